What follows belongs to an exercise in optimizing a design on an open flow for small area; a production flow would make more cautious choices.
The RTL was checked by simulation tests, not by an equivalence proof against the original design.
Runs are listed by start time; runs that overlapped did not see each other's results, and the first one shown may already differ from the original design.
Some runs may be left out. An edit can pass the tests and still lose a function that they never use.
No activity file was given, so power comes from the tool's default toggle rates. The clock port is modelled as an ideal driver; clocking choices that lean on that would not hold on a real chip.

==> flow/design.v <==
package fp_writeback_pkg;
  localparam logic [1:0] STATUS_OK  = 2'b00;
  localparam logic [1:0] STATUS_EXC = 2'b10;
  localparam logic [1:0] STATUS_EOF = 2'b11;
endpackage
module fp_rf_aoi222 (
  input  logic a0, b0, a1, b1, a2, b2,
  output logic y
);
  assign y = ~((a0 & b0) | (a1 & b1) | (a2 & b2));
endmodule
module fp_rf_ao22 (
  input  logic a0, b0, a1, b1,
  output logic y
);
  assign y = (a0 & b0) | (a1 & b1);
endmodule
module fp_rf_nand4 (
  input  logic a, b, c, d,
  output logic y
);
  assign y = ~(a & b & c & d);
endmodule
module fp_rf_nand2 (
  input  logic a, b,
  output logic y
);
  assign y = ~(a & b);
endmodule
module fp_rf_or4 (
  input  logic a, b, c, d,
  output logic y
);
  assign y = a | b | c | d;
endmodule
module fp_rf_rdbit (
  input  logic [31:0] i_sel,
  input  logic [31:0] i_bit,
  output logic        o_bit
);
  logic [9:0] w_n;
  logic [3:0] w_p;
  for (genvar g = 0; g < 10; g++) begin : g_aoi
    fp_rf_aoi222 u_aoi (
      .a0 (i_sel[3*g]),   .b0 (i_bit[3*g]),
      .a1 (i_sel[3*g+1]), .b1 (i_bit[3*g+1]),
      .a2 (i_sel[3*g+2]), .b2 (i_bit[3*g+2]),
      .y  (w_n[g])
    );
  end
  fp_rf_nand4 u_p0 (.a(w_n[0]), .b(w_n[1]), .c(w_n[2]), .d(w_n[3]), .y(w_p[0]));
  fp_rf_nand4 u_p1 (.a(w_n[4]), .b(w_n[5]), .c(w_n[6]), .d(w_n[7]), .y(w_p[1]));
  fp_rf_nand2 u_p2 (.a(w_n[8]), .b(w_n[9]), .y(w_p[2]));
  fp_rf_ao22  u_p3 (
    .a0 (i_sel[30]), .b0 (i_bit[30]),
    .a1 (i_sel[31]), .b1 (i_bit[31]),
    .y  (w_p[3])
  );
  fp_rf_or4   u_o  (.a(w_p[0]), .b(w_p[1]), .c(w_p[2]), .d(w_p[3]), .y(o_bit));
endmodule
module fp_writeback (
  input  logic        i_clk,
  input  logic        i_rst,
  input  logic        i_valid,
  output logic        o_ready,
  input  logic [31:0] i_result,
  input  logic        i_exception,
  input  logic [4:0]  i_rd,
  input  logic        i_eof,
  input  logic [4:0]  i_rs1_addr,
  input  logic [4:0]  i_rs2_addr,
  output logic [31:0] o_rs1_data,
  output logic [31:0] o_rs2_data,
  output logic        o_status_valid,
  output logic [1:0]  o_status,
  output logic        o_halt,
  output logic [15:0] o_retired
);
  logic [31:0] r_wdata;
  logic [4:0]  r_wrd;
  logic        r_we;
  logic        r_status_valid;
  logic [1:0]  r_status;
  logic        r_halt;
  logic [15:0] r_retired;
  logic        w_transfer;
  logic [31:0] r_mem [32];
  logic [31:0] r_empty;
  assign w_transfer = i_valid && !r_halt;
  always_ff @(posedge i_clk) begin
    r_wdata <= i_result;
    r_wrd   <= i_rd;
  end
  always_ff @(posedge i_clk) begin
    if (i_rst) begin
      r_we           <= 1'b0;
      r_status_valid <= 1'b0;
      r_status       <= fp_writeback_pkg::STATUS_OK;
      r_halt         <= 1'b0;
      r_retired      <= '0;
    end else begin
      r_we           <= w_transfer && !i_exception;
      r_status_valid <= w_transfer;
      if (w_transfer) begin
        r_status <= i_exception ? fp_writeback_pkg::STATUS_EXC :
                    i_eof       ? fp_writeback_pkg::STATUS_EOF : fp_writeback_pkg::STATUS_OK;
        if (i_exception || i_eof) r_halt <= 1'b1;
      end
      if (r_we && (r_retired != 16'hFFFF)) r_retired <= r_retired + 16'd1;
    end
  end
  for (genvar gi = 0; gi < 32; gi++) begin : g_row
    always_ff @(posedge i_clk) begin
      if (r_we && (r_wrd == 5'(gi))) r_mem[gi] <= r_wdata;
    end
  end
  always_ff @(posedge i_clk) begin
    if (i_rst) r_empty <= '1;
    else if (r_we) r_empty[r_wrd] <= 1'b0;
  end
  logic [31:0] w_sel1, w_sel2;
  always_comb begin
    for (int i = 0; i < 32; i++) begin
      w_sel1[i] = !r_empty[i] && (i_rs1_addr == 5'(i));
      w_sel2[i] = !r_empty[i] && (i_rs2_addr == 5'(i));
    end
  end
  for (genvar gb = 0; gb < 32; gb++) begin : g_rd
    logic [31:0] w_col;
    for (genvar gr = 0; gr < 32; gr++) begin : g_col
      assign w_col[gr] = r_mem[gr][gb];
    end
    fp_rf_rdbit u_rd1 (.i_sel(w_sel1), .i_bit(w_col), .o_bit(o_rs1_data[gb]));
    fp_rf_rdbit u_rd2 (.i_sel(w_sel2), .i_bit(w_col), .o_bit(o_rs2_data[gb]));
  end
  assign o_status_valid = r_status_valid && !i_rst;
  assign o_status       = r_status;
  assign o_halt         = r_halt;
  assign o_retired      = r_retired;
  assign o_ready        = !r_halt;
endmodule
==> flow/run.sh <==
#!/bin/bash
# synth_recipe.tcl (not shown) runs the flow's synth.tcl, then flattens the netlist and writes it again
# the make line also repeats each setting of config.mk as NAME=value (left out here)
make -C /OpenROAD-flow-scripts/flow DESIGN_CONFIG=/design/flow/config.mk WORK_HOME=/design/flow/orfs CLKGATE_MAP_FILE= SYNTH_SCRIPT=/design/flow/synth_recipe.tcl finish
==> flow/config.mk <==
export PLATFORM = sky130hd
export DESIGN_NAME = fp_writeback
export DESIGN_NICKNAME = fp_writeback
export VERILOG_FILES = /design/flow/design.v
export SDC_FILE = /design/flow/constraint.sdc
export NUM_CORES = 4
export LEC_CHECK = 0
export CAP_MARGIN = 20
export CORE_MARGIN = 2
export CORE_UTILIZATION = 50
export CTS_BUF_LIST = sky130_fd_sc_hd__clkbuf_16
export CTS_CLUSTER_DIAMETER = 70
export CTS_CLUSTER_SIZE = 25
export SLEW_MARGIN = 20
export SYNTH_HIERARCHICAL = 1
export SYNTH_MINIMUM_KEEP_SIZE = 0
==> flow/constraint.sdc <==
create_clock -name core_clock -period 8.0 [get_ports {i_clk}]
set_input_delay 1.6000 -clock core_clock [delete_from_list [all_inputs] [get_ports {i_clk}]]
set_output_delay 1.6000 -clock core_clock [all_outputs]
set_load 0.01 [all_outputs]
==> results of run 1 <==
-- worst min-delay path: stages (launching register included) --
cell and delay (ns):
sky130_fd_sc_hd__dfxtp_1 0.33, sky130_fd_sc_hd__inv_1 0.07, sky130_fd_sc_hd__a21oi_1 0.06
-- modules after synthesis (local to each module, per instance), excerpt --
module,copies in the design,area [um2],flops+latches,cells
fp_rf_or4,64,7.51,0,1
fp_rf_nand4,128,6.26,0,1
fp_rf_aoi222,640,10.0,0,1
fp_writeback,1,34400,1114,1458
fp_rf_ao22,64,8.76,0,1
fp_rf_nand2,64,3.75,0,1
-- per-layer routing --
metal | vias up | track usage [%]
met5 | - | 0
met4 | 0 | 22.8
met3 | 667 | 10.8
met2 | 2961 | 56.4
met1 | 15800 | 46.1
li1 | 12200 | -
-- sequential cells by signal, summed over array words and instances (netlist names), 2 cells and up --
name	cells
r_status	2
r_wdata	32
r_retired	16
r_empty	32
r_wrd	5
r_mem	1024
-- worst paths after layout --
path	start	to	slack, ns
worst max-delay path	i_rs1_addr[2]	o_rs1_data[1]	1.07
worst min-delay path	r_halt	r_halt	0.50
worst max register to register	r_wrd[2]	r_mem[22][23]	5.02
worst min register to register	r_halt	r_halt	0.50
-- cell families (layout without fill, tap and decap cells) --
| logic type | Yosys count | after routing |
|---|---|---|
| flops | 1114 | 1114 |
| compound gates | 765 | 765 |
| simple gates | 503 | 503 |
| buf+inv | 23 | 354 |
| fa+ha+maj | 7 | 7 |
| xor+xnor | 4 | 4 |
| mux | 2 | 2 |
| other cells | 0 | 3 |
-- placed cells by master (no fill, tap or decap), types with 7 or more instances in the layout --
master / instances
sky130_fd_sc_hd__dfxtp_1: 75
sky130_fd_sc_hd__a22o_1: 64
sky130_fd_sc_hd__nand2b_1: 7
sky130_fd_sc_hd__clkdlybuf4s50_1: 135
sky130_fd_sc_hd__nor2_1: 47
sky130_fd_sc_hd__nor3_1: 10
sky130_fd_sc_hd__or4_1: 66
sky130_fd_sc_hd__nand3_1: 10
sky130_fd_sc_hd__clkbuf_16: 59
sky130_fd_sc_hd__or3_1: 8
sky130_fd_sc_hd__nor2_4: 12
sky130_fd_sc_hd__nor3_2: 66
sky130_fd_sc_hd__o21ai_0: 15
sky130_fd_sc_hd__and2_2: 14
sky130_fd_sc_hd__buf_4: 106
sky130_fd_sc_hd__dfxtp_2: 15
sky130_fd_sc_hd__nand4_1: 132
sky130_fd_sc_hd__a21oi_1: 34
sky130_fd_sc_hd__ha_1: 7
sky130_fd_sc_hd__edfxtp_1: 1024
sky130_fd_sc_hd__a222oi_1: 640
sky130_fd_sc_hd__nand2_1: 93
sky130_fd_sc_hd__inv_1: 20
-- where the power goes --
group          total (uW)  internal (uW)  switching, uW
combinational         107           40.0           66.8
clock                3530           1590           1940
sequential           6450           6370           87.0
-- stage by stage --
step | cell area [um2] | util (%)
global placement | 46900 | 55.0
detailed placement | 46900 | 55.0
floorplan | 42900 | -
finish | 48900 | 57.4
global route | 48900 | 57.4
CTS | 48800 | 57.3
-- final cells by class --
| type | instances | share of cell area [%] |
|---|---|---|
| diodes | 3 | 0.0154 |
| clock buffers | 59 | 3.02 |
| clock inverters | 45 | 0.976 |
| inverters | 7 | 0.0538 |
| multi-input cells | 1281 | 21.9 |
| flip-flops and latches | 1114 | 66.7 |
| well taps | 1144 | 2.93 |
| repair buffers | 243 | 4.44 |
==> qor.tcl, run 1 <==
set qor(netlist_top_cells_area) {sky130_fd_sc_hd__edfxtp_1, sky130_fd_sc_hd__a222oi_1, sky130_fd_sc_hd__dfxtp_1}
set qor(part_of_the_yosys_area_used_for_sequential_elements_pct) 75.9
set qor(dominantRegCellSynth) {sky130_fd_sc_hd__edfxtp_1}
set qor(final_hold_viol_count) 0
set qor(synthSimpleGateAreaFrac_pct) 6.51
set qor(peak_supply_drop_uv) 167
set qor(rsz0062_at_grt) {false}
set qor(clk_pin_slew_worst_paths_ns) 0.08
set qor(path_delay_family) {simple AND/OR/NAND/NOR gates}
set qor(fillers) 6573
set qor(crit_path_max_fanout) 14
set qor(clk_path_buf_depth) 3
set qor(synthXorXnorAreaFrac_pct) 0.0817
set qor(syn_to_final_growth_pct) 13.9
set qor(total_routed_wirelength_mm) 167
set qor(min_path_type) {reg -> reg}
set qor(cp-start-kind) {input port}
set qor(yosys.area.top_type) {sky130_fd_sc_hd__edfxtp_1}
set qor(total_of_max_cap_violations) 0
set qor(worstPathCellList) {clkdlybuf4s50_1, or3_1, nor3_2, buf_4, a222oi_1, nand4_1, or4_1, clkdlybuf4s50_1}
set qor(proportion_of_synthesized_area_in_mux_cells_pct) 0.0496
set qor(final-instance-count-excl-fill) 3896
set qor(share_of_the_clock_period_used_by_the_worst_path_pct) 86.6
set qor(fin_nets) 2764
set qor(multi_input_comb_area_mm2) 0.0107
set qor(status) {finished clean}
set qor(tritoncts_clock_tree) {built}
set qor(design.core.area_mm2) 0.0851
set qor(ys.warnings.count) 8
set qor(io_buffers) 136
set qor(total_nets_after_synthesis) 2477
set qor(dp.cells) 3788
set qor(dieHeight_um) 297
set qor(synth.most_common_cell) {sky130_fd_sc_hd__edfxtp_1}
set qor(crit_arrival_ns) 5.33
set qor(critPathBufInv) 3
set qor(first_global_vias) 31400
set qor(total_number_of_vias) 31700
set qor(drcViolationCount) 0
set qor(numClockSinks) 1114
set qor(power-per-cell-area_mw_per_mm2) 207
set qor(gr-usage-all-layers_pct) 36.8
set qor(synthDominantCellAreaShare_pct) 71.7
set qor(cts_root_buffer) {sky130_fd_sc_hd__clkbuf_16}
set qor(synth.cell_area_mm2) 0.0429
set qor(synth_comb_area_leader) {compound AO/OA/AOI/OAI gates}
set qor(timing.final.max_slew_violations) 0
set qor(detailedRoute.firstPassIterationCount) 13
set qor(seq_area_mm2) 0.0326
set qor(cellLeakagePower_uw) 0.0152
set qor(ctsHtreeMaxLevel) 2
set qor(dpl_worst_slack_ns) 1.28
set qor(postRouteAntennaNets) 0
set qor(routed_vias_inst) 8.13
set qor(synth_fa_ha_area_share_pct) 0.204
set qor(dpl.hpwl_mm) 88.4
set qor(route.met3.wl_mm) 24.3
set qor(critPathMostFrequentCell) {sky130_fd_sc_hd__clkdlybuf4s50_1}
set qor(timing.reg2reg.worst_path_depth) 4
set qor(worstMarginPinSlew_ns) 1.15
set qor(cp_data_required_time_ns) 6.40
set qor(grt.overflow.total) 0
set qor(synth_async_sr_flop_share_pct) 0
set qor(final_critical_path_setup_slack_ns) 1.07
set qor(final_period_minus_worst_setup_slack_ns) 6.93
set qor(gp_congestion) 0.897
set qor(post_cts_buffers) 0
set qor(post_synth_edffs) 1024
set qor(floorplan.initialDensity_pct) 50.4
set qor(skew_ns) 0.0312
set qor(floorplan.rows) 107
set qor(setup.worst_path.class) {in -> out}
set qor(detailedRoute.firstIterationViolations) 7824
set qor(floorplan.die.width_um) 297
set qor(fin_total_pwr_uw) 10100
set qor(number_of_storage_elements_in_the_synthesis_netlist) 1114
set qor(grt_antenna_before_repair) 3
set qor(cpPeakStageDelay_ns) 0.95
set qor(avgRoutedWirePerCell_um) 42.8
set qor(setup.worst_path.end_class) {output pin}
set qor(post_synthesis_compound_gate_area_fraction_pct) 17.1
set qor(clock_insertion_delay_at_the_later_pin_of_the_skew_report_ns) 0.69
set qor(smallest_hold_slack_ns) 0.502
set qor(fin_setup_tns_ns) 0
set qor(hold_depth) 2
set qor(max-slew-margin-rel_pct) 23.4
set qor(met1Wirelength_mm) 55.7
set qor(routed.top_layer) {met4}
set qor(design.portCount) 137
set qor(grt_max_degree) 51
set qor(ctsResizeCount) 0
set qor(die_area_mm2) 0.0881
set qor(synth_cell_type_count) 48
set qor(maximum_achievable_frequency_ghz) 0.144
set qor(grt_pass1_wl_mm) 230
set qor(crit_path_top_delay_cell) {sky130_fd_sc_hd__nor3_2}
set qor(avgSynthCellArea_um2) 17.7
set qor(setup_viol_count_final) 0
set qor(cp.depth) 8
set qor(synth.cells.most_frequent) {sky130_fd_sc_hd__edfxtp_1, sky130_fd_sc_hd__a222oi_1, sky130_fd_sc_hd__nand4_1}
set qor(wl_met2_mm) 74.8
set qor(fraction_of_layout_cells_with_a_size_suffix_above_1_pct) 11.6
set qor(cells_after_synth) 2418
set qor(hold_bufs_at_cts) 0
set qor(cts_buf_count) 58
==> run 2: changes to the inputs <==
==> flow/flow/run.sh (new file) <==
#!/bin/bash
# Layout flow: the standard ORFS flow (standard.sh), with two changes passed to ORFS
# through its own variables:
#  - the port buffers are buf_1 cells instead of the buffer buffer_ports picks by default;
#  - clock tree synthesis clusters sinks under clkbuf_16 buffers without dummy loads.
# make's full output goes to standard.log here; ORFS writes each step's log under orfs/logs.
set -euo pipefail
export BUFFER_PORTS_ARGS="-buffer_cell sky130_fd_sc_hd__buf_1"
export CTS_ARGS="-sink_clustering_enable -repair_clock_nets -dont_use_dummy_load -buf_list sky130_fd_sc_hd__clkbuf_16 -sink_clustering_size 30 -sink_clustering_max_diameter 70"
bash standard.sh > standard.log 2>&1
==> flow/standard.sh (new file) <==
#!/bin/bash
# synth_recipe.tcl (not shown) runs the flow's synth.tcl, then flattens the netlist and writes it again
# the make line also repeats each setting of config.mk as NAME=value (left out here)
make -C /OpenROAD-flow-scripts/flow DESIGN_CONFIG=/design/flow/config.mk WORK_HOME=/design/flow/orfs CLKGATE_MAP_FILE= SYNTH_SCRIPT=/design/flow/synth_recipe.tcl "${@:-finish}"
removed: flow/run.sh
==> qor.tcl, run 2 <==
set qor(status) {finished clean}
set qor(ys.warnings.count) 8 ;# unchanged
set qor(cellLeakagePower_uw) 0.0145 ;# -4.5%
set qor(synth_cell_type_count) 48 ;# unchanged
set qor(avgSynthCellArea_um2) 17.7 ;# unchanged
set qor(largest_reg_flops) 1024 ;# unchanged
set qor(fin_total_pwr_uw) 9470 ;# -6.2%
set qor(fin_setup_tns_ns) 0 ;# unchanged
set qor(antennaDiodeCount) 0 ;# -3
set qor(detailedRoute.firstIterationViolations) 7974 ;# +1.9%
set qor(routed_vias_inst) 8.18 ;# +0.64%
set qor(grt_pass1_wl_mm) 218 ;# -4.9%
set qor(skew_ns) 0.0632 ;# +0.0321 ns
set qor(netlist_top_cells_area) {sky130_fd_sc_hd__edfxtp_1, sky130_fd_sc_hd__a222oi_1, sky130_fd_sc_hd__dfxtp_1}
set qor(min_path_type) {reg -> reg}
set qor(grt.overflow.total) 0 ;# unchanged
set qor(stdcell_area_mm2) 0.0474 ;# -3.0%
set qor(dieHeight_um) 297 ;# unchanged
set qor(total_number_of_vias) 31400 ;# -0.80%
set qor(clock_insertion_delay_at_the_later_pin_of_the_skew_report_ns) 0.67 ;# -0.02 ns
set qor(ctsResizeCount) 0 ;# unchanged
set qor(syn_to_final_growth_pct) 10.4
set qor(part_of_the_yosys_area_used_for_sequential_elements_pct) 75.9 ;# unchanged
set qor(crit_path_from) {i_rs1_addr[1]}
set qor(maximum_achievable_frequency_ghz) 0.165 ;# +14%
set qor(drcViolationCount) 0 ;# unchanged
set qor(max-slew-margin-rel_pct) 22.4 ;# -0.93 points
set qor(number_of_storage_elements_in_the_synthesis_netlist) 1114 ;# unchanged
set qor(cp-start-kind) {input port}
set qor(layout_top_registers) {r_mem x1024, r_empty x32, r_wdata x32}
set qor(startpoint_of_the_lowest_slack_hold_path) {r_empty[24]}
set qor(first_global_vias) 30400 ;# -3.2%
set qor(dpl.hpwl_mm) 86.3 ;# -2.3%
set qor(synth.most_common_cell) {sky130_fd_sc_hd__edfxtp_1}
set qor(design.portCount) 137 ;# unchanged
set qor(gp_congestion) 0.888 ;# -0.99%
set qor(power-per-cell-area_mw_per_mm2) 200 ;# -3.2%
set qor(gr-usage-all-layers_pct) 34.6 ;# -2.2 points
set qor(hold_bufs_at_cts) 0 ;# unchanged
set qor(worstMarginPinSlew_ns) 1.16 ;# +0.0140 ns
set qor(ctsHtreeMaxLevel) 2 ;# unchanged
set qor(crit_path_max_fanout) 32 ;# +18
set qor(cts_buf_count) 54 ;# -6.9%
set qor(tritoncts_clock_tree) {built}
set qor(total_nets_after_synthesis) 2477 ;# unchanged
set qor(regToRegStartpoint) {r_wrd[0]}
set qor(total_routed_wirelength_mm) 158 ;# -5.2%
set qor(rsz0062_at_grt) {false}
set qor(clk_pin_slew_worst_paths_ns) 0.08 ;# about the same
set qor(fillers) 6726 ;# +2.3%
set qor(io_buffers) 136 ;# unchanged
set qor(final_hold_viol_count) 0 ;# unchanged
set qor(grt_max_degree) 51 ;# unchanged
set qor(floorplan.die.width_um) 297 ;# unchanged
set qor(total_of_max_cap_violations) 0 ;# unchanged
set qor(share_of_the_clock_period_used_by_the_worst_path_pct) 75.7 ;# -11 points
set qor(setup.worst_path.class) {in -> out}
set qor(synth.cells.most_frequent) {sky130_fd_sc_hd__edfxtp_1, sky130_fd_sc_hd__a222oi_1, sky130_fd_sc_hd__nand4_1}
set qor(synth.cell_area_mm2) 0.0429 ;# unchanged
set qor(cp_data_required_time_ns) 6.40 ;# about the same
set qor(place_area_mm2) 0.0460 ;# -1.9%
set qor(synth_async_sr_flop_share_pct) 0 ;# unchanged
set qor(grt_antenna_before_repair) 6 ;# +3
set qor(floorplan.initialDensity_pct) 50.4 ;# unchanged
set qor(timing.final.max_slew_violations) 0 ;# unchanged
set qor(post_cts_buffers) 0 ;# unchanged
set qor(fin_nets) 2757 ;# -0.25%
set qor(post_synth_edffs) 1024 ;# unchanged
set qor(detailedRoute.firstPassIterationCount) 14 ;# +1
set qor(postRouteAntennaNets) 0 ;# unchanged
set qor(synthDominantCellAreaShare_pct) 71.7 ;# unchanged
set qor(crit_arrival_ns) 4.46 ;# -0.87 ns
set qor(design.core.area_mm2) 0.0851 ;# unchanged
set qor(commonest_non_fill_non_tap_cells_in_the_layout) {sky130_fd_sc_hd__edfxtp_1, sky130_fd_sc_hd__a222oi_1, sky130_fd_sc_hd__buf_1}
set qor(cells_after_synth) 2418 ;# unchanged
set qor(final_period_minus_worst_setup_slack_ns) 6.06 ;# -0.872 ns
set qor(peak_supply_drop_uv) 195 ;# +17%
set qor(layout_commonest_cell) {sky130_fd_sc_hd__edfxtp_1}
set qor(floorplan.rows) 107 ;# unchanged
set qor(yosys.area.top_type) {sky130_fd_sc_hd__edfxtp_1}
set qor(fraction_of_layout_cells_with_a_size_suffix_above_1_pct) 10.5 ;# -1.1 points
set qor(cts_root_buffer) {sky130_fd_sc_hd__clkbuf_16}
set qor(dominantRegCellSynth) {sky130_fd_sc_hd__edfxtp_1}
set qor(smallest_hold_slack_ns) 0.509 ;# +0.00668 ns
set qor(clk_path_buf_depth) 3 ;# unchanged
set qor(setup.worst_path.end_class) {output pin}
set qor(regMostFlops) {r_mem}
set qor(die_area_mm2) 0.0881 ;# unchanged
set qor(setup_viol_count_final) 0 ;# unchanged
set qor(numClockSinks) 1114 ;# unchanged
set qor(avgRoutedWirePerCell_um) 41.1 ;# -3.8%
-- run 2: kinds of logic (layout without fill, tap and decap cells) --
group | after synthesis | count (layout) | share of synthesized area, %
compound gates | 765 | 765 | 17.1
xor+xnor | 4 | 4 | 0.0817
fa+ha+maj | 7 | 7 | 0.204
buf+inv | 23 | 301 | 0.213
flops | 1114 | 1114 | 75.9
mux | 2 | 2 | 0.0496
simple gates | 503 | 503 | 6.51
-- run 2: area by class of cell --
cell class              instances  area (um2)  area share [%]
clock buffers                  54        1350            2.85
inverters                       7        26.3          0.0555
multi-input cells            1281       10700            22.6
flip-flops and latches       1114       32600            68.8
well taps                    1144        1430            3.02
repair buffers                240        1300            2.74
-- run 2: layer usage --
metal  wire (um)  GRT usage (%)
met2       72200           54.8
met3       24000           10.7
met1       53100           44.0
met4        8660           15.5
met5          16          0.433
-- run 2: per-module statistics from Yosys (local to each module, per instance), excerpt --
module        cell area, um2  times used  flops+latches
fp_rf_ao22              8.76          64              0
fp_rf_aoi222            10.0         640              0
fp_rf_nand2             3.75          64              0
fp_rf_nand4             6.26         128              0
fp_rf_or4               7.51          64              0
fp_writeback           34400           1           1114
-- run 2: per-stage QoR --
step	util [%]	std cells	worst slack, ns
after floorplan	-	2418	2.04
after global placement	54.0	3785	2.18
after detailed placement	54.0	3785	2.12
after CTS	55.6	3839	2.12
after global routing	55.6	3840	2.00
final	55.6	3840	1.94
-- run 2: path summary, 6_finish.rpt --
path,endpoint,slack (ns),depth (start not counted)
setup reg to reg,r_mem[5][25],5.05,4
hold / removal,r_empty[24],0.51,2
hold reg to reg,r_empty[24],0.51,2
setup / recovery,o_rs1_data[26],1.94,8
-- run 2: report_power, final --
group          internal [uW]  leakage [uW]  switching, uW
combinational           20.9       0.00390           68.0
clock                   1200      0.000665           1730
sequential              6370       0.00995           83.9
-- run 2: worst max-delay path, cell delays in order --
cell                       delay [ns]
sky130_fd_sc_hd__buf_1           0.14
sky130_fd_sc_hd__nand2b_1        0.53
sky130_fd_sc_hd__nor3_2          0.09
sky130_fd_sc_hd__buf_4           0.36
sky130_fd_sc_hd__a222oi_1        0.57
sky130_fd_sc_hd__nand4_1         0.35
sky130_fd_sc_hd__or4_1           0.63
sky130_fd_sc_hd__buf_1           0.16
==> run 3: changes to the inputs <==
--- a/flow/design.v
+++ b/flow/design.v
@@ -14,6 +14,18 @@
   output logic y
 );
   assign y = (a0 & b0) | (a1 & b1);
+endmodule
+module fp_rf_and3 (
+  input  logic a, b, c,
+  output logic y
+);
+  assign y = a & b & c;
+endmodule
+module fp_rf_and2 (
+  input  logic a, b,
+  output logic y
+);
+  assign y = a & b;
 endmodule
 module fp_rf_nand4 (
   input  logic a, b, c, d,
@@ -85,7 +97,7 @@
   logic [15:0] r_retired;
   logic        w_transfer;
   logic [31:0] r_mem [32];
-  logic [31:0] r_empty;
+  logic [31:0] r_valid;
   assign w_transfer = i_valid && !r_halt;
   always_ff @(posedge i_clk) begin
     r_wdata <= i_result;
@@ -109,20 +121,31 @@
       if (r_we && (r_retired != 16'hFFFF)) r_retired <= r_retired + 16'd1;
     end
   end
-  for (genvar gi = 0; gi < 32; gi++) begin : g_row
-    always_ff @(posedge i_clk) begin
-      if (r_we && (r_wrd == 5'(gi))) r_mem[gi] <= r_wdata;
+  logic [3:0] w_wlo, w_lo1, w_lo2;
+  logic [7:0] w_whi, w_hi1, w_hi2;
+  always_comb begin
+    for (int k = 0; k < 4; k++) begin
+      w_wlo[k] = (r_wrd[1:0] == 2'(k));
+      w_lo1[k] = (i_rs1_addr[1:0] == 2'(k));
+      w_lo2[k] = (i_rs2_addr[1:0] == 2'(k));
+    end
+    for (int k = 0; k < 8; k++) begin
+      w_whi[k] = r_we && (r_wrd[4:2] == 3'(k));
+      w_hi1[k] = (i_rs1_addr[4:2] == 3'(k));
+      w_hi2[k] = (i_rs2_addr[4:2] == 3'(k));
     end
   end
-  always_ff @(posedge i_clk) begin
-    if (i_rst) r_empty <= '1;
-    else if (r_we) r_empty[r_wrd] <= 1'b0;
-  end
-  logic [31:0] w_sel1, w_sel2;
-  always_comb begin
-    for (int i = 0; i < 32; i++) begin
-      w_sel1[i] = !r_empty[i] && (i_rs1_addr == 5'(i));
-      w_sel2[i] = !r_empty[i] && (i_rs2_addr == 5'(i));
+  logic [31:0] w_we, w_sel1, w_sel2;
+  for (genvar gi = 0; gi < 32; gi++) begin : g_row
+    fp_rf_and2 u_we   (.a(w_wlo[gi % 4]), .b(w_whi[gi / 4]), .y(w_we[gi]));
+    fp_rf_and3 u_sel1 (.a(r_valid[gi]), .b(w_lo1[gi % 4]), .c(w_hi1[gi / 4]), .y(w_sel1[gi]));
+    fp_rf_and3 u_sel2 (.a(r_valid[gi]), .b(w_lo2[gi % 4]), .c(w_hi2[gi / 4]), .y(w_sel2[gi]));
+    always_ff @(posedge i_clk) begin
+      if (w_we[gi]) r_mem[gi] <= r_wdata;
+    end
+    always_ff @(posedge i_clk) begin
+      if (i_rst) r_valid[gi] <= 1'b0;
+      else if (w_we[gi]) r_valid[gi] <= 1'b1;
     end
   end
   for (genvar gb = 0; gb < 32; gb++) begin : g_rd
==> qor.tcl, run 3 <==
set qor(status) {finished clean}
set qor(grt_antenna_before_repair) 2 ;# -4
set qor(design.core.area_mm2) 0.0849 ;# -0.31%
set qor(dieHeight_um) 296 ;# -0.26%
set qor(dp.cells) 3719 ;# -1.7%
set qor(postRouteAntennaNets) 0 ;# unchanged
set qor(grt.overflow.total) 0 ;# unchanged
set qor(grt_max_degree) 55 ;# +7.8%
set qor(floorplan.die.width_um) 296 ;# -0.26%
set qor(setup.worst_path.class) {in -> out}
set qor(max-slew-margin-rel_pct) 20.7 ;# -1.7 points
set qor(power-per-cell-area_mw_per_mm2) 203 ;# +1.3%
set qor(maximum_achievable_frequency_ghz) 0.160 ;# -3.0%
set qor(ctsResizeCount) 0 ;# unchanged
set qor(grt_pass1_wl_mm) 206 ;# -5.6%
set qor(netlist_top_cells_area) {sky130_fd_sc_hd__edfxtp_1, sky130_fd_sc_hd__a222oi_1, sky130_fd_sc_hd__dfxtp_1}
set qor(yosys.area.top_type) {sky130_fd_sc_hd__edfxtp_1}
set qor(layout_top_registers) {r_mem x1024, r_valid x32, r_wdata x32}
set qor(final_critical_path_setup_slack_ns) 1.76 ;# -0.186 ns
set qor(detailedRoute.firstPassIterationCount) 11 ;# -3
set qor(number_of_storage_elements_in_the_synthesis_netlist) 1114 ;# unchanged
set qor(clk_pin_slew_worst_paths_ns) 0.07 ;# about the same
set qor(largest_reg_flops) 1024 ;# unchanged
set qor(layout_commonest_cell) {sky130_fd_sc_hd__edfxtp_1}
set qor(cellLeakagePower_uw) 0.0147 ;# +1.3%
set qor(gr-usage-all-layers_pct) 33.1 ;# -1.5 points
set qor(dpl_worst_slack_ns) 1.89 ;# -0.227 ns
set qor(commonest_non_fill_non_tap_cells_in_the_layout) {sky130_fd_sc_hd__edfxtp_1, sky130_fd_sc_hd__a222oi_1, sky130_fd_sc_hd__buf_1}
set qor(total_of_max_cap_violations) 0 ;# unchanged
set qor(final_hold_viol_count) 0 ;# unchanged
set qor(setup.worst_path.end_class) {output pin}
set qor(routed_vias_inst) 7.94 ;# -3.0%
set qor(synth_async_sr_flop_share_pct) 0 ;# unchanged
set qor(tritoncts_clock_tree) {built}
set qor(final_period_minus_worst_setup_slack_ns) 6.24 ;# +0.186 ns
set qor(avgRoutedWirePerCell_um) 39.4 ;# -4.2%
set qor(share_of_the_clock_period_used_by_the_worst_path_pct) 78.0 ;# +2.3 points
set qor(first_global_vias) 29100 ;# -4.3%
set qor(rsz0062_at_grt) {false}
set qor(ctsHtreeMaxLevel) 2 ;# unchanged
set qor(final-instance-count-excl-fill) 3775 ;# -1.7%
set qor(worstMarginPinSlew_ns) 1.19 ;# +0.0276 ns
set qor(total_number_of_vias) 30000 ;# -4.6%
set qor(gp_congestion) 0.912 ;# +2.6%
set qor(skew_ns) 0.0533 ;# -0.00998 ns
set qor(design.portCount) 137 ;# unchanged
set qor(avgSynthCellArea_um2) 18.0 ;# +1.5%
set qor(post_synth_edffs) 1024 ;# unchanged
set qor(dpl.hpwl_mm) 83.6 ;# -3.1%
set qor(fin_setup_tns_ns) 0 ;# unchanged
set qor(peak_supply_drop_uv) 173 ;# -11%
set qor(fin_nets) 2685 ;# -2.6%
set qor(floorplan.rows) 107 ;# unchanged
set qor(clk_path_buf_depth) 3 ;# unchanged
set qor(setup.reg_to_reg.worst_slack_ns) 5.46 ;# +0.41 ns
set qor(synth_cell_type_count) 36 ;# -25%
set qor(synth.cells.most_frequent) {sky130_fd_sc_hd__edfxtp_1, sky130_fd_sc_hd__a222oi_1, sky130_fd_sc_hd__nand4_1}
set qor(detailedRoute.firstIterationViolations) 7001 ;# -12%
set qor(setup_viol_count_final) 0 ;# unchanged
set qor(cts_root_buffer) {sky130_fd_sc_hd__clkbuf_16}
set qor(total_nets_after_synthesis) 2423 ;# -2.2%
set qor(total_routed_wirelength_mm) 149 ;# -5.9%
set qor(synth.cell_area_mm2) 0.0427 ;# -0.53%
set qor(die_area_mm2) 0.0877 ;# -0.53%
set qor(regMostFlops) {r_mem}
set qor(drcViolationCount) 0 ;# unchanged
set qor(min_path_type) {reg -> reg}
set qor(timing.final.max_slew_violations) 0 ;# unchanged
set qor(ys.warnings.count) 8 ;# unchanged
set qor(io_buffers) 136 ;# unchanged
set qor(clock_insertion_delay_at_the_later_pin_of_the_skew_report_ns) 0.68 ;# about the same
set qor(crit_path_max_fanout) 32 ;# unchanged
set qor(fin_total_pwr_uw) 9440 ;# -0.26%
set qor(cts_buf_count) 54 ;# unchanged
set qor(synth.most_common_cell) {sky130_fd_sc_hd__edfxtp_1}
set qor(numClockSinks) 1114 ;# unchanged
set qor(cp_data_required_time_ns) 6.40 ;# about the same
set qor(cells_after_synth) 2370 ;# -2.0%
set qor(floorplan.initialDensity_pct) 50.3 ;# -0.11 points
set qor(part_of_the_yosys_area_used_for_sequential_elements_pct) 76.3 ;# +0.41 points
set qor(dominantRegCellSynth) {sky130_fd_sc_hd__edfxtp_1}
set qor(syn_to_final_growth_pct) 9.29
set qor(fraction_of_layout_cells_with_a_size_suffix_above_1_pct) 7.87 ;# -2.6 points
set qor(synthDominantCellAreaShare_pct) 72.1 ;# +0.38 points
set qor(post_cts_buffers) 0 ;# unchanged
set qor(hold_bufs_at_cts) 0 ;# unchanged
set qor(cp-start-kind) {input port}
set qor(crit_arrival_ns) 4.64 ;# +0.18 ns
-- run 3: changes by cell type after synthesis, sizes merged, moves of 5 or more --
cell and delta:
nand3b -6, and2 +17, and3 +63, nand3 -8, a21oi -22, clkbuf -5
o21ai -11, inv -5, nor3b +5, nand2 -18, ha -6, nor2 +27
nor3 -70
-- run 3: power breakdown --
| group | total [uW] | internal (uW) | switching, uW |
|---|---|---|---|
| clock | 2920 | 1200 | 1720 |
| combinational | 89.2 | 18.8 | 70.4 |
| sequential | 6430 | 6360 | 66.7 |
-- run 3: Yosys stat by module, one instance, submodules excluded, excerpt --
module	area [um2]	cells	flip-flops and latches
fp_writeback	33600	1314	1114
fp_rf_aoi222	10.0	1	0
fp_rf_ao22	8.76	1	0
fp_rf_or4	7.51	1	0
fp_rf_and2	6.26	1	0
fp_rf_and3	6.26	1	0
fp_rf_nand4	6.26	1	0
fp_rf_nand2	3.75	1	0
-- run 3: metrics by stage --
stage	hold WS, ns	util [%]	area, um2
final	0.495	54.9	46600
after global placement	0.456	53.3	45200
after CTS	0.498	54.9	46600
after floorplan	0.447	-	42700
after global routing	0.513	54.9	46600
after detailed placement	0.478	53.3	45200
-- run 3: cells by family (layout without fill, tap and decap cells) --
kind of cell    after synthesis  count (layout)  synth area share (%)
compound gates              731             731                  16.7
flops                      1114            1114                  76.3
xor+xnor                      2               2                0.0411
buf+inv                      10             270                0.0909
fa+ha+maj                     1               1                0.0293
mux                           2               2                0.0469
simple gates                510             510                  6.79
other cells                   0               1                     0
-- run 3: layer usage --
layer | routed length, um | vias up | share of wire [%] | GRT usage, %
met1 | 52500 | 15100 | 35 | 44.2
met5 | 9 | - | 0.0061 | 0
met2 | 67100 | 2610 | 45 | 51.1
met3 | 21200 | 335 | 14 | 8.09
li1 | - | 11900 | - | -
met4 | 7960 | 2 | 5.3 | 16.0
-- run 3: worst max-delay path, cell delays in order --
cell                       delay [ns]
sky130_fd_sc_hd__buf_1           0.15
sky130_fd_sc_hd__nor2b_1         0.69
sky130_fd_sc_hd__and3_2          1.04
sky130_fd_sc_hd__a222oi_1        0.32
sky130_fd_sc_hd__nand4_1         0.30
sky130_fd_sc_hd__or4_1           0.30
sky130_fd_sc_hd__buf_1           0.19
-- run 3: final timing paths --
| path | start | to | cells after the start |
|---|---|---|---|
| setup / recovery | i_rs2_addr[0] | o_rs2_data[27] | 7 |
| hold reg to reg | r_status[0] | r_status[0] | 2 |
| hold / removal | r_status[0] | r_status[0] | 2 |
| setup reg to reg | r_wrd[0] | r_mem[17][22] | 2 |
-- run 3: final cells by class --
cell class | count | area [um2]
Antenna cell | 1 | 2.50
Clock buffer | 54 | 1350
Fill cell | 6791 | 38300
Inverter | 2 | 7.51
Multi-Input combinational cell | 1246 | 10200
Sequential cell | 1114 | 32600
Tap cell | 1144 | 1430
Timing Repair Buffer | 214 | 1110
==> run 4: changes to the inputs <==
--- a/flow/flow/run.sh
+++ b/flow/flow/run.sh
@@ -6,5 +6,5 @@
 # make's full output goes to standard.log here; ORFS writes each step's log under orfs/logs.
 set -euo pipefail
 export BUFFER_PORTS_ARGS="-buffer_cell sky130_fd_sc_hd__buf_1"
-export CTS_ARGS="-sink_clustering_enable -repair_clock_nets -dont_use_dummy_load -buf_list sky130_fd_sc_hd__clkbuf_16 -sink_clustering_size 30 -sink_clustering_max_diameter 70"
+export CTS_ARGS="-sink_clustering_enable -repair_clock_nets -dont_use_dummy_load -buf_list sky130_fd_sc_hd__clkbuf_16 -sink_clustering_size 30 -sink_clustering_max_diameter 100"
 bash standard.sh > standard.log 2>&1
==> qor.tcl, run 4 <==
set qor(status) {finished clean}
set qor(crit_arrival_ns) 4.63 ;# about the same
set qor(max-slew-margin-rel_pct) 20.4 ;# -0.27 points
set qor(design.portCount) 137 ;# unchanged
set qor(floorplan.die.width_um) 296 ;# unchanged
set qor(total_number_of_vias) 29800 ;# -0.59%
set qor(avgSynthCellArea_um2) 18.0 ;# unchanged
set qor(hold_bufs_at_cts) 0 ;# unchanged
set qor(cells_after_synth) 2370 ;# unchanged
set qor(yosys.area.top_type) {sky130_fd_sc_hd__edfxtp_1}
set qor(fin_setup_tns_ns) 0 ;# unchanged
set qor(setup.worst_path.end_class) {output pin}
set qor(maximum_achievable_frequency_ghz) 0.161 ;# +0.19%
set qor(dp.cells) 3719 ;# unchanged
set qor(stdcell_area_mm2) 0.0463 ;# -0.62%
set qor(final_hold_viol_count) 0 ;# unchanged
set qor(io_buffers) 136 ;# unchanged
set qor(post_synth_edffs) 1024 ;# unchanged
set qor(layout_commonest_cell) {sky130_fd_sc_hd__edfxtp_1}
set qor(synthSimpleGateAreaFrac_pct) 6.79 ;# unchanged
set qor(drcViolationCount) 0 ;# unchanged
set qor(power-per-cell-area_mw_per_mm2) 198 ;# -2.4%
set qor(gp_congestion) 0.912 ;# unchanged
set qor(grt_antenna_before_repair) 2 ;# unchanged
set qor(grt_pass1_wl_mm) 205 ;# -0.41%
set qor(part_of_the_yosys_area_used_for_sequential_elements_pct) 76.3 ;# unchanged
set qor(post_synthesis_compound_gate_area_fraction_pct) 16.7 ;# unchanged
set qor(smallest_hold_slack_ns) 0.499 ;# +0.00418 ns
set qor(total_routed_wirelength_mm) 148 ;# -0.39%
set qor(final_period_minus_worst_setup_slack_ns) 6.23 ;# -0.0120 ns
set qor(timing.final.max_slew_violations) 0 ;# unchanged
set qor(post_cts_buffers) 0 ;# unchanged
set qor(regMostFlops) {r_mem}
set qor(ctsResizeCount) 0 ;# unchanged
set qor(fin_total_pwr_uw) 9160 ;# -3.0%
set qor(floorplan.initialDensity_pct) 50.3 ;# unchanged
set qor(clk_path_buf_depth) 3 ;# unchanged
set qor(cts_buf_count) 43 ;# -20%
set qor(synth.cells.most_frequent) {sky130_fd_sc_hd__edfxtp_1, sky130_fd_sc_hd__a222oi_1, sky130_fd_sc_hd__nand4_1}
set qor(tritoncts_clock_tree) {built}
set qor(cp-start-kind) {input port}
set qor(rsz0062_at_grt) {false}
set qor(peak_supply_drop_uv) 162 ;# -6.7%
set qor(commonest_non_fill_non_tap_cells_in_the_layout) {sky130_fd_sc_hd__edfxtp_1, sky130_fd_sc_hd__a222oi_1, sky130_fd_sc_hd__buf_1}
set qor(setup.worst_path.class) {in -> out}
set qor(synth_async_sr_flop_share_pct) 0 ;# unchanged
set qor(grt_max_degree) 55 ;# unchanged
set qor(setup.reg_to_reg.worst_slack_ns) 5.43 ;# -0.03 ns
set qor(grt.overflow.total) 0 ;# unchanged
set qor(clock_insertion_delay_at_the_later_pin_of_the_skew_report_ns) 0.64 ;# -0.04 ns
set qor(largest_reg_flops) 1024 ;# unchanged
set qor(setup_viol_count_final) 0 ;# unchanged
set qor(cp_data_required_time_ns) 6.40 ;# about the same
set qor(design.core.area_mm2) 0.0849 ;# unchanged
set qor(share_of_the_clock_period_used_by_the_worst_path_pct) 77.9 ;# -0.15 points
set qor(detailedRoute.firstIterationViolations) 7062 ;# +0.87%
set qor(synth_cell_type_count) 36 ;# unchanged
set qor(place_area_mm2) 0.0452 ;# unchanged
set qor(clk_pin_slew_worst_paths_ns) 0.09 ;# +0.02 ns
set qor(ctsHtreeMaxLevel) 2 ;# unchanged
set qor(ys.warnings.count) 8 ;# unchanged
set qor(skew_ns) 0.0391 ;# -0.0141 ns
set qor(synth_comb_area_leader) {compound AO/OA/AOI/OAI gates}
set qor(synth.cell_area_mm2) 0.0427 ;# unchanged
set qor(number_of_storage_elements_in_the_synthesis_netlist) 1114 ;# unchanged
set qor(final-instance-count-excl-fill) 3765 ;# -0.26%
set qor(floorplan.rows) 107 ;# unchanged
set qor(netlist_top_cells_area) {sky130_fd_sc_hd__edfxtp_1, sky130_fd_sc_hd__a222oi_1, sky130_fd_sc_hd__dfxtp_1}
set qor(avgRoutedWirePerCell_um) 39.3 ;# -0.13%
set qor(worstMarginPinSlew_ns) 1.19 ;# +0.00403 ns
set qor(crit_path_max_fanout) 32 ;# unchanged
set qor(proportion_of_synthesized_area_in_mux_cells_pct) 0.0469 ;# unchanged
set qor(fin_nets) 2673 ;# -0.45%
set qor(synth_fa_ha_area_share_pct) 0.0293 ;# unchanged
set qor(syn_to_final_growth_pct) 8.61
set qor(synthXorXnorAreaFrac_pct) 0.0411 ;# unchanged
set qor(die_area_mm2) 0.0877 ;# unchanged
set qor(cts_root_buffer) {sky130_fd_sc_hd__clkbuf_16}
set qor(dominantRegCellSynth) {sky130_fd_sc_hd__edfxtp_1}
set qor(first_global_vias) 28900 ;# -0.63%
set qor(synthDominantCellAreaShare_pct) 72.1 ;# unchanged
set qor(fraction_of_layout_cells_with_a_size_suffix_above_1_pct) 7.45 ;# -0.42 points
set qor(detailedRoute.firstPassIterationCount) 13 ;# +2
set qor(routed_vias_inst) 7.91 ;# -0.33%
set qor(synth.most_common_cell) {sky130_fd_sc_hd__edfxtp_1}
set qor(gr-usage-all-layers_pct) 32.9 ;# -0.15 points
set qor(dieHeight_um) 296 ;# unchanged
set qor(total_of_max_cap_violations) 0 ;# unchanged
set qor(total_nets_after_synthesis) 2423 ;# unchanged
set qor(postRouteAntennaNets) 0 ;# unchanged
set qor(layout_top_registers) {r_mem x1024, r_valid x32, r_wdata x32}
set qor(dpl.hpwl_mm) 83.6 ;# unchanged
set qor(cellLeakagePower_uw) 0.0146 ;# -0.98%
set qor(numClockSinks) 1114 ;# unchanged
set qor(min_path_type) {reg -> reg}
==> run 4: kinds of logic after synthesis <==
group,Yosys count
flops,1114
simple gates,510
compound gates,731
mux,2
buf+inv,10
fa+ha+maj,1
xor+xnor,2
==> run 4: layer usage <==
layer	share of wire (%)	global-route usage, %
met1	36	44.3
met5	0.0088	0
met4	5.7	16.1
met2	45	50.8
met3	14	7.68
==> run 4: power breakdown <==
| group | internal (uW) | switching [uW] |
|---|---|---|
| combinational | 18.7 | 70.0 |
| sequential | 6370 | 66.4 |
| clock | 976 | 1670 |
| total | 7360 | 1800 |
==> run 4: layout make-up <==
class	instances	area, um2
Clock buffer	43	1080
Sequential cell	1114	32600
Antenna cell	3	7.51
Timing Repair Buffer	213	1090
Fill cell	6824	38500
Tap cell	1144	1430
Inverter	2	7.51
Multi-Input combinational cell	1246	10200
==> run 4: worst max-delay path: stages <==
cell and delay (ns):
sky130_fd_sc_hd__buf_1 0.15, sky130_fd_sc_hd__nor2b_1 0.67, sky130_fd_sc_hd__and3_2 1.05, sky130_fd_sc_hd__a222oi_1 0.29
sky130_fd_sc_hd__nand4_1 0.31, sky130_fd_sc_hd__or4_1 0.17, sky130_fd_sc_hd__buf_1 0.33
==> run 4: modules after synthesis, one instance, submodules excluded, excerpt <==
module        cells inside  area [um2]  copies in the design  flip-flops and latches
fp_writeback          1314       33600                     1                    1114
fp_rf_aoi222             1        10.0                   640                       0
fp_rf_ao22               1        8.76                    64                       0
fp_rf_or4                1        7.51                    64                       0
fp_rf_nand4              1        6.26                   128                       0
fp_rf_and3               1        6.26                    64                       0
fp_rf_and2               1        6.26                    32                       0
fp_rf_nand2              1        3.75                    64                       0
==> run 4: final timing paths <==
kind / startpoint / end / cells after the start
worst min-delay path: r_valid[9] / r_valid[9] / 2
worst max register to register: r_we / r_mem[17][25] / 3
worst max-delay path: i_rs2_addr[0] / o_rs2_data[13] / 7
worst min register to register: r_valid[9] / r_valid[9] / 2
==> run 4: per-stage QoR <==
| step | util, % | setup slack (ns) |
|---|---|---|
| finish | 54.6 | 1.77 |
| global route | 54.6 | 1.77 |
| CTS | 54.5 | 1.89 |
| detailed placement | 53.3 | 1.89 |
| global placement | 53.3 | 1.93 |
| floorplan | - | 3.11 |
==> run 5: changes to the inputs <==
--- a/flow/design.v
+++ b/flow/design.v
@@ -8,12 +8,6 @@
   output logic y
 );
   assign y = ~((a0 & b0) | (a1 & b1) | (a2 & b2));
-endmodule
-module fp_rf_ao22 (
-  input  logic a0, b0, a1, b1,
-  output logic y
-);
-  assign y = (a0 & b0) | (a1 & b1);
 endmodule
 module fp_rf_and3 (
   input  logic a, b, c,
@@ -33,17 +27,17 @@
 );
   assign y = ~(a & b & c & d);
 endmodule
-module fp_rf_nand2 (
+module fp_rf_nor2 (
   input  logic a, b,
   output logic y
 );
-  assign y = ~(a & b);
+  assign y = ~(a | b);
 endmodule
-module fp_rf_or4 (
-  input  logic a, b, c, d,
+module fp_rf_tail (
+  input  logic q, n0, n1, a0, b0, a1, b1,
   output logic y
 );
-  assign y = a | b | c | d;
+  assign y = ~(q & n0 & n1 & ~((a0 & b0) | (a1 & b1)));
 endmodule
 module fp_rf_rdbit (
   input  logic [31:0] i_sel,
@@ -51,7 +45,8 @@
   output logic        o_bit
 );
   logic [9:0] w_n;
-  logic [3:0] w_p;
+  logic [1:0] w_p;
+  logic       w_q;
   for (genvar g = 0; g < 10; g++) begin : g_aoi
     fp_rf_aoi222 u_aoi (
       .a0 (i_sel[3*g]),   .b0 (i_bit[3*g]),
@@ -62,13 +57,13 @@
   end
   fp_rf_nand4 u_p0 (.a(w_n[0]), .b(w_n[1]), .c(w_n[2]), .d(w_n[3]), .y(w_p[0]));
   fp_rf_nand4 u_p1 (.a(w_n[4]), .b(w_n[5]), .c(w_n[6]), .d(w_n[7]), .y(w_p[1]));
-  fp_rf_nand2 u_p2 (.a(w_n[8]), .b(w_n[9]), .y(w_p[2]));
-  fp_rf_ao22  u_p3 (
+  fp_rf_nor2  u_q  (.a(w_p[0]), .b(w_p[1]), .y(w_q));
+  fp_rf_tail  u_o  (
+    .q  (w_q), .n0 (w_n[8]), .n1 (w_n[9]),
     .a0 (i_sel[30]), .b0 (i_bit[30]),
     .a1 (i_sel[31]), .b1 (i_bit[31]),
-    .y  (w_p[3])
+    .y  (o_bit)
   );
-  fp_rf_or4   u_o  (.a(w_p[0]), .b(w_p[1]), .c(w_p[2]), .d(w_p[3]), .y(o_bit));
 endmodule
 module fp_writeback (
   input  logic        i_clk,
==> qor.tcl, run 5 <==
set qor(status) {finished clean}
set qor(number_of_storage_elements_in_the_synthesis_netlist) 1114 ;# unchanged
set qor(regToRegStartpoint) {r_we}
set qor(final_core_utilization_pct) 55.4 ;# +0.77 points
set qor(largest_reg_flops) 1024 ;# unchanged
set qor(place_area_mm2) 0.0453 ;# +0.15%
set qor(crit_path_max_fanout) 14 ;# -56%
set qor(max-slew-margin-rel_pct) 21.7 ;# +1.3 points
set qor(gp_congestion) 0.925 ;# +1.5%
set qor(layout_commonest_cell) {sky130_fd_sc_hd__edfxtp_1}
set qor(synthDominantCellAreaShare_pct) 72.3 ;# +0.27 points
set qor(power-per-cell-area_mw_per_mm2) 197 ;# -0.16%
set qor(routed_vias_inst) 8.09 ;# +2.3%
set qor(gr-usage-all-layers_pct) 34.8 ;# +1.9 points
set qor(cts_buf_count) 43 ;# unchanged
set qor(share_of_the_clock_period_used_by_the_worst_path_pct) 78.0 ;# +0.18 points
set qor(design.portCount) 137 ;# unchanged
set qor(final_period_minus_worst_setup_slack_ns) 6.24 ;# +0.0144 ns
set qor(tritoncts_clock_tree) {built}
set qor(layout_top_registers) {r_mem x1024, r_valid x32, r_wdata x32}
set qor(synth.most_common_cell) {sky130_fd_sc_hd__edfxtp_1}
set qor(cp_data_required_time_ns) 6.40 ;# about the same
set qor(final_hold_viol_count) 0 ;# unchanged
set qor(setup.worst_path.class) {in -> out}
set qor(fin_nets) 2707 ;# +1.3%
set qor(rr_endpoint) {r_mem[3][8]}
set qor(cts_root_buffer) {sky130_fd_sc_hd__clkbuf_16}
set qor(cpPeakStageDelay_ns) 0.81 ;# -0.24 ns
set qor(worstMarginPinSlew_ns) 1.17 ;# -0.0198 ns
set qor(synth_cell_type_count) 36 ;# unchanged
set qor(stdcell_area_mm2) 0.0465 ;# +0.30%
set qor(post_synth_edffs) 1024 ;# unchanged
set qor(floorplan.initialDensity_pct) 50.6 ;# +0.36 points
set qor(fin_setup_tns_ns) 0 ;# unchanged
set qor(grt.overflow.total) 0 ;# unchanged
set qor(avgSynthCellArea_um2) 17.9 ;# -0.38%
set qor(fraction_of_layout_cells_with_a_size_suffix_above_1_pct) 9.28 ;# +1.8 points
set qor(numClockSinks) 1114 ;# unchanged
set qor(cp-start-kind) {input port}
set qor(min_path_type) {reg -> reg}
set qor(regMostFlops) {r_mem}
set qor(maximum_achievable_frequency_ghz) 0.160 ;# -0.23%
set qor(detailedRoute.firstPassIterationCount) 11 ;# -2
set qor(total_routed_wirelength_mm) 155 ;# +4.7%
set qor(crit_path_top_delay_cell) {sky130_fd_sc_hd__and3_1}
set qor(cells_after_synth) 2370 ;# unchanged
set qor(ctsHtreeMaxLevel) 2 ;# unchanged
set qor(io_buffers) 136 ;# unchanged
set qor(worstPathCellList) {buf_1, nor2b_1, and3_1, buf_4, buf_4, a222oi_1, nand4_1, nor2_1, nand4_1, buf_1}
set qor(avgRoutedWirePerCell_um) 41.0 ;# +4.1%
set qor(part_of_the_yosys_area_used_for_sequential_elements_pct) 76.6 ;# +0.29 points
set qor(total_nets_after_synthesis) 2423 ;# unchanged
set qor(syn_to_final_growth_pct) 9.35
set qor(total_number_of_vias) 30600 ;# +2.8%
set qor(timing.reg2reg.worst_path_depth) 3 ;# unchanged
set qor(synth.cells.most_frequent) {sky130_fd_sc_hd__edfxtp_1, sky130_fd_sc_hd__a222oi_1, sky130_fd_sc_hd__nand4_1}
set qor(yosys.area.top_type) {sky130_fd_sc_hd__edfxtp_1}
set qor(setup.worst_path.end_class) {output pin}
set qor(setup.reg_to_reg.worst_slack_ns) 5.47 ;# +0.04 ns
set qor(post_cts_buffers) 0 ;# unchanged
set qor(netlist_top_cells_area) {sky130_fd_sc_hd__edfxtp_1, sky130_fd_sc_hd__a222oi_1, sky130_fd_sc_hd__dfxtp_1}
set qor(dominantRegCellSynth) {sky130_fd_sc_hd__edfxtp_1}
set qor(synth_async_sr_flop_share_pct) 0 ;# unchanged
set qor(grt_max_degree) 55 ;# unchanged
set qor(first_global_vias) 29200 ;# +0.91%
set qor(clk_pin_slew_worst_paths_ns) 0.12 ;# +0.03 ns
set qor(ys.warnings.count) 8 ;# unchanged
set qor(hold_bufs_at_cts) 0 ;# unchanged
set qor(design.core.area_mm2) 0.0840 ;# -1.1%
set qor(dpl.hpwl_mm) 92.3 ;# +10%
set qor(detailedRoute.firstIterationViolations) 7774 ;# +10%
set qor(dpl_worst_slack_ns) 1.88 ;# -0.0137 ns
set qor(grt_antenna_before_repair) 1 ;# -1
set qor(floorplan.die.width_um) 296 ;# -0.18%
set qor(commonest_non_fill_non_tap_cells_in_the_layout) {sky130_fd_sc_hd__edfxtp_1, sky130_fd_sc_hd__a222oi_1, sky130_fd_sc_hd__nand4_1}
set qor(final-instance-count-excl-fill) 3786 ;# +0.56%
set qor(crit_arrival_ns) 4.64 ;# about the same
set qor(die_area_mm2) 0.0874 ;# -0.37%
set qor(postRouteAntennaNets) 0 ;# unchanged
set qor(dieHeight_um) 296 ;# -0.18%
set qor(endpoint) {o_rs1_data[21]}
set qor(dp.cells) 3740 ;# +0.56%
set qor(crit_path_from) {i_rs1_addr[0]}
set qor(antennaDiodeCount) 0 ;# -3
set qor(skew_ns) 0.0469 ;# +0.00780 ns
set qor(grt_pass1_wl_mm) 214 ;# +4.1%
set qor(peak_supply_drop_uv) 186 ;# +15%
set qor(rsz0062_at_grt) {false}
set qor(clock_insertion_delay_at_the_later_pin_of_the_skew_report_ns) 0.63 ;# about the same
set qor(drcViolationCount) 0 ;# unchanged
set qor(ctsResizeCount) 0 ;# unchanged
set qor(total_of_max_cap_violations) 0 ;# unchanged
set qor(timing.final.max_slew_violations) 0 ;# unchanged
set qor(final_critical_path_setup_slack_ns) 1.76 ;# -0.0143 ns
set qor(clk_path_buf_depth) 3 ;# unchanged
set qor(setup_viol_count_final) 0 ;# unchanged
set qor(hold_depth) 2 ;# unchanged
set qor(floorplan.rows) 106 ;# -0.93%
set qor(synth.cell_area_mm2) 0.0425 ;# -0.38%
set qor(cellLeakagePower_uw) 0.0141 ;# -3.4%
[run 5: modules after synthesis, one instance, submodules excluded, a selection]
module | cells inside | area (um2)
fp_writeback | 1314 | 33600
fp_rf_tail | 2 | 13.8
fp_rf_aoi222 | 1 | 10.0
fp_rf_and2 | 1 | 6.26
fp_rf_and3 | 1 | 6.26
fp_rf_nand4 | 1 | 6.26
fp_rf_nor2 | 1 | 3.75
[run 5: cell families (layout without fill, tap and decap cells)]
kind of cell	after synthesis	after routing	synth area share [%]
compound gates	731	731	16.6
simple gates	510	510	6.63
buf+inv	10	292	0.0913
fa+ha+maj	1	1	0.0294
flops	1114	1114	76.6
xor+xnor	2	2	0.0412
mux	2	2	0.0471
[run 5: worst max-delay path: cells and delay by family]
family	cells	cell delay (ns)
compound gates	1	0.12
buf+inv	4	0.93
simple gates	5	1.97
[run 5: area by class of cell]
class / instances / area [um2]
Tap cell: 1134 / 1420
Timing Repair Buffer: 247 / 1390
Clock buffer: 43 / 1080
Sequential cell: 1114 / 32600
Multi-Input combinational cell: 1246 / 9990
Fill cell: 6579 / 37500
Inverter: 2 / 7.51
[run 5: how the worst min path moves through the flow]
stage                startpoint          end  slack [ns]
floorplan            r_valid[0]   r_valid[0]        0.45
global placement    r_valid[30]  r_valid[30]        0.46
detailed placement  r_valid[30]  r_valid[30]        0.47
CTS                 r_valid[30]  r_valid[30]        0.50
global route         r_valid[8]   r_valid[8]        0.52
finish              r_valid[19]  r_valid[19]        0.50
[run 5: metal layers]
metal / wire length [um] / part of all wire, % / track usage (%) / up-vias
met1: 55100 / 36 / 47.5 / 15500
li1: - / - / - / 12000
met5: 13 / 0.0084 / 0 / -
met2: 69900 / 45 / 53.9 / 2712
met4: 7380 / 4.8 / 14.3 / 2
met3: 22700 / 15 / 8.63 / 395
[run 5: report_power, final]
group / internal [uW] / switching [uW] / leakage, uW / total, uW
clock: 976 / 1680 / 0.000530 / 2660
combinational: 16.3 / 45.5 / 0.00359 / 61.8
sequential: 6370 / 93.3 / 0.00994 / 6460
total: 7360 / 1820 / 0.0141 / 9180
[run 5: metrics by stage]
| stage | power [uW] | hold slack [ns] |
|---|---|---|
| after floorplan | 6570 | 0.447 |
| after global placement | 6640 | 0.456 |
| after detailed placement | 6650 | 0.469 |
| after CTS | 9180 | 0.496 |
| after global routing | 9380 | 0.519 |
| final | 9180 | 0.497 |
==> run 6: changes to the inputs <==
--- a/flow/config.mk
+++ b/flow/config.mk
@@ -7,7 +7,7 @@
 export LEC_CHECK = 0
 export CAP_MARGIN = 20
 export CORE_MARGIN = 2
-export CORE_UTILIZATION = 50
+export CORE_UTILIZATION = 62
 export CTS_BUF_LIST = sky130_fd_sc_hd__clkbuf_16
 export CTS_CLUSTER_DIAMETER = 70
 export CTS_CLUSTER_SIZE = 25
==> qor.tcl, run 6 <==
set qor(io_buffers) 136 ;# unchanged
set qor(setup.worst_path.end_class) {output pin}
set qor(peak_supply_drop_uv) 185 ;# -0.19%
set qor(final_critical_path_setup_slack_ns) 1.61 ;# -0.148 ns
set qor(stdcell_area_mm2) 0.0459 ;# -1.2%
set qor(fin_total_pwr_uw) 9160 ;# -0.20%
set qor(tritoncts_clock_tree) {built}
set qor(floorplan.initialDensity_pct) 63.0 ;# +12 points
set qor(avgSynthCellArea_um2) 17.9 ;# unchanged
set qor(synth_cell_type_count) 36 ;# unchanged
set qor(synth.most_common_cell) {sky130_fd_sc_hd__edfxtp_1}
set qor(synth.cell_area_mm2) 0.0425 ;# unchanged
set qor(gr-usage-all-layers_pct) 41.5 ;# +6.7 points
set qor(grt_pass1_wl_mm) 208 ;# -2.9%
set qor(cp-start-kind) {input port}
set qor(detailedRoute.firstIterationViolations) 8495 ;# +9.3%
set qor(first_global_vias) 29500 ;# +1.2%
set qor(final_core_utilization_pct) 68.0 ;# +13 points
set qor(clock_insertion_delay_at_the_later_pin_of_the_skew_report_ns) 0.65 ;# +0.02 ns
set qor(yosys.area.top_type) {sky130_fd_sc_hd__edfxtp_1}
set qor(design.core.area_mm2) 0.0675 ;# -20%
set qor(fin_nets) 2682 ;# -0.92%
set qor(gp_congestion) 0.929 ;# +0.43%
set qor(grt_max_degree) 55 ;# unchanged
set qor(layout_top_registers) {r_mem x1024, r_valid x32, r_wdata x32}
set qor(grt.overflow.total) 0 ;# unchanged
set qor(cells_after_synth) 2370 ;# unchanged
set qor(dpl_worst_slack_ns) 1.85 ;# -0.0299 ns
set qor(total_of_max_cap_violations) 0 ;# unchanged
set qor(maximum_achievable_frequency_ghz) 0.156 ;# -2.3%
set qor(detailedRoute.firstPassIterationCount) 14 ;# +3
set qor(post_cts_buffers) 0 ;# unchanged
set qor(min_path_type) {reg -> reg}
set qor(synthDominantCellAreaShare_pct) 72.3 ;# unchanged
set qor(postRouteAntennaNets) 0 ;# unchanged
set qor(floorplan.rows) 95 ;# -10%
set qor(fillers) 4546 ;# -31%
set qor(part_of_the_yosys_area_used_for_sequential_elements_pct) 76.6 ;# unchanged
set qor(avgRoutedWirePerCell_um) 42.7 ;# +4.4%
set qor(place_area_mm2) 0.0448 ;# -1.1%
set qor(die_area_mm2) 0.0707 ;# -19%
set qor(share_of_the_clock_period_used_by_the_worst_path_pct) 79.9 ;# +1.8 points
set qor(commonest_non_fill_non_tap_cells_in_the_layout) {sky130_fd_sc_hd__edfxtp_1, sky130_fd_sc_hd__a222oi_1, sky130_fd_sc_hd__nand4_1}
set qor(final_hold_viol_count) 0 ;# unchanged
set qor(cellLeakagePower_uw) 0.0139 ;# -0.99%
set qor(total_number_of_vias) 31000 ;# +1.1%
set qor(cp_data_required_time_ns) 6.40 ;# about the same
set qor(rsz0062_at_grt) {false}
set qor(final_period_minus_worst_setup_slack_ns) 6.39 ;# +0.148 ns
set qor(netlist_top_cells_area) {sky130_fd_sc_hd__edfxtp_1, sky130_fd_sc_hd__a222oi_1, sky130_fd_sc_hd__dfxtp_1}
set qor(ctsHtreeMaxLevel) 2 ;# unchanged
set qor(dominantRegCellSynth) {sky130_fd_sc_hd__edfxtp_1}
set qor(hold_bufs_at_cts) 0 ;# unchanged
set qor(syn_to_final_growth_pct) 8.07
set qor(worstMarginPinSlew_ns) 1.34 ;# +0.169 ns
set qor(drcViolationCount) 0 ;# unchanged
set qor(multi_input_comb_area_mm2) 0.00999 ;# about the same
set qor(power-per-cell-area_mw_per_mm2) 199 ;# +0.98%
set qor(skew_ns) 0.0628 ;# +0.0159 ns
set qor(design.portCount) 137 ;# unchanged
set qor(cts_root_buffer) {sky130_fd_sc_hd__clkbuf_16}
set qor(grt_antenna_before_repair) 2 ;# +1
set qor(total_nets_after_synthesis) 2423 ;# unchanged
set qor(synth_async_sr_flop_share_pct) 0 ;# unchanged
set qor(clk_path_buf_depth) 3 ;# unchanged
set qor(regMostFlops) {r_mem}
set qor(number_of_storage_elements_in_the_synthesis_netlist) 1114 ;# unchanged
set qor(crit_path_max_fanout) 20 ;# +6
set qor(layout_commonest_cell) {sky130_fd_sc_hd__edfxtp_1}
set qor(numClockSinks) 1114 ;# unchanged
set qor(dpl.hpwl_mm) 86.3 ;# -6.5%
set qor(largest_reg_flops) 1024 ;# unchanged
set qor(total_routed_wirelength_mm) 150 ;# -3.5%
set qor(fin_setup_tns_ns) 0 ;# unchanged
set qor(crit_arrival_ns) 4.79 ;# +0.15 ns
set qor(status) {finished clean}
set qor(seq_area_mm2) 0.0326 ;# about the same
set qor(setup.worst_path.class) {in -> out}
set qor(setup_viol_count_final) 0 ;# unchanged
set qor(max-slew-margin-rel_pct) 10.5 ;# -11 points
set qor(synth.cells.most_frequent) {sky130_fd_sc_hd__edfxtp_1, sky130_fd_sc_hd__a222oi_1, sky130_fd_sc_hd__nand4_1}
set qor(post_synth_edffs) 1024 ;# unchanged
set qor(timing.final.max_slew_violations) 0 ;# unchanged
set qor(ctsResizeCount) 0 ;# unchanged
set qor(floorplan.die.width_um) 266 ;# -10%
set qor(ys.warnings.count) 8 ;# unchanged
set qor(routed_vias_inst) 8.84 ;# +9.3%
set qor(dieHeight_um) 266 ;# -10%
set qor(cts_buf_count) 43 ;# unchanged
set qor(clk_pin_slew_worst_paths_ns) 0.11 ;# about the same
set qor(fraction_of_layout_cells_with_a_size_suffix_above_1_pct) 8.18 ;# -1.1 points
[run 6: cell counts after synthesis]
Identical to the previous run, type by type.
[run 6: stage by stage]
| step | hold WS, ns | cells |
|---|---|---|
| floorplan | 0.447 | 2370 |
| global placement | 0.457 | 3456 |
| detailed placement | 0.471 | 3457 |
| CTS | 0.497 | 3500 |
| global route | 0.523 | 3500 |
| finish | 0.493 | 3502 |
[run 6: report_power, final]
part	leakage, uW	internal [uW]	switching [uW]	total, uW
clock network	0.000530	973	1660	2630
logic	0.00345	16.7	45.1	61.8
registers	0.00994	6370	99.2	6470
total	0.0139	7360	1800	9160
[run 6: critical path: stages]
cell and delay, ns:
sky130_fd_sc_hd__buf_1 0.23, sky130_fd_sc_hd__nor3b_1 0.64, sky130_fd_sc_hd__and3_1 0.83, sky130_fd_sc_hd__buf_4 0.48, sky130_fd_sc_hd__a222oi_1 0.19, sky130_fd_sc_hd__nand4_1 0.37, sky130_fd_sc_hd__nor2_1 0.09, sky130_fd_sc_hd__nand4_1 0.15
sky130_fd_sc_hd__buf_1 0.19
[run 6: final timing paths]
check,start,to,slack [ns],depth (start not counted)
setup / recovery,i_rs2_addr[4],o_rs2_data[18],1.61,9
hold / removal,r_valid[7],r_valid[7],0.49,2
setup reg to reg,r_we,r_mem[29][16],5.39,4
hold reg to reg,r_valid[7],r_valid[7],0.49,2
[run 6: layout make-up]
type                            count  area share, %
Sequential cell                  1114           71.0
Inverter                            2         0.0163
Antenna cell                        2         0.0109
Clock buffer                       43           2.34
Multi-Input combinational cell   1246           21.8
Timing Repair Buffer              222           2.55
Tap cell                          873           2.38
[run 6: cells by family (layout without fill, tap and decap cells)]
group | Yosys count | in the layout | synth area share (%)
DFF | 1114 | 1114 | 76.6
muxes | 2 | 2 | 0.0471
AOI/OAI and AO/OA | 731 | 731 | 16.6
adders and majority gates | 1 | 1 | 0.0294
xor gates and xnor gates | 2 | 2 | 0.0412
other | 0 | 2 | 0
and+or+nand+nor | 510 | 510 | 6.63
buffers and inverters | 10 | 267 | 0.0913
[run 6: layer usage]
metal  GRT usage, %  part of all wire, %
met5              0                    0
met4           20.2                  5.6
met3           13.0                   18
met2           60.4                   43
met1           57.5                   33
[run 6: Yosys stat by module, one instance, submodules excluded, excerpt]
module,area (um2),cells
fp_rf_and3,6.26,1
fp_rf_tail,13.8,2
fp_rf_and2,6.26,1
fp_rf_nor2,3.75,1
fp_rf_aoi222,10.0,1
fp_writeback,33600,1314
fp_rf_nand4,6.26,1
==> run 7: changes to the inputs <==
--- a/flow/design.v
+++ b/flow/design.v
@@ -8,6 +8,12 @@
   output logic y
 );
   assign y = ~((a0 & b0) | (a1 & b1) | (a2 & b2));
+endmodule
+module fp_rf_ao22 (
+  input  logic a0, b0, a1, b1,
+  output logic y
+);
+  assign y = (a0 & b0) | (a1 & b1);
 endmodule
 module fp_rf_and3 (
   input  logic a, b, c,
@@ -27,17 +33,17 @@
 );
   assign y = ~(a & b & c & d);
 endmodule
-module fp_rf_nor2 (
+module fp_rf_nand2 (
   input  logic a, b,
   output logic y
 );
-  assign y = ~(a | b);
+  assign y = ~(a & b);
 endmodule
-module fp_rf_tail (
-  input  logic q, n0, n1, a0, b0, a1, b1,
+module fp_rf_or4 (
+  input  logic a, b, c, d,
   output logic y
 );
-  assign y = ~(q & n0 & n1 & ~((a0 & b0) | (a1 & b1)));
+  assign y = a | b | c | d;
 endmodule
 module fp_rf_rdbit (
   input  logic [31:0] i_sel,
@@ -45,8 +51,7 @@
   output logic        o_bit
 );
   logic [9:0] w_n;
-  logic [1:0] w_p;
-  logic       w_q;
+  logic [3:0] w_p;
   for (genvar g = 0; g < 10; g++) begin : g_aoi
     fp_rf_aoi222 u_aoi (
       .a0 (i_sel[3*g]),   .b0 (i_bit[3*g]),
@@ -57,13 +62,13 @@
   end
   fp_rf_nand4 u_p0 (.a(w_n[0]), .b(w_n[1]), .c(w_n[2]), .d(w_n[3]), .y(w_p[0]));
   fp_rf_nand4 u_p1 (.a(w_n[4]), .b(w_n[5]), .c(w_n[6]), .d(w_n[7]), .y(w_p[1]));
-  fp_rf_nor2  u_q  (.a(w_p[0]), .b(w_p[1]), .y(w_q));
-  fp_rf_tail  u_o  (
-    .q  (w_q), .n0 (w_n[8]), .n1 (w_n[9]),
+  fp_rf_nand2 u_p2 (.a(w_n[8]), .b(w_n[9]), .y(w_p[2]));
+  fp_rf_ao22  u_p3 (
     .a0 (i_sel[30]), .b0 (i_bit[30]),
     .a1 (i_sel[31]), .b1 (i_bit[31]),
-    .y  (o_bit)
+    .y  (w_p[3])
   );
+  fp_rf_or4   u_o  (.a(w_p[0]), .b(w_p[1]), .c(w_p[2]), .d(w_p[3]), .y(o_bit));
 endmodule
 module fp_writeback (
   input  logic        i_clk,
==> flow/flow/run.sh (replaced) <==
#!/bin/bash
# Layout flow: the standard ORFS flow (standard.sh), with two changes passed to ORFS
# through its own variables:
#  - the port buffers are buf_1 cells instead of the buffer buffer_ports picks by default;
#  - clock tree synthesis clusters sinks under clkbuf_8 buffers without dummy loads.
# make's full output goes to standard.log here; ORFS writes each step's log under orfs/logs.
set -euo pipefail
export BUFFER_PORTS_ARGS="-buffer_cell sky130_fd_sc_hd__buf_1"
export CTS_ARGS="-sink_clustering_enable -repair_clock_nets -dont_use_dummy_load -buf_list sky130_fd_sc_hd__clkbuf_8 -sink_clustering_size 18 -sink_clustering_max_diameter 90"
bash standard.sh > standard.log 2>&1
--- a/flow/config.mk
+++ b/flow/config.mk
@@ -7,7 +7,7 @@
 export LEC_CHECK = 0
 export CAP_MARGIN = 20
 export CORE_MARGIN = 2
-export CORE_UTILIZATION = 62
+export CORE_UTILIZATION = 50
 export CTS_BUF_LIST = sky130_fd_sc_hd__clkbuf_16
 export CTS_CLUSTER_DIAMETER = 70
 export CTS_CLUSTER_SIZE = 25
==> qor.tcl, run 7 <==
set qor(setup.worst_path.class) {in -> out}
set qor(numClockSinks) 1114 ;# unchanged
set qor(fin_nets) 2702 ;# +0.75%
set qor(part_of_the_yosys_area_used_for_sequential_elements_pct) 76.3 ;# -0.29 points
set qor(timing.reg2reg.worst_path_depth) 3 ;# -1
set qor(ys.warnings.count) 8 ;# unchanged
set qor(final_hold_viol_count) 0 ;# unchanged
set qor(dieHeight_um) 296 ;# +11%
set qor(die_area_mm2) 0.0877 ;# +24%
set qor(total_number_of_vias) 30000 ;# -3.1%
set qor(grt_antenna_before_repair) 2 ;# unchanged
set qor(min_path_type) {reg -> reg}
set qor(dominantRegCellSynth) {sky130_fd_sc_hd__edfxtp_1}
set qor(floorplan.rows) 107 ;# +13%
set qor(post_synth_edffs) 1024 ;# unchanged
set qor(final_critical_path_setup_slack_ns) 1.77 ;# +0.162 ns
set qor(timing.final.max_slew_violations) 0 ;# unchanged
set qor(total_of_max_cap_violations) 0 ;# unchanged
set qor(gp_congestion) 0.912 ;# -1.9%
set qor(fillers) 6833 ;# +50%
set qor(rsz0062_at_grt) {false}
set qor(layout_top_registers) {r_mem x1024, r_valid x32, r_wdata x32}
set qor(dpl.hpwl_mm) 83.6 ;# -3.1%
set qor(grt_pass1_wl_mm) 207 ;# -0.37%
set qor(clk_path_buf_depth) 3 ;# unchanged
set qor(commonest_non_fill_non_tap_cells_in_the_layout) {sky130_fd_sc_hd__edfxtp_1, sky130_fd_sc_hd__a222oi_1, sky130_fd_sc_hd__buf_1}
set qor(netlist_top_cells_area) {sky130_fd_sc_hd__edfxtp_1, sky130_fd_sc_hd__a222oi_1, sky130_fd_sc_hd__dfxtp_1}
set qor(setup.reg_to_reg.worst_slack_ns) 5.41 ;# +0.02 ns
set qor(grt.overflow.total) 0 ;# unchanged
set qor(skew_ns) 0.0490 ;# -0.0138 ns
set qor(synth_cell_type_count) 36 ;# unchanged
set qor(ctsHtreeMaxLevel) 3 ;# +1
set qor(grt_max_degree) 55 ;# unchanged
set qor(avgRoutedWirePerCell_um) 39.3 ;# -8.0%
set qor(dpl_worst_slack_ns) 1.89 ;# +0.0436 ns
set qor(synth_async_sr_flop_share_pct) 0 ;# unchanged
set qor(share_of_the_clock_period_used_by_the_worst_path_pct) 77.9 ;# -2.0 points
set qor(detailedRoute.firstPassIterationCount) 14 ;# unchanged
set qor(setup.worst_path.end_class) {output pin}
set qor(crit_arrival_ns) 4.63 ;# -0.16 ns
set qor(total_routed_wirelength_mm) 149 ;# -0.33%
set qor(design.portCount) 137 ;# unchanged
set qor(fin_total_pwr_uw) 9040 ;# -1.3%
set qor(synth.cell_area_mm2) 0.0427 ;# +0.38%
set qor(rr_endpoint) {r_mem[17][18]}
set qor(io_buffers) 136 ;# unchanged
set qor(postRouteAntennaNets) 0 ;# unchanged
set qor(synth.most_common_cell) {sky130_fd_sc_hd__edfxtp_1}
set qor(drcViolationCount) 0 ;# unchanged
set qor(yosys.area.top_type) {sky130_fd_sc_hd__edfxtp_1}
set qor(hold_bufs_at_cts) 0 ;# unchanged
set qor(floorplan.die.width_um) 296 ;# +11%
set qor(maximum_achievable_frequency_ghz) 0.161 ;# +2.6%
set qor(syn_to_final_growth_pct) 8.42
set qor(final_period_minus_worst_setup_slack_ns) 6.23 ;# -0.162 ns
set qor(worstMarginPinSlew_ns) 1.19 ;# -0.155 ns
set qor(status) {finished clean}
set qor(gr-usage-all-layers_pct) 33.3 ;# -8.2 points
set qor(routed_vias_inst) 7.91 ;# -11%
set qor(peak_supply_drop_uv) 142 ;# -23%
set qor(crit_path_from) {i_rs2_addr[4]}
set qor(cp_data_required_time_ns) 6.40 ;# about the same
set qor(fin_setup_tns_ns) 0 ;# unchanged
set qor(cp-start-kind) {input port}
set qor(post_cts_buffers) 0 ;# unchanged
set qor(number_of_storage_elements_in_the_synthesis_netlist) 1114 ;# unchanged
set qor(first_global_vias) 29200 ;# -1.2%
set qor(max-slew-margin-rel_pct) 20.8 ;# +10 points
set qor(floorplan.initialDensity_pct) 50.3 ;# -13 points
set qor(cellLeakagePower_uw) 0.0145 ;# +4.5%
set qor(ctsResizeCount) 0 ;# unchanged
set qor(design.core.area_mm2) 0.0849 ;# +26%
set qor(fraction_of_layout_cells_with_a_size_suffix_above_1_pct) 8.46 ;# +0.28 points
set qor(synthDominantCellAreaShare_pct) 72.1 ;# -0.27 points
set qor(synth.cells.most_frequent) {sky130_fd_sc_hd__edfxtp_1, sky130_fd_sc_hd__a222oi_1, sky130_fd_sc_hd__nand4_1}
set qor(power-per-cell-area_mw_per_mm2) 195 ;# -2.0%
set qor(detailedRoute.firstIterationViolations) 7401 ;# -13%
set qor(clk_pin_slew_worst_paths_ns) 0.11 ;# about the same
set qor(clock_insertion_delay_at_the_later_pin_of_the_skew_report_ns) 0.73 ;# +0.08 ns
set qor(regToRegStartpoint) {r_we}
set qor(cts_root_buffer) {sky130_fd_sc_hd__clkbuf_8}
set qor(crit_path_max_fanout) 15 ;# -25%
set qor(setup_viol_count_final) 0 ;# unchanged
set qor(tritoncts_clock_tree) {built}
set qor(cts_buf_count) 71 ;# +65%
set qor(total_nets_after_synthesis) 2423 ;# unchanged
set qor(avgSynthCellArea_um2) 18.0 ;# +0.38%
set qor(cells_after_synth) 2370 ;# unchanged
set qor(regMostFlops) {r_mem}
set qor(largest_reg_flops) 1024 ;# unchanged
set qor(endpoint) {o_rs2_data[25]}
set qor(layout_commonest_cell) {sky130_fd_sc_hd__edfxtp_1}
## run 7: worst max-delay path: stages
cell and delay [ns]:
sky130_fd_sc_hd__buf_1 0.23, sky130_fd_sc_hd__nor3b_1 0.18, sky130_fd_sc_hd__and3_1 0.56, sky130_fd_sc_hd__buf_4 0.38
sky130_fd_sc_hd__a222oi_1 0.55, sky130_fd_sc_hd__nand4_1 0.35, sky130_fd_sc_hd__or4_1 0.61, sky130_fd_sc_hd__buf_1 0.15
## run 7: area by class of cell
cell class	count	area (um2)	share of cell area [%]
flip-flops and latches	1114	32600	70.4
multi-input cells	1246	10200	22.0
well taps	1144	1430	3.09
repair buffers	214	1110	2.40
clock buffers	71	977	2.11
inverters	2	7.51	0.0162
diodes	2	5.00	0.0108
## run 7: worst min path at each step
stage	start	to	slack, ns	cells past startpoint
global route	r_valid[0]	r_valid[0]	0.52	2
global placement	r_valid[29]	r_valid[29]	0.46	2
finish	r_valid[9]	r_valid[9]	0.50	2
CTS	r_valid[20]	r_valid[20]	0.50	2
detailed placement	r_valid[11]	r_valid[11]	0.48	2
floorplan	r_valid[0]	r_valid[0]	0.45	2
## run 7: cells by family (layout without fill, tap and decap cells)
group / after synthesis / after routing / synth area share (%)
compound gates: 731 / 731 / 16.7
xor+xnor: 2 / 2 / 0.0411
fa+ha+maj: 1 / 1 / 0.0293
buf+inv: 10 / 287 / 0.0909
flops: 1114 / 1114 / 76.3
mux: 2 / 2 / 0.0469
other cells: 0 / 2 / 0
simple gates: 510 / 510 / 6.79
## run 7: stage by stage
| step | cell area, um2 | hold slack [ns] | std cells | util [%] |
|---|---|---|---|---|
| floorplan | 42700 | 0.447 | 2370 | - |
| detailed placement | 45200 | 0.478 | 3719 | 53.3 |
| global placement | 45200 | 0.456 | 3719 | 53.3 |
| finish | 46300 | 0.498 | 3793 | 54.5 |
| CTS | 46200 | 0.503 | 3790 | 54.4 |
| global route | 46300 | 0.518 | 3792 | 54.5 |
## run 7: per-layer routing
metal  share of wire (%)  track usage [%]  routed length (um)  vias up
met3                  14             8.17               20500      372
li1                    -                -                   -    11900
met5               0.046            0.554                  68        -
met4                 6.0             16.9                8900        2
met2                  45             50.8               66800     2584
met1                  35             44.5               52900    15100
## run 7: per-module statistics from Yosys, one instance, submodules excluded, excerpt
module / cell area (um2) / flops+latches / cells inside
fp_writeback: 33600 / 1114 / 1314
fp_rf_aoi222: 10.0 / 0 / 1
fp_rf_ao22: 8.76 / 0 / 1
fp_rf_or4: 7.51 / 0 / 1
fp_rf_and2: 6.26 / 0 / 1
fp_rf_and3: 6.26 / 0 / 1
fp_rf_nand4: 6.26 / 0 / 1
fp_rf_nand2: 3.75 / 0 / 1
## run 7: power by group
part | switching (uW) | leakage, uW | internal, uW | total (uW)
registers | 66.9 | 0.00994 | 6360 | 6430
clock network | 1710 | 0.000510 | 804 | 2520
logic | 70.6 | 0.00409 | 18.7 | 89.4
==> run 8: changes to the inputs <==
--- a/flow/design.v
+++ b/flow/design.v
@@ -8,12 +8,6 @@
   output logic y
 );
   assign y = ~((a0 & b0) | (a1 & b1) | (a2 & b2));
-endmodule
-module fp_rf_ao22 (
-  input  logic a0, b0, a1, b1,
-  output logic y
-);
-  assign y = (a0 & b0) | (a1 & b1);
 endmodule
 module fp_rf_and3 (
   input  logic a, b, c,
@@ -33,17 +27,17 @@
 );
   assign y = ~(a & b & c & d);
 endmodule
-module fp_rf_nand2 (
+module fp_rf_nor2 (
   input  logic a, b,
   output logic y
 );
-  assign y = ~(a & b);
+  assign y = ~(a | b);
 endmodule
-module fp_rf_or4 (
-  input  logic a, b, c, d,
+module fp_rf_tail (
+  input  logic q, n0, n1, a0, b0, a1, b1,
   output logic y
 );
-  assign y = a | b | c | d;
+  assign y = ~(q & n0 & n1 & ~((a0 & b0) | (a1 & b1)));
 endmodule
 module fp_rf_rdbit (
   input  logic [31:0] i_sel,
@@ -51,7 +45,8 @@
   output logic        o_bit
 );
   logic [9:0] w_n;
-  logic [3:0] w_p;
+  logic [1:0] w_p;
+  logic       w_q;
   for (genvar g = 0; g < 10; g++) begin : g_aoi
     fp_rf_aoi222 u_aoi (
       .a0 (i_sel[3*g]),   .b0 (i_bit[3*g]),
@@ -62,13 +57,13 @@
   end
   fp_rf_nand4 u_p0 (.a(w_n[0]), .b(w_n[1]), .c(w_n[2]), .d(w_n[3]), .y(w_p[0]));
   fp_rf_nand4 u_p1 (.a(w_n[4]), .b(w_n[5]), .c(w_n[6]), .d(w_n[7]), .y(w_p[1]));
-  fp_rf_nand2 u_p2 (.a(w_n[8]), .b(w_n[9]), .y(w_p[2]));
-  fp_rf_ao22  u_p3 (
+  fp_rf_nor2  u_q  (.a(w_p[0]), .b(w_p[1]), .y(w_q));
+  fp_rf_tail  u_o  (
+    .q  (w_q), .n0 (w_n[8]), .n1 (w_n[9]),
     .a0 (i_sel[30]), .b0 (i_bit[30]),
     .a1 (i_sel[31]), .b1 (i_bit[31]),
-    .y  (w_p[3])
+    .y  (o_bit)
   );
-  fp_rf_or4   u_o  (.a(w_p[0]), .b(w_p[1]), .c(w_p[2]), .d(w_p[3]), .y(o_bit));
 endmodule
 module fp_writeback (
   input  logic        i_clk,
--- a/flow/flow/run.sh
+++ b/flow/flow/run.sh
@@ -6,5 +6,5 @@
 # make's full output goes to standard.log here; ORFS writes each step's log under orfs/logs.
 set -euo pipefail
 export BUFFER_PORTS_ARGS="-buffer_cell sky130_fd_sc_hd__buf_1"
-export CTS_ARGS="-sink_clustering_enable -repair_clock_nets -dont_use_dummy_load -buf_list sky130_fd_sc_hd__clkbuf_8 -sink_clustering_size 18 -sink_clustering_max_diameter 90"
+export CTS_ARGS="-sink_clustering_enable -repair_clock_nets -dont_use_dummy_load -buf_list sky130_fd_sc_hd__clkbuf_8 -sink_clustering_size 18 -sink_clustering_max_diameter 100"
 bash standard.sh > standard.log 2>&1
--- a/flow/config.mk
+++ b/flow/config.mk
@@ -7,7 +7,7 @@
 export LEC_CHECK = 0
 export CAP_MARGIN = 20
 export CORE_MARGIN = 2
-export CORE_UTILIZATION = 50
+export CORE_UTILIZATION = 62
 export CTS_BUF_LIST = sky130_fd_sc_hd__clkbuf_16
 export CTS_CLUSTER_DIAMETER = 70
 export CTS_CLUSTER_SIZE = 25
==> qor.tcl, run 8 <==
set qor(avgRoutedWirePerCell_um) 42.6 ;# +8.2%
set qor(post_cts_buffers) 0 ;# unchanged
set qor(status) {finished clean}
set qor(total_of_max_cap_violations) 0 ;# unchanged
set qor(crit_arrival_ns) 4.80 ;# +0.17 ns
set qor(ys.warnings.count) 8 ;# unchanged
set qor(commonest_non_fill_non_tap_cells_in_the_layout) {sky130_fd_sc_hd__edfxtp_1, sky130_fd_sc_hd__a222oi_1, sky130_fd_sc_hd__nand4_1}
set qor(crit_path_top_delay_cell) {sky130_fd_sc_hd__and3_1}
set qor(cts_buf_count) 71 ;# unchanged
set qor(design.core.area_mm2) 0.0675 ;# -20%
set qor(drcViolationCount) 0 ;# unchanged
set qor(synth_cell_type_count) 36 ;# unchanged
set qor(gr-usage-all-layers_pct) 41.8 ;# +8.5 points
set qor(ctsResizeCount) 0 ;# unchanged
set qor(avgSynthCellArea_um2) 17.9 ;# -0.38%
set qor(layout_top_registers) {r_mem x1024, r_valid x32, r_wdata x32}
set qor(yosys.area.top_type) {sky130_fd_sc_hd__edfxtp_1}
set qor(design.portCount) 137 ;# unchanged
set qor(share_comb_of_total_power_pct) 0.7 ;# -0.3 points
set qor(postRouteAntennaNets) 0 ;# unchanged
set qor(netlist_top_cells_area) {sky130_fd_sc_hd__edfxtp_1, sky130_fd_sc_hd__a222oi_1, sky130_fd_sc_hd__dfxtp_1}
set qor(hold_depth) 2 ;# unchanged
set qor(final_hold_viol_count) 0 ;# unchanged
set qor(cp_data_required_time_ns) 6.40 ;# about the same
set qor(synth.cells.most_frequent) {sky130_fd_sc_hd__edfxtp_1, sky130_fd_sc_hd__a222oi_1, sky130_fd_sc_hd__nand4_1}
set qor(largest_reg_flops) 1024 ;# unchanged
set qor(sw_frac_of_total_pct) 20.3 ;# -0.19 points
set qor(clock_insertion_delay_at_the_later_pin_of_the_skew_report_ns) 0.73 ;# about the same
set qor(cpPeakStageDelay_ns) 0.86 ;# +0.25 ns
set qor(fin_nets) 2711 ;# +0.33%
set qor(clk_pin_slew_worst_paths_ns) 0.11 ;# about the same
set qor(p_seq_share_pct) 71.7 ;# +0.6 points
set qor(detailedRoute.firstIterationViolations) 8500 ;# +15%
set qor(regMostFlops) {r_mem}
set qor(gp_congestion) 0.929 ;# +1.9%
set qor(min_path_type) {reg -> reg}
set qor(rr_endpoint) {r_mem[29][16]}
set qor(io_buffers) 136 ;# unchanged
set qor(ctsHtreeMaxLevel) 3 ;# unchanged
set qor(fin_setup_tns_ns) 0 ;# unchanged
set qor(total_nets_after_synthesis) 2423 ;# unchanged
set qor(part_of_the_yosys_area_used_for_sequential_elements_pct) 76.6 ;# +0.29 points
set qor(worstMarginPinSlew_ns) 1.29 ;# +0.104 ns
set qor(cp-start-kind) {input port}
set qor(skew_ns) 0.0409 ;# -0.00809 ns
set qor(synth.cell_area_mm2) 0.0425 ;# -0.38%
set qor(max-slew-margin-rel_pct) 13.8 ;# -7.0 points
set qor(power-per-cell-area_mw_per_mm2) 197 ;# +0.60%
set qor(syn_to_final_growth_pct) 7.90
set qor(floorplan.die.width_um) 266 ;# -10%
set qor(synthDominantCellAreaShare_pct) 72.3 ;# +0.27 points
set qor(p_sw_uw) 1830 ;# -1.2%
set qor(startpoint_of_the_lowest_slack_hold_path) {r_valid[7]}
set qor(first_global_vias) 29900 ;# +2.3%
set qor(hold_bufs_at_cts) 0 ;# unchanged
set qor(grt_max_degree) 55 ;# unchanged
set qor(number_of_storage_elements_in_the_synthesis_netlist) 1114 ;# unchanged
set qor(total_routed_wirelength_mm) 150 ;# +0.71%
set qor(cells_after_synth) 2370 ;# unchanged
set qor(synth.most_common_cell) {sky130_fd_sc_hd__edfxtp_1}
set qor(rsz0062_at_grt) {false}
set qor(seq_area_mm2) 0.0326 ;# about the same
set qor(cellLeakagePower_uw) 0.0139 ;# -4.4%
set qor(clk_path_buf_depth) 3 ;# unchanged
set qor(share_of_the_clock_period_used_by_the_worst_path_pct) 80.0 ;# +2.1 points
set qor(peak_supply_drop_uv) 193 ;# +36%
set qor(setup.worst_path.class) {in -> out}
set qor(setup.reg_to_reg.worst_slack_ns) 5.37 ;# -0.04 ns
set qor(synth_async_sr_flop_share_pct) 0 ;# unchanged
set qor(cts_root_buffer) {sky130_fd_sc_hd__clkbuf_8}
set qor(final_critical_path_setup_slack_ns) 1.60 ;# -0.168 ns
set qor(tritoncts_clock_tree) {built}
set qor(post_synth_edffs) 1024 ;# unchanged
set qor(total_number_of_vias) 31200 ;# +4.0%
set qor(power_report.internal_total_uw) 7190 ;# about the same
set qor(dpl_worst_slack_ns) 1.85 ;# -0.0436 ns
set qor(timing.final.max_slew_violations) 0 ;# unchanged
set qor(setup.worst_path.end_class) {output pin}
set qor(regToRegStartpoint) {r_we}
set qor(detailedRoute.firstPassIterationCount) 14 ;# unchanged
set qor(multi_input_comb_area_mm2) 0.00999 ;# -1.6%
set qor(die_area_mm2) 0.0707 ;# -19%
set qor(crit_path_max_fanout) 20 ;# +5
set qor(numClockSinks) 1114 ;# unchanged
set qor(power.clock.fraction_pct) 27.6 ;# -0.3 points
set qor(worstPathCellList) {buf_1, nor3b_1, and3_1, buf_4, a222oi_1, nand4_1, nor2_1, nand4_1, buf_1}
set qor(grt_antenna_before_repair) 7 ;# +5
set qor(routed_vias_inst) 8.84 ;# +12%
set qor(layout_commonest_cell) {sky130_fd_sc_hd__edfxtp_1}
set qor(grt.overflow.total) 0 ;# unchanged
set qor(timing.reg2reg.worst_path_depth) 4 ;# +1
set qor(dominantRegCellSynth) {sky130_fd_sc_hd__edfxtp_1}
set qor(dieHeight_um) 266 ;# -10%
set qor(floorplan.rows) 95 ;# -11%
set qor(dpl.hpwl_mm) 86.3 ;# +3.2%
set qor(maximum_achievable_frequency_ghz) 0.156 ;# -2.6%
set qor(floorplan.initialDensity_pct) 63.0 ;# +13 points
set qor(final_period_minus_worst_setup_slack_ns) 6.40 ;# +0.168 ns
set qor(fraction_of_layout_cells_with_a_size_suffix_above_1_pct) 9.19 ;# +0.72 points
set qor(setup_viol_count_final) 0 ;# unchanged
set qor(grt_pass1_wl_mm) 209 ;# +0.89%
set qor(fillers) 4547 ;# -33%
set qor(worstHoldEndpoint) {r_valid[7]}
## run 8: cell count changes after synthesis, sizes merged
cell and delta:
a22o -64, a22oi +64, nand2 -64, nand4 +64, nor2 +64, or4 -64
## run 8: per-stage QoR
step / power [uW] / cell area, um2 / hold slack (ns) / instances / utilization (%)
after floorplan: 6570 / 42500 / 0.447 / 2370 / -
after global placement: 6640 / 44800 / 0.457 / 3456 / 66.3
after detailed placement: 6650 / 44800 / 0.471 / 3457 / 66.4
after CTS: 9010 / 45800 / 0.496 / 3528 / 67.8
after global routing: 9200 / 45900 / 0.524 / 3530 / 67.9
final: 9020 / 45900 / 0.495 / 3531 / 67.9
## run 8: cell families (layout without fill, tap and decap cells)
logic type	count (synthesis)	count (layout)	share of synthesized area, %
other cells	0	2	0
xor+xnor	2	2	0.0412
mux	2	2	0.0471
buf+inv	10	296	0.0913
flops	1114	1114	76.6
compound gates	731	731	16.6
simple gates	510	510	6.63
fa+ha+maj	1	1	0.0294
## run 8: critical path: cells and delay by family
kind	cells	cell delay, ns
AO/OA/AOI/OAI	1	0.18
buffers and inverters	3	0.89
AND/OR/NAND/NOR	5	2.10
## run 8: cell type report
type / count / share of cell area [%]
sequential: 1114 / 71.1
inverter: 2 / 0.0164
antenna: 2 / 0.0109
multi-input combinational: 1246 / 21.8
clock buffer: 71 / 2.13
timing repair buffer: 223 / 2.61
tap: 873 / 2.38
## run 8: worst max path at each step
stage / start / to / slack, ns / depth (start not counted)
floorplan: i_rs1_addr[2] / o_rs1_data[0] / 3.35 / 6
global placement: i_rs1_addr[1] / o_rs1_data[13] / 1.86 / 9
detailed placement: i_rs1_addr[0] / o_rs1_data[13] / 1.85 / 9
CTS: i_rs1_addr[0] / o_rs1_data[13] / 1.85 / 9
global route: i_rs2_addr[4] / o_rs2_data[18] / 1.65 / 9
finish: i_rs2_addr[4] / o_rs2_data[13] / 1.60 / 9
## run 8: per-layer routing
| layer | share of wire (%) | vias up | global-route usage [%] |
|---|---|---|---|
| li1 | - | 12000 | - |
| met1 | 33 | 15300 | 57.3 |
| met2 | 43 | 3350 | 60.8 |
| met3 | 18 | 559 | 12.9 |
| met4 | 5.5 | 4 | 21.2 |
| met5 | 0.099 | - | 1.39 |
## run 8: power groups by stage
stage	registers (uW)	logic [uW]	clock network [uW]
finish	6460	61.7	2490
global route	6470	63.6	2660
CTS	6460	58.4	2500
detailed placement	6590	58.1	0
global placement	6580	56.0	0
floorplan	6540	23.7	0
## run 8: modules after synthesis, one instance, submodules excluded, a selection
module	copies in the design	flops+latches	area, um2
fp_rf_aoi222	640	0	10.0
fp_rf_nor2	64	0	3.75
fp_writeback	1	1114	33600
fp_rf_and2	32	0	6.26
fp_rf_and3	64	0	6.26
fp_rf_tail	64	0	13.8
fp_rf_nand4	128	0	6.26
==> run 9: changes to the inputs <==
--- a/flow/config.mk
+++ b/flow/config.mk
@@ -11,6 +11,7 @@
 export CTS_BUF_LIST = sky130_fd_sc_hd__clkbuf_16
 export CTS_CLUSTER_DIAMETER = 70
 export CTS_CLUSTER_SIZE = 25
+export PLACE_DENSITY = 0.85
 export SLEW_MARGIN = 20
 export SYNTH_HIERARCHICAL = 1
 export SYNTH_MINIMUM_KEEP_SIZE = 0
==> qor.tcl, run 9 <==
set qor(design.core.area_mm2) 0.0675 ;# unchanged
set qor(fillers) 4209 ;# -7.4%
set qor(cp_data_required_time_ns) 6.40 ;# about the same
set qor(design.portCount) 137 ;# unchanged
set qor(power_report.internal_total_uw) 7190 ;# about the same
set qor(setup.worst_path.end_class) {output pin}
set qor(synth_cell_type_count) 36 ;# unchanged
set qor(crit_arrival_ns) 4.88 ;# +0.08 ns
set qor(clock_insertion_delay_at_the_later_pin_of_the_skew_report_ns) 0.73 ;# about the same
set qor(worstPathCellList) {buf_1, nor2b_1, and3_1, buf_4, a222oi_1, nand4_1, nor2_1, nand4_1, buf_1}
set qor(cts_root_buffer) {sky130_fd_sc_hd__clkbuf_8}
set qor(cpPeakStageDelay_ns) 0.95 ;# +0.09 ns
set qor(regMostFlops) {r_mem}
set qor(p_sw_uw) 1810 ;# -1.3%
set qor(share_comb_of_total_power_pct) 0.7 ;# about the same
set qor(cells_after_synth) 2370 ;# unchanged
set qor(final_period_minus_worst_setup_slack_ns) 6.48 ;# +0.0796 ns
set qor(ctsHtreeMaxLevel) 3 ;# unchanged
set qor(grt_max_degree) 55 ;# unchanged
set qor(timing.reg2reg.worst_path_depth) 4 ;# unchanged
set qor(ys.warnings.count) 8 ;# unchanged
set qor(largest_reg_flops) 1024 ;# unchanged
set qor(final-instance-count-excl-fill) 3519 ;# -0.34%
set qor(grt.overflow.total) 0 ;# unchanged
set qor(power-per-cell-area_mw_per_mm2) 197 ;# about the same
set qor(avgRoutedWirePerCell_um) 41.6 ;# -2.2%
set qor(maximum_achievable_frequency_ghz) 0.154 ;# -1.2%
set qor(synthDominantCellAreaShare_pct) 72.3 ;# unchanged
set qor(crit_path_top_delay_cell) {sky130_fd_sc_hd__and3_1}
set qor(die_area_mm2) 0.0707 ;# unchanged
set qor(dpl.hpwl_mm) 82.3 ;# -4.6%
set qor(sw_frac_of_total_pct) 20.1 ;# -0.21 points
set qor(synth.cell_area_mm2) 0.0425 ;# unchanged
set qor(setup.reg_to_reg.worst_slack_ns) 5.32 ;# -0.05 ns
set qor(post_synth_edffs) 1024 ;# unchanged
set qor(grt_antenna_before_repair) 7 ;# unchanged
set qor(layout_commonest_cell) {sky130_fd_sc_hd__edfxtp_1}
set qor(yosys.area.top_type) {sky130_fd_sc_hd__edfxtp_1}
set qor(hold_depth) 2 ;# unchanged
set qor(gp_congestion) 0.976 ;# +5.0%
set qor(number_of_storage_elements_in_the_synthesis_netlist) 1114 ;# unchanged
set qor(cts_buf_count) 71 ;# unchanged
set qor(syn_to_final_growth_pct) 7.62
set qor(p_seq_share_pct) 71.9 ;# +0.2 points
set qor(fraction_of_layout_cells_with_a_size_suffix_above_1_pct) 8.28 ;# -0.90 points
set qor(gr-usage-all-layers_pct) 40.4 ;# -1.3 points
set qor(grt_pass1_wl_mm) 205 ;# -1.9%
set qor(startpoint_of_the_lowest_slack_hold_path) {r_valid[28]}
set qor(post_cts_buffers) 0 ;# unchanged
set qor(part_of_the_yosys_area_used_for_sequential_elements_pct) 76.6 ;# unchanged
set qor(numClockSinks) 1114 ;# unchanged
set qor(share_of_the_clock_period_used_by_the_worst_path_pct) 81.0 ;# +1.0 points
set qor(power.clock.fraction_pct) 27.5 ;# about the same
set qor(timing.final.max_slew_violations) 0 ;# unchanged
set qor(peak_supply_drop_uv) 152 ;# -21%
set qor(setup_viol_count_final) 0 ;# unchanged
set qor(dp.cells) 3445 ;# -0.35%
set qor(drcViolationCount) 0 ;# unchanged
set qor(synth_async_sr_flop_share_pct) 0 ;# unchanged
set qor(rr_endpoint) {r_mem[31][14]}
set qor(worstMarginPinSlew_ns) 1.23 ;# -0.0575 ns
set qor(layout_top_registers) {r_mem x1024, r_valid x32, r_wdata x32}
set qor(max-slew-margin-rel_pct) 17.7 ;# +3.8 points
set qor(clk_path_buf_depth) 3 ;# unchanged
set qor(detailedRoute.firstPassIterationCount) 15 ;# +1
set qor(clk_pin_slew_worst_paths_ns) 0.11 ;# about the same
set qor(dpl_worst_slack_ns) 1.86 ;# +0.00974 ns
set qor(synth.most_common_cell) {sky130_fd_sc_hd__edfxtp_1}
set qor(regToRegStartpoint) {r_we}
set qor(floorplan.rows) 95 ;# unchanged
set qor(dieHeight_um) 266 ;# unchanged
set qor(skew_ns) 0.0433 ;# +0.00241 ns
set qor(setup.worst_path.class) {in -> out}
set qor(netlist_top_cells_area) {sky130_fd_sc_hd__edfxtp_1, sky130_fd_sc_hd__a222oi_1, sky130_fd_sc_hd__dfxtp_1}
set qor(fin_setup_tns_ns) 0 ;# unchanged
set qor(cp-start-kind) {input port}
set qor(routed_vias_inst) 9.08 ;# +2.7%
set qor(final_hold_viol_count) 0 ;# unchanged
set qor(total_number_of_vias) 32000 ;# +2.4%
set qor(detailedRoute.firstIterationViolations) 10100 ;# +19%
set qor(dominantRegCellSynth) {sky130_fd_sc_hd__edfxtp_1}
set qor(floorplan.die.width_um) 266 ;# unchanged
set qor(worstHoldEndpoint) {r_valid[28]}
set qor(critPathBufInv) 3 ;# unchanged
set qor(first_global_vias) 31100 ;# +4.1%
set qor(min_path_type) {reg -> reg}
set qor(status) {finished clean}
set qor(tritoncts_clock_tree) {built}
set qor(postRouteAntennaNets) 0 ;# unchanged
set qor(ctsResizeCount) 0 ;# unchanged
set qor(total_nets_after_synthesis) 2423 ;# unchanged
set qor(io_buffers) 136 ;# unchanged
set qor(total_of_max_cap_violations) 0 ;# unchanged
set qor(cellLeakagePower_uw) 0.0138 ;# -0.50%
set qor(synth.cells.most_frequent) {sky130_fd_sc_hd__edfxtp_1, sky130_fd_sc_hd__a222oi_1, sky130_fd_sc_hd__nand4_1}
set qor(total_routed_wirelength_mm) 147 ;# -2.5%
set qor(avgSynthCellArea_um2) 17.9 ;# unchanged
set qor(rsz0062_at_grt) {false}
set qor(hold_bufs_at_cts) 0 ;# unchanged
set qor(path_delay_family) {simple AND/OR/NAND/NOR gates}
set qor(floorplan.initialDensity_pct) 63.0 ;# unchanged
set qor(fin_nets) 2699 ;# -0.44%
set qor(final_critical_path_setup_slack_ns) 1.52 ;# -0.0796 ns
set qor(crit_path_max_fanout) 20 ;# unchanged
set qor(commonest_non_fill_non_tap_cells_in_the_layout) {sky130_fd_sc_hd__edfxtp_1, sky130_fd_sc_hd__a222oi_1, sky130_fd_sc_hd__nand4_1}
## run 9: cell counts after synthesis
Identical to the previous run, type by type.
## run 9: how the worst max path moves through the flow
stage / from / end / slack (ns) / cells after the start
5_1_grt: i_rs1_addr[0] / o_rs1_data[12] / 1.72 / 9
6_report: i_rs1_addr[0] / o_rs1_data[12] / 1.52 / 9
3_3_place_gp: i_rs2_addr[3] / o_rs2_data[9] / 1.83 / 9
2_1_floorplan: i_rs1_addr[2] / o_rs1_data[0] / 3.35 / 6
4_1_cts: i_rs2_addr[0] / o_rs2_data[6] / 1.84 / 9
3_5_place_dp: i_rs2_addr[0] / o_rs2_data[6] / 1.86 / 9
## run 9: area by class of cell
| cell class | count | area [um2] | area share (%) |
|---|---|---|---|
| multi-input combinational | 1246 | 9990 | 21.8 |
| timing repair buffer | 211 | 1090 | 2.38 |
| inverter | 2 | 7.51 | 0.0164 |
| tap | 873 | 1090 | 2.39 |
| antenna | 2 | 5.00 | 0.0109 |
| sequential | 1114 | 32600 | 71.2 |
| clock buffer | 71 | 977 | 2.14 |
## run 9: worst min-delay path: cells and delay by family (launching register included)
kind | cells | cell delay (ns)
AND/OR/NAND/NOR | 2 | 0.14
flip-flops | 1 | 0.33
## run 9: per-stage QoR
stage,power [uW],hold WS [ns],area (um2),util (%)
floorplan,6570,0.447,42500,-
global placement,6630,0.458,44700,66.2
detailed placement,6640,0.471,44700,66.2
CTS,8950,0.497,45700,67.6
global route,9150,0.517,45700,67.7
finish,8990,0.502,45700,67.8
## run 9: logic make-up after synthesis
| group | count (synthesis) | synth area share (%) |
|---|---|---|
| buf+inv | 10 | 0.0913 |
| xor+xnor | 2 | 0.0412 |
| mux | 2 | 0.0471 |
| compound gates | 731 | 16.6 |
| flops | 1114 | 76.6 |
| fa+ha+maj | 1 | 0.0294 |
| simple gates | 510 | 6.63 |
## run 9: power by group through the flow
stage | logic (uW) | clock network (uW) | registers, uW
4_1_cts | 55.7 | 2440 | 6450
6_report | 59.2 | 2470 | 6460
2_1_floorplan | 23.7 | 0 | 6540
5_1_grt | 61.1 | 2620 | 6460
3_3_place_gp | 53.9 | 0 | 6580
3_5_place_dp | 55.5 | 0 | 6590
## run 9: routing by layer
layer / vias up / share of wire [%] / global-route usage [%]
li1: 11900 / - / -
met3: 961 / 21 / 17.6
met4: 8 / 8.4 / 26.5
met5: - / 0.096 / 1.04
met1: 14800 / 28 / 50.4
met2: 4254 / 42 / 57.7
## run 9: modules after synthesis, one instance, submodules excluded, a selection
module	cells	cell area, um2	flip-flops and latches
fp_rf_nor2	1	3.75	0
fp_rf_tail	2	13.8	0
fp_rf_aoi222	1	10.0	0
fp_rf_and2	1	6.26	0
fp_rf_nand4	1	6.26	0
fp_writeback	1314	33600	1114
fp_rf_and3	1	6.26	0
==> run 10: changes to the inputs <==
--- a/flow/flow/run.sh
+++ b/flow/flow/run.sh
@@ -6,5 +6,5 @@
 # make's full output goes to standard.log here; ORFS writes each step's log under orfs/logs.
 set -euo pipefail
 export BUFFER_PORTS_ARGS="-buffer_cell sky130_fd_sc_hd__buf_1"
-export CTS_ARGS="-sink_clustering_enable -repair_clock_nets -dont_use_dummy_load -buf_list sky130_fd_sc_hd__clkbuf_8 -sink_clustering_size 18 -sink_clustering_max_diameter 100"
+export CTS_ARGS="-sink_clustering_enable -repair_clock_nets -dont_use_dummy_load -buf_list sky130_fd_sc_hd__clkbuf_8 -sink_clustering_size 18 -sink_clustering_max_diameter 80"
 bash standard.sh > standard.log 2>&1
--- a/flow/config.mk
+++ b/flow/config.mk
@@ -11,7 +11,7 @@
 export CTS_BUF_LIST = sky130_fd_sc_hd__clkbuf_16
 export CTS_CLUSTER_DIAMETER = 70
 export CTS_CLUSTER_SIZE = 25
-export PLACE_DENSITY = 0.85
+export PLACE_DENSITY = 0.75
 export SLEW_MARGIN = 20
 export SYNTH_HIERARCHICAL = 1
 export SYNTH_MINIMUM_KEEP_SIZE = 0
==> qor.tcl, run 10 <==
set qor(detailedRoute.firstPassIterationCount) 14 ;# -1
set qor(ctsResizeCount) 0 ;# unchanged
set qor(clk_path_buf_depth) 3 ;# unchanged
set qor(syn_to_final_growth_pct) 7.69 ;# about the same
set qor(crit_path_max_fanout) 17 ;# -15%
set qor(dpl.hpwl_mm) 83.9 ;# +2.0%
set qor(largest_reg_flops) 1024 ;# unchanged
set qor(synth_async_sr_flop_share_pct) 0 ;# unchanged
set qor(final_period_minus_worst_setup_slack_ns) 6.37 ;# -0.111 ns
set qor(commonest_non_fill_non_tap_cells_in_the_layout) {sky130_fd_sc_hd__edfxtp_1, sky130_fd_sc_hd__a222oi_1, sky130_fd_sc_hd__nand4_1}
set qor(worstPathCellList) {buf_1, nor3b_1, and3_1, buf_4, a222oi_1, nand4_1, nor2_1, nand4_1, buf_1}
set qor(gr-usage-all-layers_pct) 40.9 ;# +0.49 points
set qor(synthDominantCellAreaShare_pct) 72.3 ;# unchanged
set qor(power-per-cell-area_mw_per_mm2) 197 ;# +0.33%
set qor(fraction_of_layout_cells_with_a_size_suffix_above_1_pct) 8.70 ;# +0.41 points
set qor(floorplan.die.width_um) 266 ;# unchanged
set qor(max-slew-margin-rel_pct) 15.2 ;# -2.4 points
set qor(design.portCount) 137 ;# unchanged
set qor(part_of_the_yosys_area_used_for_sequential_elements_pct) 76.6 ;# unchanged
set qor(layout_commonest_cell) {sky130_fd_sc_hd__edfxtp_1}
set qor(hold_depth) 2 ;# unchanged
set qor(yosys.area.top_type) {sky130_fd_sc_hd__edfxtp_1}
set qor(min_path_type) {reg -> reg}
set qor(crit_arrival_ns) 4.77 ;# -0.11 ns
set qor(routed_vias_inst) 8.86 ;# -2.4%
set qor(synth.cells.most_frequent) {sky130_fd_sc_hd__edfxtp_1, sky130_fd_sc_hd__a222oi_1, sky130_fd_sc_hd__nand4_1}
set qor(final_core_utilization_pct) 67.8 ;# about the same
set qor(avgSynthCellArea_um2) 17.9 ;# unchanged
set qor(fin_nets) 2700 ;# +0.037%
set qor(die_area_mm2) 0.0707 ;# unchanged
set qor(cts_buf_count) 72 ;# +1.4%
set qor(status) {finished clean}
set qor(crit_path_top_delay_cell) {sky130_fd_sc_hd__and3_1}
set qor(layout_top_registers) {r_mem x1024, r_valid x32, r_wdata x32}
set qor(cp-start-kind) {input port}
set qor(regMostFlops) {r_mem}
set qor(fin_setup_tns_ns) 0 ;# unchanged
set qor(setup.worst_path.end_class) {output pin}
set qor(floorplan.rows) 95 ;# unchanged
set qor(setup_viol_count_final) 0 ;# unchanged
set qor(total_number_of_vias) 31200 ;# -2.4%
set qor(synth.cell_area_mm2) 0.0425 ;# unchanged
set qor(fillers) 4443 ;# +5.6%
set qor(post_synth_edffs) 1024 ;# unchanged
set qor(grt_max_degree) 55 ;# unchanged
set qor(cellLeakagePower_uw) 0.0138 ;# unchanged
set qor(total_nets_after_synthesis) 2423 ;# unchanged
set qor(synth_cell_type_count) 36 ;# unchanged
set qor(post_cts_buffers) 0 ;# unchanged
set qor(dominantRegCellSynth) {sky130_fd_sc_hd__edfxtp_1}
set qor(ys.warnings.count) 8 ;# unchanged
set qor(design.core.area_mm2) 0.0675 ;# unchanged
set qor(detailedRoute.firstIterationViolations) 9303 ;# -8.2%
set qor(worstMarginPinSlew_ns) 1.27 ;# +0.0366 ns
set qor(gp_congestion) 0.954 ;# -2.2%
set qor(dieHeight_um) 266 ;# unchanged
set qor(startpoint_of_the_lowest_slack_hold_path) {r_status[1]}
set qor(setup.worst_path.class) {in -> out}
set qor(drcViolationCount) 0 ;# unchanged
set qor(synth.most_common_cell) {sky130_fd_sc_hd__edfxtp_1}
set qor(grt_pass1_wl_mm) 205 ;# +0.21%
set qor(hold_bufs_at_cts) 0 ;# unchanged
set qor(skew_ns) 0.0795 ;# +0.0361 ns
set qor(grt_antenna_before_repair) 2 ;# -5
set qor(tritoncts_clock_tree) {built}
set qor(timing.reg2reg.worst_path_depth) 3 ;# -1
set qor(io_buffers) 136 ;# unchanged
set qor(postRouteAntennaNets) 0 ;# unchanged
set qor(timing.final.max_slew_violations) 0 ;# unchanged
set qor(final_hold_viol_count) 0 ;# unchanged
set qor(critPathBufInv) 3 ;# unchanged
set qor(grt.overflow.total) 0 ;# unchanged
set qor(ctsHtreeMaxLevel) 3 ;# unchanged
set qor(regToRegStartpoint) {r_wrd[0]}
set qor(cells_after_synth) 2370 ;# unchanged
set qor(cts_root_buffer) {sky130_fd_sc_hd__clkbuf_8}
set qor(path_delay_family) {simple AND/OR/NAND/NOR gates}
set qor(setup.reg_to_reg.worst_slack_ns) 5.40 ;# +0.08 ns
set qor(netlist_top_cells_area) {sky130_fd_sc_hd__edfxtp_1, sky130_fd_sc_hd__a222oi_1, sky130_fd_sc_hd__dfxtp_1}
set qor(maximum_achievable_frequency_ghz) 0.157 ;# +1.7%
set qor(floorplan.initialDensity_pct) 63.0 ;# unchanged
set qor(fin_total_pwr_uw) 9030 ;# +0.39%
set qor(cp_data_required_time_ns) 6.40 ;# about the same
set qor(clk_pin_slew_worst_paths_ns) 0.11 ;# about the same
set qor(worstHoldEndpoint) {r_status[1]}
set qor(first_global_vias) 30100 ;# -3.3%
set qor(share_of_the_clock_period_used_by_the_worst_path_pct) 79.6 ;# -1.4 points
set qor(total_routed_wirelength_mm) 147 ;# +0.41%
set qor(clock_insertion_delay_at_the_later_pin_of_the_skew_report_ns) 0.73 ;# about the same
set qor(total_of_max_cap_violations) 0 ;# unchanged
set qor(numClockSinks) 1114 ;# unchanged
set qor(number_of_storage_elements_in_the_synthesis_netlist) 1114 ;# unchanged
set qor(rr_endpoint) {r_mem[29][22]}
set qor(cpPeakStageDelay_ns) 0.95 ;# about the same
set qor(avgRoutedWirePerCell_um) 41.8 ;# +0.41%
set qor(rsz0062_at_grt) {false}
set qor(peak_supply_drop_uv) 147 ;# -3.6%
[run 10: cell counts after synthesis]
No cell type changed its count.
[run 10: where the power goes]
part	leakage, uW	internal, uW	switching [uW]
Sequential	0.00994	6370	96.4
Combinational	0.00338	16.0	43.6
Clock	0.000518	815	1690
Total	0.0138	7200	1830
[run 10: kinds of logic after synthesis]
group | share of synthesized area, %
adders and majority gates | 0.0294
and+or+nand+nor | 6.63
xor gates and xnor gates | 0.0412
buffers and inverters | 0.0913
muxes | 0.0471
DFF | 76.6
AOI/OAI and AO/OA | 16.6
[run 10: metrics by stage]
step	setup slack (ns)	cells	hold slack (ns)	area (um2)
after floorplan	3.35	2370	0.447	42500
after global placement	1.84	3445	0.458	44700
after detailed placement	1.84	3445	0.478	44700
after CTS	1.84	3517	0.502	45700
after global routing	1.63	3519	0.527	45800
final	1.63	3519	0.499	45800
[run 10: how the worst max path moves through the flow]
stage,from,to,slack [ns],cells past startpoint
2_1_floorplan,i_rs1_addr[2],o_rs1_data[0],3.35,6
3_3_place_gp,i_rs2_addr[4],o_rs2_data[14],1.84,9
3_5_place_dp,i_rs2_addr[4],o_rs2_data[14],1.84,9
4_1_cts,i_rs2_addr[4],o_rs2_data[14],1.84,9
5_1_grt,i_rs1_addr[3],o_rs1_data[21],1.63,9
6_report,i_rs1_addr[2],o_rs1_data[20],1.63,9
[run 10: routing by layer]
layer | wire, um | global-route usage [%] | share of wire, %
met1 | 45600 | 54.7 | 31
met2 | 63400 | 59.3 | 43
met3 | 29200 | 14.7 | 20
met4 | 8880 | 22.0 | 6.0
met5 | 12 | 0 | 0.0082
[run 10: modules after synthesis, one instance, submodules excluded, a selection]
module	cells	area (um2)	copies in the design
fp_rf_nor2	1	3.75	64
fp_rf_nand4	1	6.26	128
fp_writeback	1314	33600	1
fp_rf_and2	1	6.26	32
fp_rf_and3	1	6.26	64
fp_rf_tail	2	13.8	64
fp_rf_aoi222	1	10.0	640
[run 10: worst register-to-register path, cell delays in order, from the launching register on]
cell and delay [ns]:
sky130_fd_sc_hd__dfxtp_1 0.40, sky130_fd_sc_hd__nor2b_1 0.55, sky130_fd_sc_hd__and2_2 0.75, sky130_fd_sc_hd__buf_4 0.49
[run 10: area by class of cell]
class / count / area, um2 / share of cell area, %
Multi-Input combinational cell: 1246 / 10000 / 21.9
Sequential cell: 1114 / 32600 / 71.2
Inverter: 2 / 7.51 / 0.0164
Antenna cell: 1 / 2.50 / 0.00547
Timing Repair Buffer: 211 / 1090 / 2.38
Clock buffer: 72 / 991 / 2.16
Tap cell: 873 / 1090 / 2.39

what the ideal ports hide:
How much do the figures lean on ideal ports? The routed layouts below were timed once more, with nothing changed but the port constraints. Step 1 assumes that a clkbuf_16 drives the clock port and a buf_2 every other input. Step 2 moves the port delays by t, midway between the first and last clock arrival at a register: inputs arrive t later, outputs are due t later. That takes back most of the time a late clock gives input paths. Slacks: ideal / step 1 / step 2; pairs: ideal / step 1.
run	t, ns	setup WS [ns]	pins driven straight from the clock port
run 1	0.736	1.072 / 1.047 / 1.047	1
run 2	0.700	1.944 / 1.910 / 1.910	1
run 3	0.719	1.758 / 1.732 / 1.732	1
run 4	0.694	1.770 / 1.744 / 1.744	1
run 5	0.679	1.756 / 1.727 / 1.727	1
run 6	0.695	1.608 / 1.557 / 1.557	1
run 7	0.776	1.770 / 1.736 / 1.736	1
run 8	0.776	1.602 / 1.548 / 1.548	1
run 9	0.766	1.522 / 1.492 / 1.492	1
run 10	0.758	1.633 / 1.605 / 1.605	1
After both steps every run listed still meets setup and hold. For run 8, which loses most, drivers alone change the setup slack by -0.054 ns; drivers and shift together by -0.054 ns.
